This design comes from an exercise in tuning for a short achievable clock period and few clock cycles on the open sky130 flow, not from production work.
Where RTL was checked, it was by simulation tests only, not by an equivalence proof against the original.
The runs stand in the order in which they began. Some may have run side by side, so a run need not build on the results above it, and the first need not be the original design.
Not every run is shown, and edits may drop behaviour that the tests do not exercise.
Function not checked in run 3: the RTL went through the layout flow alone.

[flow/design.v]
module fetchStage #(
   parameter int imemAddrBits = 8
) (
   input  logic                    clk,
   input  logic                    rstN,
   input  logic                    run,
   input  logic                    progWe,
   input  logic [imemAddrBits-1:0] progAddr,
   input  logic [15:0]             progData,
   input  logic                    hold,
   input  logic                    squash,
   input  logic                    redirect,
   input  logic [15:0]             redirectPc,
   input  logic                    stop,
   output logic [15:0]             fdNextInstr,
   output logic [15:0]             fdNextPcPlusOne,
   output logic                    fdNextValid
);
   logic [15:0] imem [0:2**imemAddrBits-1];
   logic [15:0] pc;
   always_ff @(posedge clk) begin
      if (progWe) begin
         imem[progAddr] <= progData;
      end
   end
   always_ff @(posedge clk) begin
      if (!rstN) begin
         pc <= '0;
      end else if (!stop && !hold) begin
         if (redirect) begin
            pc <= redirectPc;
         end else if (run) begin
            pc <= pc + 16'd1;
         end
      end
   end
   assign fdNextInstr     = imem[pc[imemAddrBits-1:0]];
   assign fdNextPcPlusOne = pc + 16'd1;
   assign fdNextValid     = run & ~squash & ~stop;
endmodule
module decodeStage (
   input  logic [15:0] fdInstr,
   input  logic [15:0] fdPcPlusOne,
   input  logic        fdValid,
   input  logic [15:0] rdDataA,
   input  logic [15:0] rdDataB,
   input  logic [15:0] rdDataC,
   output logic [2:0]  rdAddrA,
   output logic [2:0]  rdAddrB,
   output logic [2:0]  rdAddrC,
   output logic [1:0]  aluOp,
   output logic        useImm,
   output logic        memRead,
   output logic        memWrite,
   output logic        regWrite,
   output logic [2:0]  dest,
   output logic        isHalt,
   output logic        isIllegal,
   output logic [15:0] opA,
   output logic [15:0] opB,
   output logic [15:0] storeData,
   output logic        branchTaken,
   output logic [15:0] branchTarget,
   output logic        haltSeen
);
   localparam logic [3:0] OP_HALT = 4'h0;
   localparam logic [3:0] OP_NOP  = 4'h1;
   localparam logic [3:0] OP_ADD  = 4'h2;
   localparam logic [3:0] OP_SUB  = 4'h3;
   localparam logic [3:0] OP_AND  = 4'h4;
   localparam logic [3:0] OP_XOR  = 4'h5;
   localparam logic [3:0] OP_ADDI = 4'h6;
   localparam logic [3:0] OP_LD   = 4'h7;
   localparam logic [3:0] OP_ST   = 4'h8;
   localparam logic [3:0] OP_BEQZ = 4'h9;
   localparam logic [1:0] ALU_ADD = 2'd0;
   localparam logic [1:0] ALU_SUB = 2'd1;
   localparam logic [1:0] ALU_AND = 2'd2;
   localparam logic [1:0] ALU_XOR = 2'd3;
   logic [3:0]  op;
   logic [15:0] imm;
   assign op      = fdInstr[15:12];
   assign rdAddrA = fdInstr[11:9];
   assign rdAddrB = fdInstr[8:6];
   assign rdAddrC = fdInstr[5:3];
   assign imm     = {{10{fdInstr[5]}}, fdInstr[5:0]};
   always_comb begin
      aluOp     = ALU_ADD;
      useImm    = 1'b0;
      memRead   = 1'b0;
      memWrite  = 1'b0;
      regWrite  = 1'b0;
      dest      = rdAddrA;
      isHalt    = 1'b0;
      isIllegal = 1'b0;
      case (op)
         OP_NOP:  regWrite = 1'b0;
         OP_ADD:  regWrite = 1'b1;
         OP_SUB: begin
            aluOp    = ALU_SUB;
            regWrite = 1'b1;
         end
         OP_AND: begin
            aluOp    = ALU_AND;
            regWrite = 1'b1;
         end
         OP_XOR: begin
            aluOp    = ALU_XOR;
            regWrite = 1'b1;
         end
         OP_ADDI: begin
            useImm   = 1'b1;
            regWrite = 1'b1;
         end
         OP_LD: begin
            useImm   = 1'b1;
            memRead  = 1'b1;
            regWrite = 1'b1;
         end
         OP_ST: begin
            useImm   = 1'b1;
            memWrite = 1'b1;
         end
         OP_BEQZ: regWrite = 1'b0;
         OP_HALT: isHalt   = 1'b1;
         default: begin
            isHalt    = 1'b1;
            isIllegal = 1'b1;
         end
      endcase
      if (!fdValid) begin
         aluOp     = ALU_ADD;
         useImm    = 1'b0;
         memRead   = 1'b0;
         memWrite  = 1'b0;
         regWrite  = 1'b0;
         dest      = 3'd0;
         isHalt    = 1'b0;
         isIllegal = 1'b0;
      end
   end
   assign opA       = rdDataB;
   assign opB       = useImm ? imm : rdDataC;
   assign storeData = rdDataA;
   assign branchTaken  = fdValid && (op == OP_BEQZ) && (rdDataA == 16'd0);
   assign branchTarget = fdPcPlusOne + imm;
   assign haltSeen     = isHalt;
endmodule
module regFile (
   input  logic        clk,
   input  logic        rstN,
   input  logic [2:0]  rdAddrA,
   input  logic [2:0]  rdAddrB,
   input  logic [2:0]  rdAddrC,
   input  logic        wrEn,
   input  logic [2:0]  wrAddr,
   input  logic [15:0] wrData,
   output logic [15:0] rdDataA,
   output logic [15:0] rdDataB,
   output logic [15:0] rdDataC
);
   logic [15:0] regs [0:7];
   always_ff @(posedge clk) begin
      if (!rstN) begin
         for (int i = 0; i < 8; i++) begin
            regs[i] <= '0;
         end
      end else if (wrEn) begin
         regs[wrAddr] <= wrData;
      end
   end
   assign rdDataA = (wrEn && wrAddr == rdAddrA) ? wrData : regs[rdAddrA];
   assign rdDataB = (wrEn && wrAddr == rdAddrB) ? wrData : regs[rdAddrB];
   assign rdDataC = (wrEn && wrAddr == rdAddrC) ? wrData : regs[rdAddrC];
endmodule
module stallDetector (
   input  logic [15:0] fdInstr,
   input  logic        fdValid,
   input  logic        deRegWrite,
   input  logic [2:0]  deDest,
   input  logic        emRegWrite,
   input  logic [2:0]  emDest,
   output logic        stall
);
   localparam logic [3:0] OP_ADD  = 4'h2;
   localparam logic [3:0] OP_SUB  = 4'h3;
   localparam logic [3:0] OP_AND  = 4'h4;
   localparam logic [3:0] OP_XOR  = 4'h5;
   localparam logic [3:0] OP_ADDI = 4'h6;
   localparam logic [3:0] OP_LD   = 4'h7;
   localparam logic [3:0] OP_ST   = 4'h8;
   localparam logic [3:0] OP_BEQZ = 4'h9;
   logic [3:0] op;
   logic       isRType;
   logic       readsA;
   logic       readsB;
   logic       readsC;
   logic [2:0] srcA;
   logic [2:0] srcB;
   logic [2:0] srcC;
   logic       pendA;
   logic       pendB;
   logic       pendC;
   assign op   = fdInstr[15:12];
   assign srcA = fdInstr[11:9];
   assign srcB = fdInstr[8:6];
   assign srcC = fdInstr[5:3];
   assign isRType = (op == OP_ADD) || (op == OP_SUB) || (op == OP_AND) || (op == OP_XOR);
   assign readsA  = (op == OP_ST) || (op == OP_BEQZ);
   assign readsB  = isRType || (op == OP_ADDI) || (op == OP_LD) || (op == OP_ST);
   assign readsC  = isRType;
   assign pendA = (deRegWrite && deDest == srcA) || (emRegWrite && emDest == srcA);
   assign pendB = (deRegWrite && deDest == srcB) || (emRegWrite && emDest == srcB);
   assign pendC = (deRegWrite && deDest == srcC) || (emRegWrite && emDest == srcC);
   assign stall = fdValid && ((readsA && pendA) || (readsB && pendB) || (readsC && pendC));
endmodule
module executeStage (
   input  logic [1:0]  aluOp,
   input  logic [15:0] opA,
   input  logic [15:0] opB,
   output logic [15:0] aluResult
);
   always_comb begin
      case (aluOp)
         2'd0: aluResult = opA + opB;
         2'd1: aluResult = opA - opB;
         2'd2: aluResult = opA & opB;
         default: aluResult = opA ^ opB;
      endcase
   end
endmodule
module memStage (
   input  logic        clk,
   input  logic        rstN,
   input  logic        emMemRead,
   input  logic        emMemWrite,
   input  logic [15:0] emAluResult,
   input  logic [15:0] emStoreData,
   input  logic [15:0] wbDatI,
   input  logic        wbAck,
   output logic        wbCyc,
   output logic        wbStb,
   output logic        wbWe,
   output logic [15:0] wbAdr,
   output logic [15:0] wbDatO,
   output logic        memWait,
   output logic [15:0] wbVal
);
   localparam logic MEM_IDLE = 1'b0;
   localparam logic MEM_BUSY = 1'b1;
   logic        state;
   logic        memOp;
   logic        start;
   logic        done;
   logic [15:0] rdData;
   assign memOp = emMemRead | emMemWrite;
   assign start = (state == MEM_IDLE) && memOp && !done;
   assign wbCyc  = start || (state == MEM_BUSY);
   assign wbStb  = wbCyc;
   assign wbWe   = emMemWrite;
   assign wbAdr  = emAluResult;
   assign wbDatO = emStoreData;
   assign memWait = wbCyc;
   always_ff @(posedge clk) begin
      if (!rstN) begin
         state <= MEM_IDLE;
         done  <= 1'b0;
      end else begin
         done <= wbCyc & wbAck;
         case (state)
            MEM_IDLE: if (start && !wbAck) state <= MEM_BUSY;
            MEM_BUSY: if (wbAck) state <= MEM_IDLE;
         endcase
      end
   end
   always_ff @(posedge clk) begin
      if (wbCyc && wbAck && !wbWe) begin
         rdData <= wbDatI;
      end
   end
   assign wbVal = emMemRead ? rdData : emAluResult;
endmodule
module procTop #(
   parameter int imemAddrBits = 8
) (
   input  logic                    clk,
   input  logic                    rstN,
   input  logic                    run,
   input  logic                    progWe,
   input  logic [imemAddrBits-1:0] progAddr,
   input  logic [15:0]             progData,
   output logic                    wbCyc,
   output logic                    wbStb,
   output logic                    wbWe,
   output logic [15:0]             wbAdr,
   output logic [15:0]             wbDatO,
   input  logic [15:0]             wbDatI,
   input  logic                    wbAck,
   output logic                    halted,
   output logic                    err
);
   logic [15:0] fdNextInstr, fdInstr;
   logic [15:0] fdNextPcPlusOne, fdPcPlusOne;
   logic        fdNextValid, fdValid;
   logic [1:0]  dnAluOp;
   logic        dnUseImm, dnMemRead, dnMemWrite, dnRegWrite, dnIsHalt, dnIsIllegal;
   logic [2:0]  dnDest;
   logic [15:0] dnOpA, dnOpB, dnStoreData;
   logic [1:0]  deAluOp;
   logic        deUseImm, deMemRead, deMemWrite, deRegWrite, deIsHalt, deIsIllegal;
   logic [2:0]  deDest;
   logic [15:0] deOpA, deOpB, deStoreData;
   logic [15:0] exAluResult;
   logic [1:0]  emAluOp;
   logic        emUseImm, emMemRead, emMemWrite, emRegWrite, emIsHalt, emIsIllegal;
   logic [2:0]  emDest;
   logic [15:0] emAluResult, emStoreData;
   logic [15:0] mwNextVal;
   logic        mwRegWrite, mwIsHalt, mwIsIllegal;
   logic [2:0]  mwDest;
   logic [15:0] mwVal;
   logic        stall, memWait, redirect, stop, fetchStopped;
   logic        branchTaken, haltSeen;
   logic [15:0] branchTarget;
   logic [2:0]  rdAddrA, rdAddrB, rdAddrC;
   logic [15:0] rdDataA, rdDataB, rdDataC;
   assign redirect = branchTaken & ~stall & ~memWait;
   assign stop     = haltSeen | fetchStopped;
   fetchStage #(.imemAddrBits(imemAddrBits)) fetch (
      .clk(clk), .rstN(rstN), .run(run),
      .progWe(progWe), .progAddr(progAddr), .progData(progData),
      .hold(memWait | stall), .squash(redirect), .redirect(redirect),
      .redirectPc(branchTarget), .stop(stop),
      .fdNextInstr(fdNextInstr), .fdNextPcPlusOne(fdNextPcPlusOne),
      .fdNextValid(fdNextValid));
   decodeStage decode (
      .fdInstr(fdInstr), .fdPcPlusOne(fdPcPlusOne), .fdValid(fdValid),
      .rdDataA(rdDataA), .rdDataB(rdDataB), .rdDataC(rdDataC),
      .rdAddrA(rdAddrA), .rdAddrB(rdAddrB), .rdAddrC(rdAddrC),
      .aluOp(dnAluOp), .useImm(dnUseImm), .memRead(dnMemRead),
      .memWrite(dnMemWrite), .regWrite(dnRegWrite), .dest(dnDest),
      .isHalt(dnIsHalt), .isIllegal(dnIsIllegal),
      .opA(dnOpA), .opB(dnOpB), .storeData(dnStoreData),
      .branchTaken(branchTaken), .branchTarget(branchTarget),
      .haltSeen(haltSeen));
   regFile regs (
      .clk(clk), .rstN(rstN),
      .rdAddrA(rdAddrA), .rdAddrB(rdAddrB), .rdAddrC(rdAddrC),
      .wrEn(mwRegWrite), .wrAddr(mwDest), .wrData(mwVal),
      .rdDataA(rdDataA), .rdDataB(rdDataB), .rdDataC(rdDataC));
   stallDetector hazard (
      .fdInstr(fdInstr), .fdValid(fdValid),
      .deRegWrite(deRegWrite), .deDest(deDest),
      .emRegWrite(emRegWrite), .emDest(emDest), .stall(stall));
   executeStage execute (
      .aluOp(deAluOp), .opA(deOpA), .opB(deOpB), .aluResult(exAluResult));
   memStage mem (
      .clk(clk), .rstN(rstN),
      .emMemRead(emMemRead), .emMemWrite(emMemWrite),
      .emAluResult(emAluResult), .emStoreData(emStoreData),
      .wbDatI(wbDatI), .wbAck(wbAck),
      .wbCyc(wbCyc), .wbStb(wbStb), .wbWe(wbWe), .wbAdr(wbAdr), .wbDatO(wbDatO),
      .memWait(memWait), .wbVal(mwNextVal));
   always_ff @(posedge clk) begin
      if (!rstN) begin
         fdInstr     <= '0;
         fdPcPlusOne <= '0;
         fdValid     <= 1'b0;
         deAluOp     <= '0;
         deUseImm    <= 1'b0;
         deMemRead   <= 1'b0;
         deMemWrite  <= 1'b0;
         deRegWrite  <= 1'b0;
         deDest      <= '0;
         deIsHalt    <= 1'b0;
         deIsIllegal <= 1'b0;
         deOpA       <= '0;
         deOpB       <= '0;
         deStoreData <= '0;
         emAluOp     <= '0;
         emUseImm    <= 1'b0;
         emMemRead   <= 1'b0;
         emMemWrite  <= 1'b0;
         emRegWrite  <= 1'b0;
         emDest      <= '0;
         emIsHalt    <= 1'b0;
         emIsIllegal <= 1'b0;
         emAluResult <= '0;
         emStoreData <= '0;
         mwRegWrite  <= 1'b0;
         mwDest      <= '0;
         mwIsHalt    <= 1'b0;
         mwIsIllegal <= 1'b0;
         mwVal       <= '0;
      end else begin
         if (!memWait) begin
            if (!stall) begin
               fdInstr     <= fdNextInstr;
               fdPcPlusOne <= fdNextPcPlusOne;
               fdValid     <= fdNextValid;
            end
            if (stall) begin
               deAluOp     <= '0;
               deUseImm    <= 1'b0;
               deMemRead   <= 1'b0;
               deMemWrite  <= 1'b0;
               deRegWrite  <= 1'b0;
               deDest      <= '0;
               deIsHalt    <= 1'b0;
               deIsIllegal <= 1'b0;
               deOpA       <= '0;
               deOpB       <= '0;
               deStoreData <= '0;
            end else begin
               deAluOp     <= dnAluOp;
               deUseImm    <= dnUseImm;
               deMemRead   <= dnMemRead;
               deMemWrite  <= dnMemWrite;
               deRegWrite  <= dnRegWrite;
               deDest      <= dnDest;
               deIsHalt    <= dnIsHalt;
               deIsIllegal <= dnIsIllegal;
               deOpA       <= dnOpA;
               deOpB       <= dnOpB;
               deStoreData <= dnStoreData;
            end
            emAluOp     <= deAluOp;
            emUseImm    <= deUseImm;
            emMemRead   <= deMemRead;
            emMemWrite  <= deMemWrite;
            emRegWrite  <= deRegWrite;
            emDest      <= deDest;
            emIsHalt    <= deIsHalt;
            emIsIllegal <= deIsIllegal;
            emAluResult <= exAluResult;
            emStoreData <= deStoreData;
         end
         if (memWait) begin
            mwRegWrite  <= 1'b0;
            mwDest      <= '0;
            mwIsHalt    <= 1'b0;
            mwIsIllegal <= 1'b0;
            mwVal       <= '0;
         end else begin
            mwRegWrite  <= emRegWrite;
            mwDest      <= emDest;
            mwIsHalt    <= emIsHalt;
            mwIsIllegal <= emIsIllegal;
            mwVal       <= mwNextVal;
         end
      end
   end
   always_ff @(posedge clk) begin
      if (!rstN) begin
         fetchStopped <= 1'b0;
         halted       <= 1'b0;
         err          <= 1'b0;
      end else begin
         if (haltSeen) begin
            fetchStopped <= 1'b1;
         end
         if (mwIsHalt) begin
            halted <= 1'b1;
            err    <= err | mwIsIllegal;
         end
      end
   end
endmodule
[flow/run.sh]
#!/bin/bash
# synth_recipe.tcl (not shown) runs the flow's synth.tcl, then flattens the netlist and writes it again
# the make line also repeats each setting of config.mk as NAME=value (left out here)
make -C /OpenROAD-flow-scripts/flow DESIGN_CONFIG=/design/flow/config.mk WORK_HOME=/design/flow/orfs CLKGATE_MAP_FILE= SYNTH_SCRIPT=/design/flow/synth_recipe.tcl finish
[flow/config.mk]
export PLATFORM = sky130hd
export DESIGN_NAME = procTop
export DESIGN_NICKNAME = procTop
export VERILOG_FILES = /design/flow/design.v
export SDC_FILE = /design/flow/constraint.sdc
export NUM_CORES = 4
export LEC_CHECK = 0
export CAP_MARGIN = 20
export CORE_MARGIN = 2
export CORE_UTILIZATION = 45
export PLACE_DENSITY = 0.6
export SLEW_MARGIN = 20
[flow/constraint.sdc]
create_clock -name core_clock -period 6.5 [get_ports {clk}]
set_input_delay 1.3000 -clock core_clock [delete_from_list [all_inputs] [get_ports {clk}]]
set_output_delay 1.3000 -clock core_clock [all_outputs]
set_load 0.01 [all_outputs]
==> reports/qor.txt, run 1 <==
PortBufs -> 81
clock sink total -> 4398
clock latency (worst-skew pair) -> 0.97 ns
area leader, netlist -> edfxtp_1
Top-Level Pins -> 82
Final Skew -> 0.0621 ns
number of flops mapped to enable cells by yosys -> 4240
DRT Wirelength -> 457 mm
DIE WIDTH -> 624 um
Setup TNS -> 0 ns
Total GRT Usage -> 23.3%
worst-margin pin slew -> 1.22 ns
WL per Instance -> 33.7 um
register bit total from synthesis -> 4398
full die area -> 389000 um2
Tightest Hold Check Type -> flop to flop
CP endpoint kind -> output pin
Max transition margin -> 18.7%
Hold Buf Count CTS -> 0
vias -> 82900
Fmax -> 205 MHz
CP required -> 5.20 ns
CTS resizes -> 0
Initial Util -> 45.2%
fin util -> 51.3%
count leader, synth -> edfxtp_1
sequential element share of the synthesized area -> 75.5%
top-area cell type share of the netlist area -> 73.7%
fin crit share -> 75.0%
routed vias/inst -> 6.12
routability congestion estimate -> 0.854
Mapped Cells -> 7740
setup bufs post-CTS -> 0
Final Net Count -> 8215
CP Max Fanout -> 38
Core Rows -> 227
largest cells by area after synthesis -> edfxtp_1, mux4_2, dfxtp_1
first-pass GRT wire length -> 643 mm
Root Driver -> clkbuf_16
most used flip-flop cell after synthesis -> edfxtp_1
largest net degree at the start of global routing -> 155
Cell Area, Synth -> 173000 um2
clock buffer depth -> 4
synthesized area per cell -> 22.3 um2
Fin. Hold Viols -> 0
Die H -> 624 um
drt drc -> 0
TritonCTS clock tree -> done
initial drt markers -> 10900
area delta synth->final -> 13.5%
drt first pass iters -> 6
Clock transition at path regs -> 0.06 ns
minimum clock period -> 4.88 ns
RSZ-0062 raised after global routing -> no
synth cell count leaders -> edfxtp_1, mux4_2, nor2_1, clkbuf_1, nand2_1
Core Region -> 382000 um2
clock buffers created by TritonCTS -> 438
number of routed nets with antenna violations -> 0
post-synthesis cell type count -> 64
# setup viols final -> 0
crit path DAT -> 3.58 ns
synth warn -> 6
max cap viols -> 0
gr ovfl total -> 0
HPWL after detailed placement -> 278 mm
htree depth -> 5
Async SR Flop Fraction -> 0%
CP Launch Type -> flop
initial antenna violation count -> 33
Pins Over Slew Limit -> 0
Setup Crit Path Kind -> flop to output pin
share of layout cells above drive strength 1 -> 30.6%
outcome -> complete, no violations
vias in the first global route -> 82400
syn_nets -> 7827
[placed cells by master (no fill, tap or decap), types with 27 or more instances in the layout]
master / count
o21ai_0: 99
clkbuf_1: 84
edfxtp_1: 4240
mux4_2: 1409
clkinv_1: 102
bufinv_16: 44
nor2_1: 195
clkbuf_16: 447
buf_4: 295
clkinv_2: 76
ha_1: 40
nor3_1: 27
dfxtp_1: 145
nor2_2: 155
buf_12: 51
and2_1: 132
a21oi_1: 96
xnor2_1: 56
mux2i_1: 123
clkdlybuf4s50_1: 64
nand2_1: 216
[final cells by class]
type / instances / area, um2
fillers: 29500 / 186000
flip-flops and latches: 4398 / 131000
multi-input cells: 2843 / 40600
clock buffers: 534 / 11500
well taps: 5038 / 6300
repair buffers: 428 / 4120
clock inverters: 271 / 2780
inverters: 19 / 76.3
diodes: 10 / 25.0
[worst max-delay path, stage by stage (launching register included)]
cell and delay, ns:
dfxtp_1 1.04, nor2_1 0.09, nor2_1 0.21, nor2_4 0.05, inv_2 0.53, clkdlybuf4s50_1 0.67
[path summary, 6_finish.rpt]
kind                                     start        endpoint  slack, ns  depth (start not counted)
worst max-delay path                 emMemRead           wbStb       1.62                          5
worst max register to register     fetch.pc[0]      fdInstr[6]       1.90                          9
worst min register to register  deStoreData[0]  deStoreData[0]       0.44                          2
worst min-delay path            deStoreData[0]  deStoreData[0]       0.44                          2
[metrics by stage]
stage	area, um2	setup slack (ns)	hold WS, ns	cells
after floorplan	173000	3.03	0.415	7740
after global placement	182000	0.975	0.438	12700
after detailed placement	182000	0.857	0.434	12700
after CTS	196000	1.52	0.443	13500
after global routing	196000	1.40	0.470	13500
final	196000	1.62	0.440	13500
[metal layers]
layer	vias up	share of wire [%]	GRT usage, %
li1	33500	-	-
met1	45100	41	34.1
met2	3752	48	37.2
met3	577	7.7	3.22
met4	6	2.8	6.20
met5	-	0.0090	0
[cells by family after synthesis]
kind of cell	count (synthesis)	synth area share [%]
buf+inv	499	1.21
flops	4398	75.5
compound gates	340	1.20
simple gates	854	2.25
fa+ha+maj	42	0.313
mux	1542	19.2
xor+xnor	65	0.330
[flip-flops by register name, summed over array words and instances (netlist names), 2 cells and up]
register / cells
mem.rdData: 16
mwVal: 16
emAluResult: 16
emStoreData: 16
fdInstr: 16
mwDest: 3
emDest: 3
deStoreData: 16
fetch.imem: 4096
deDest: 3
fetch.pc: 8
deOpB: 16
fdPcPlusOne: 8
deOpA: 16
deAluOp: 2
regs.regs: 128
Testbench counts, summed over its fixed seeds: cycles 42,854.
Power of run 1 is not shown: the default activity estimate is doubtful for this run.
==> inputs of run 2 (changes only) <==
==> flow/design.v (replaced) <==
module procTop #(
   parameter int imemAddrBits = 8
) (
   input  logic                    clk,
   input  logic                    rstN,
   input  logic                    run,
   input  logic                    progWe,
   input  logic [imemAddrBits-1:0] progAddr,
   input  logic [15:0]             progData,
   output logic                    wbCyc,
   output logic                    wbStb,
   output logic                    wbWe,
   output logic [15:0]             wbAdr,
   output logic [15:0]             wbDatO,
   input  logic [15:0]             wbDatI,
   input  logic                    wbAck,
   output logic                    halted,
   output logic                    err
);
   localparam int QD = 4;    
   localparam logic [3:0] OP_HALT = 4'h0;
   localparam logic [3:0] OP_NOP  = 4'h1;
   localparam logic [3:0] OP_ADD  = 4'h2;
   localparam logic [3:0] OP_SUB  = 4'h3;
   localparam logic [3:0] OP_AND  = 4'h4;
   localparam logic [3:0] OP_XOR  = 4'h5;
   localparam logic [3:0] OP_ADDI = 4'h6;
   localparam logic [3:0] OP_LD   = 4'h7;
   localparam logic [3:0] OP_ST   = 4'h8;
   localparam logic [3:0] OP_BEQZ = 4'h9;
   localparam logic [1:0] ALU_ADD = 2'd0;
   localparam logic [1:0] ALU_SUB = 2'd1;
   localparam logic [1:0] ALU_AND = 2'd2;
   localparam logic [1:0] ALU_XOR = 2'd3;
   logic [15:0] imI [0:255];
   logic [7:0]  imT [0:255];
   always_ff @(posedge clk) begin
      if (progWe) begin
         imI[progAddr] <= progData;
         imT[progAddr] <= progAddr + 8'd1 + {{2{progData[5]}}, progData[5:0]};
      end
   end
   logic [7:0]  pc;           
   logic        fdV;
   logic [15:0] fdI;
   logic [7:0]  fdT;
   logic        stopped;
   logic        xV, xWr, xMem, xSt, xSub;
   logic [1:0]  xOp;
   logic [2:0]  xDest;
   logic [15:0] xA, xB, xS;
   logic [15:0] regs [0:7];
   logic [7:0]  regZ;
   logic [7:0]  busy;
   logic        ldV;
   logic [2:0]  ldDest;
   logic [15:0] ldData;
   logic        busCyc, busWe, busLd;
   logic [15:0] busAdr, busDat;
   logic [2:0]  busDest;
   logic        qWe   [0:QD-1];
   logic [15:0] qAdr  [0:QD-1];
   logic [15:0] qDat  [0:QD-1];
   logic [2:0]  qDest [0:QD-1];
   logic [1:0]  qHead, qTail;
   logic [2:0]  qCnt;
   logic        hp, hpErr;
   logic [3:0]  op;
   logic [2:0]  fA, fB, fC;
   logic [15:0] imm;
   logic        dAlu, dRR, dLd, dSt, dBr, dHalt, dIll, dWr, dMem;
   logic        rdA, rdB, rdC;
   logic        stall, go, taken;
   assign op  = fdI[15:12];
   assign fA  = fdI[11:9];
   assign fB  = fdI[8:6];
   assign fC  = fdI[5:3];
   assign imm = {{10{fdI[5]}}, fdI[5:0]};
   assign dRR   = (op == OP_ADD) || (op == OP_SUB) || (op == OP_AND) || (op == OP_XOR);
   assign dAlu  = dRR || (op == OP_ADDI);
   assign dLd   = (op == OP_LD);
   assign dSt   = (op == OP_ST);
   assign dBr   = (op == OP_BEQZ);
   assign dIll  = (op >= 4'd10);
   assign dHalt = (op == OP_HALT) || dIll;
   assign dWr   = dAlu || dLd;
   assign dMem  = dLd || dSt;
   assign rdA   = dSt || dBr;
   assign rdB   = dAlu || dMem;
   assign rdC   = dRR;
   assign stall = fdV && ((rdA && busy[fA]) || (rdB && busy[fB]) || (rdC && busy[fC]) ||
                          (dWr && busy[fA]) ||
                          (dMem && ({1'b0, qCnt} + {3'b0, xV && xMem} >= 4'(QD))));
   assign go    = fdV && !stall;
   logic [15:0] xSum, xRes;
   logic        xZero;
   logic        xWrEn;
   assign xSum = xA + (xB ^ {16{xSub}}) + {15'd0, xSub};
   always_comb begin
      case (xOp)
         ALU_AND: xRes = xA & xB;
         ALU_XOR: xRes = xA ^ xB;
         default: xRes = xSum;
      endcase
   end
   always_comb begin
      case (xOp)
         ALU_ADD: xZero = ((xA ^ xB) == {(xA[14:0] | xB[14:0]), 1'b0});
         ALU_AND: xZero = ((xA & xB) == 16'd0);
         default: xZero = (xA == xB);
      endcase
   end
   assign xWrEn = xV && xWr;
   logic        fxA, fxB, fxC, flA, flB, flC;
   logic [15:0] vA, vB, vC;
   logic        zA;
   assign fxA = xWrEn && (xDest == fA);
   assign fxB = xWrEn && (xDest == fB);
   assign fxC = xWrEn && (xDest == fC);
   assign flA = ldV && (ldDest == fA);
   assign flB = ldV && (ldDest == fB);
   assign flC = ldV && (ldDest == fC);
   assign vA = fxA ? xRes : flA ? ldData : regs[fA];
   assign vB = fxB ? xRes : flB ? ldData : regs[fB];
   assign vC = fxC ? xRes : flC ? ldData : regs[fC];
   assign zA = fxA ? xZero : flA ? (ldData == 16'd0) : regZ[fA];
   assign taken = go && dBr && zA;
   logic [15:0] p1I, p2I;
   logic [7:0]  p1T, p2T;
   assign p1I = imI[pc];
   assign p1T = imT[pc];
   assign p2I = imI[fdT];
   assign p2T = imT[fdT];
   always_ff @(posedge clk) begin
      if (!rstN) begin
         pc      <= '0;
         fdV     <= 1'b0;
         fdI     <= '0;
         fdT     <= '0;
         stopped <= 1'b0;
      end else if (stopped) begin
         fdV <= 1'b0;
      end else if (fdV && stall) begin
      end else if (fdV && dHalt) begin
         stopped <= 1'b1;
         fdV     <= 1'b0;
      end else if (taken) begin
         fdI <= p2I;
         fdT <= p2T;
         fdV <= run;
         pc  <= run ? fdT + 8'd1 : fdT;
      end else begin
         fdI <= p1I;
         fdT <= p1T;
         fdV <= run;
         pc  <= run ? pc + 8'd1 : pc;
      end
   end
   always_ff @(posedge clk) begin
      if (!rstN) begin
         xV    <= 1'b0;
         xWr   <= 1'b0;
         xMem  <= 1'b0;
         xSt   <= 1'b0;
         xSub  <= 1'b0;
         xOp   <= ALU_ADD;
         xDest <= '0;
         xA    <= '0;
         xB    <= '0;
         xS    <= '0;
      end else begin
         xV    <= go && (dAlu || dMem);
         xWr   <= dAlu;
         xMem  <= dMem;
         xSt   <= dSt;
         xSub  <= (op == OP_SUB);
         xOp   <= (op == OP_SUB) ? ALU_SUB : (op == OP_AND) ? ALU_AND :
                  (op == OP_XOR) ? ALU_XOR : ALU_ADD;
         xDest <= fA;
         xA    <= vB;
         xB    <= dRR ? vC : imm;
         xS    <= vA;
      end
   end
   always_ff @(posedge clk) begin
      if (!rstN) begin
         for (int i = 0; i < 8; i++) regs[i] <= '0;
         regZ <= '1;
      end else begin
         if (ldV) begin
            regs[ldDest] <= ldData;
            regZ[ldDest] <= (ldData == 16'd0);
         end
         if (xWrEn) begin
            regs[xDest] <= xRes;
            regZ[xDest] <= xZero;
         end
      end
   end
   logic xPush, done, busFree, qPop, qPush;
   assign xPush   = xV && xMem;
   assign done    = busCyc && wbAck;
   assign busFree = !busCyc || done;
   assign qPop    = busFree && (qCnt != 3'd0);
   assign qPush   = xPush && !(busFree && (qCnt == 3'd0));
   always_ff @(posedge clk) begin
      if (!rstN) begin
         busCyc <= 1'b0;
         qHead  <= '0;
         qTail  <= '0;
         qCnt   <= '0;
      end else begin
         if (busFree) begin
            if (qCnt != 3'd0) begin
               busCyc <= 1'b1;
               qHead  <= qHead + 2'd1;
            end else begin
               busCyc <= xPush;
            end
         end
         if (qPush) qTail <= qTail + 2'd1;
         qCnt <= qCnt + {2'b0, qPush} - {2'b0, qPop};
      end
   end
   always_ff @(posedge clk) begin
      if (busFree) begin
         if (qCnt != 3'd0) begin
            busWe   <= qWe[qHead];
            busLd   <= !qWe[qHead];
            busAdr  <= qAdr[qHead];
            busDat  <= qDat[qHead];
            busDest <= qDest[qHead];
         end else begin
            busWe   <= xSt;
            busLd   <= !xSt;
            busAdr  <= xSum;
            busDat  <= xS;
            busDest <= xDest;
         end
      end
      if (qPush) begin
         qWe[qTail]   <= xSt;
         qAdr[qTail]  <= xSum;
         qDat[qTail]  <= xS;
         qDest[qTail] <= xDest;
      end
   end
   always_ff @(posedge clk) begin
      if (!rstN) begin
         ldV <= 1'b0;
      end else begin
         ldV <= done && busLd;
      end
      if (done && busLd) begin
         ldData <= wbDatI;
         ldDest <= busDest;
      end
   end
   always_ff @(posedge clk) begin
      if (!rstN) begin
         busy <= '0;
      end else begin
         for (int i = 0; i < 8; i++) begin
            if (go && dLd && fA == 3'(i)) busy[i] <= 1'b1;
            else if (done && busLd && busDest == 3'(i)) busy[i] <= 1'b0;
         end
      end
   end
   assign wbCyc  = busCyc;
   assign wbStb  = busCyc;
   assign wbWe   = busWe;
   assign wbAdr  = busAdr;
   assign wbDatO = busDat;
   logic hAny, hErr, memIdle;
   assign hAny    = hp || (fdV && dHalt);
   assign hErr    = hp ? hpErr : dIll;
   assign memIdle = !xPush && (qCnt == 3'd0) && busFree;
   always_ff @(posedge clk) begin
      if (!rstN) begin
         hp     <= 1'b0;
         hpErr  <= 1'b0;
         halted <= 1'b0;
         err    <= 1'b0;
      end else begin
         if (fdV && dHalt && !stopped) begin
            hp    <= 1'b1;
            hpErr <= dIll;
         end
         if (!halted && hAny && memIdle) begin
            halted <= 1'b1;
            err    <= hErr;
         end
      end
   end
endmodule
--- a/flow/config.mk
+++ b/flow/config.mk
@@ -6,7 +6,10 @@
 export NUM_CORES = 4
 export LEC_CHECK = 0
+export ABC_CLOCK_PERIOD_IN_PS = 2200
 export CAP_MARGIN = 20
 export CORE_MARGIN = 2
-export CORE_UTILIZATION = 45
+export CORE_UTILIZATION = 35
 export PLACE_DENSITY = 0.6
+export SETUP_SLACK_MARGIN = 4.3
 export SLEW_MARGIN = 20
+export TNS_END_PERCENT = 100
==> reports/qor.txt, run 2 <==
outcome -> complete, no violations
crit path DAT -> 5.08 ns
htree depth -> 6
worst-path cell chain -> buf_12, buf_6, buf_6, buf_16, mux2i_1, a22oi_1, a21oi_1, nor4_1, o211ai_1, a211oi_1, nor2_1, nor4_1
number of flops mapped to enable cells by yosys -> 6472
Final Net Count -> 18300
CP Max Fanout -> 52
Root Driver -> clkbuf_16
Max transition margin -> 8.08%
most frequent cells in the layout -> edfxtp_1, mux4_2, buf_4
Clock transition at path regs -> 0.07 ns
Crit-path slowest cell -> a21oi_1
number of flip-flops in the largest register -> 4096
area delta synth->final -> 25.1%
Largest Register -> imI
RSZ-0062 raised after global routing -> yes
worst-margin pin slew -> 1.37 ns
synth warn -> 1
hold path depth -> 1
Die H -> 940 um
area leader, netlist -> edfxtp_1
CP endpoint kind -> flop
Tightest Hold Check Type -> input pin to flop
Async SR Flop Fraction -> 0%
CP max stage delay -> 1.05 ns
Pins Over Slew Limit -> 0
initial drt markers -> 38800
Total GRT Usage -> 30.2%
synthesized area per cell -> 18.9 um2
clock sink total -> 6614
largest net degree at the start of global routing -> 177
most used flip-flop cell after synthesis -> edfxtp_1
Final Skew -> 0.149 ns
most common cell after layout, fill and taps aside -> edfxtp_1
minimum clock period -> 4.05 ns
min-delay src -> progData[0]
Worst Hold Endpoint -> imI[84][0]
clock latency (worst-skew pair) -> 1.25 ns
routability congestion estimate -> 1.06
number of routed nets with antenna violations -> 0
PortBufs -> 81
HPWL after detailed placement -> 857 mm
dpl ws -> 1.09 ns
drt drc -> 0
register bit total from synthesis -> 6614
WL per Instance -> 46.3 um
vias -> 207000
post-synthesis cell type count -> 83
clock buffer depth -> 4
Setup Crit Path Kind -> flop to flop
DRT Wirelength -> 1410 mm
routed vias/inst -> 6.78
vias in the first global route -> 190000
# setup viols final -> 0
path depth of the worst reg2reg path -> 12
Cell Area, Synth -> 307000 um2
Hold Buf Count CTS -> 0
sequential element share of the synthesized area -> 64.2%
R2R Path End -> fdI[6]
fin util -> 43.8%
final worst slack -> 2.45 ns
final instance area -> 384000 um2
DIE WIDTH -> 940 um
full die area -> 885000 um2
Core Rows -> 344
worst reg2reg setup slack -> 2.45 ns
Fillers -> 74200
largest cells by area after synthesis -> edfxtp_1, mux4_2, mux2i_1
first-pass GRT wire length -> 1800 mm
Setup TNS -> 0 ns
clock buffers created by TritonCTS -> 686
TritonCTS clock tree -> done
initial antenna violation count -> 164
biggest regs -> imI x4096, imT x2048, regs x128
count leader, synth -> edfxtp_1
DP Area -> 329000 um2
Initial Util -> 35.0%
drt first pass iters -> 9
top-area cell type share of the netlist area -> 63.3%
CP required -> 7.54 ns
Fmax -> 247 MHz
Top-Level Pins -> 82
synth cell count leaders -> edfxtp_1, mux4_2, mux2i_1, clkbuf_1, nor2_1
Fin. Hold Viols -> 0
syn_nets -> 16300
fin crit share -> 62.3%
Mapped Cells -> 16200
gr ovfl total -> 0
share of layout cells above drive strength 1 -> 42.5%
CP Launch Type -> flop
Core Region -> 876000 um2
max cap viols -> 0
run 2: cell types whose count changed after synthesis, sizes merged, moves of 193 or more:
| cell | change |
|---|---|
| a21oi | +208 |
| nand2 | +196 |
| buf | +492 |
| a22oi | +415 |
| mux2i | +865 |
| edfxtp | +2232 |
| a22o | +195 |
| nor2 | +215 |
| o22ai | +225 |
| nor3 | +193 |
| mux4 | +1569 |
| clkbuf | +381 |
| a221oi | +201 |
run 2: metrics by stage:
step,cells,hold slack [ns]
after detailed placement,27600,0.468
after floorplan,16200,0.425
final,30500,0.483
after CTS,29900,0.448
after global placement,27600,0.453
after global routing,30400,0.496
run 2: worst max-delay path: cells and delay by family, from the launching register on:
family / cells / cell delay (ns)
mux: 1 / 0.24
compound gates: 4 / 1.82
simple gates: 3 / 0.29
buf+inv: 4 / 0.98
flops: 1 / 0.37
run 2: how the worst max path moves through the flow:
stage | endpoint | slack (ns) | depth (start not counted)
after global routing | fdI[1] | 2.64 | 12
after global placement | flop | 0.78 | 13
final | fdI[6] | 2.45 | 12
after CTS | fdI[6] | 2.75 | 13
after detailed placement | imI[31][1] | 1.09 | 6
after floorplan | imT[0][7] | 0.91 | 11
run 2: repair_timing:
item                       in CTS  in global routing
gates resized for setup      2171                915
setup endpoints to repair    8944               5213
hold endpoints to repair        0                  0
pin swaps                     384                304
gates cloned                  347                 69
setup buffers                 671                413
run 2: area by class of cell:
class / instances / area, um2 / share of cell area [%]
multi-input combinational: 8271 / 114000 / 29.6
antenna: 116 / 290 / 0.0756
inverter: 64 / 293 / 0.0763
timing repair buffer: 2529 / 35800 / 9.34
sequential: 6614 / 197000 / 51.4
tap: 11600 / 14500 / 3.78
clock buffer: 864 / 18000 / 4.70
clock inverter: 403 / 4010 / 1.04
timing repair inverter: 1 / 5.00 / 0.00130
run 2: cells by family after synthesis:
kind of cell	after synthesis	share of synthesized area (%)
AND/OR/NAND/NOR	1752	2.68
AO/OA/AOI/OAI	2231	5.16
adder cells (fa/ha/maj)	72	0.301
flip-flops	6614	64.2
buffers and inverters	1417	2.06
multiplexers	4037	25.3
XOR/XNOR	80	0.228
run 2: metal layers:
metal | vias to the layer above | share of wire, % | global-route usage, %
met5 | - | 0.22 | 1.27
met4 | 110 | 9.1 | 20.8
met3 | 4170 | 16 | 13.7
met2 | 18900 | 41 | 42.7
met1 | 109000 | 33 | 36.9
li1 | 74400 | - | -
Testbench counts for the RTL of run 2, summed over its fixed seeds: cycles 23,114.
Power of run 2 is not shown: the default activity estimate is doubtful for this run.
==> inputs of run 3 (changes only) <==
--- a/flow/design.v
+++ b/flow/design.v
@@ -35,8 +35,16 @@
    logic [15:0] imI [0:255];
    logic [7:0]  imT [0:255];
+   logic        pW;
+   logic [7:0]  pA;
+   logic [15:0] pD;
    always_ff @(posedge clk) begin
-      if (progWe) begin
-         imI[progAddr] <= progData;
-         imT[progAddr] <= progAddr + 8'd1 + {{2{progData[5]}}, progData[5:0]};
+      pW <= progWe;
+      pA <= progAddr;
+      pD <= progData;
+   end
+   always_ff @(posedge clk) begin
+      if (pW) begin
+         imI[pA] <= pD;
+         imT[pA] <= pA + 8'd1 + {{2{pD[5]}}, pD[5:0]};
       end
    end
@@ -47,4 +55,6 @@
    logic        stopped;
    logic        xV, xWr, xMem, xSt, xSub;
+   logic        xWA, xWB, xWS;         
+   logic [2:0]  xTA, xTB, xTS;         
    logic [1:0]  xOp;
    logic [2:0]  xDest;
@@ -60,4 +70,6 @@
    logic [2:0]  busDest;
    logic        qWe   [0:QD-1];
+   logic        qP    [0:QD-1];        
+   logic [2:0]  qTg   [0:QD-1];
    logic [15:0] qAdr  [0:QD-1];
    logic [15:0] qDat  [0:QD-1];
@@ -89,6 +101,8 @@
    assign rdB   = dAlu || dMem;
    assign rdC   = dRR;
-   assign stall = fdV && ((rdA && busy[fA]) || (rdB && busy[fB]) || (rdC && busy[fC]) ||
-                          (dWr && busy[fA]) ||
+   logic xWait, ackLd;
+   assign xWait = xV && (xWA || xWB);
+   assign ackLd = busCyc && wbAck && busLd;
+   assign stall = fdV && (xWait || (dBr && busy[fA]) || (dWr && busy[fA]) ||
                           (dMem && ({1'b0, qCnt} + {3'b0, xV && xMem} >= 4'(QD))));
    assign go    = fdV && !stall;
@@ -111,5 +125,7 @@
       endcase
    end
-   assign xWrEn = xV && xWr;
+   logic xExec;
+   assign xExec = xV && !xWA && !xWB;
+   assign xWrEn = xExec && xWr;
    logic        fxA, fxB, fxC, flA, flB, flC;
    logic [15:0] vA, vB, vC;
@@ -128,8 +144,16 @@
    logic [15:0] p1I, p2I;
    logic [7:0]  p1T, p2T;
-   assign p1I = imI[pc];
-   assign p1T = imT[pc];
-   assign p2I = imI[fdT];
-   assign p2T = imT[fdT];
+   always_comb begin
+      p1I = '0;
+      p1T = '0;
+      p2I = '0;
+      p2T = '0;
+      for (int i = 0; i < 256; i++) begin
+         p1I = p1I | ({16{pc  == 8'(i)}} & imI[i]);
+         p1T = p1T | ({8{pc  == 8'(i)}}  & imT[i]);
+         p2I = p2I | ({16{fdT == 8'(i)}} & imI[i]);
+         p2T = p2T | ({8{fdT == 8'(i)}}  & imT[i]);
+      end
+   end
    always_ff @(posedge clk) begin
       if (!rstN) begin
@@ -148,13 +172,20 @@
          fdI <= p2I;
          fdT <= p2T;
-         fdV <= run;
-         pc  <= run ? fdT + 8'd1 : fdT;
+         fdV <= run && !pW;
+         pc  <= (run && !pW) ? fdT + 8'd1 : fdT;
       end else begin
          fdI <= p1I;
          fdT <= p1T;
-         fdV <= run;
-         pc  <= run ? pc + 8'd1 : pc;
+         fdV <= run && !pW;
+         pc  <= (run && !pW) ? pc + 8'd1 : pc;
       end
    end
+   logic ackA, ackB, ackS, ackXA, ackXB, ackXS;
+   assign ackA  = ackLd && (busDest == fA);
+   assign ackB  = ackLd && (busDest == fB);
+   assign ackS  = ackLd && (busDest == fC);
+   assign ackXA = ackLd && (busDest == xTA);
+   assign ackXB = ackLd && (busDest == xTB);
+   assign ackXS = ackLd && (busDest == xTS);
    always_ff @(posedge clk) begin
       if (!rstN) begin
@@ -169,4 +200,23 @@
          xB    <= '0;
          xS    <= '0;
+         xWA   <= 1'b0;
+         xWB   <= 1'b0;
+         xWS   <= 1'b0;
+         xTA   <= '0;
+         xTB   <= '0;
+         xTS   <= '0;
+      end else if (xWait) begin
+         if (xWA && ackXA) begin
+            xA  <= wbDatI;
+            xWA <= 1'b0;
+         end
+         if (xWB && ackXB) begin
+            xB  <= wbDatI;
+            xWB <= 1'b0;
+         end
+         if (xWS && ackXS) begin
+            xS  <= wbDatI;
+            xWS <= 1'b0;
+         end
       end else begin
          xV    <= go && (dAlu || dMem);
@@ -178,7 +228,13 @@
                   (op == OP_XOR) ? ALU_XOR : ALU_ADD;
          xDest <= fA;
-         xA    <= vB;
-         xB    <= dRR ? vC : imm;
-         xS    <= vA;
+         xTA   <= fB;
+         xTB   <= fC;
+         xTS   <= fA;
+         xA    <= (busy[fB] && ackB) ? wbDatI : vB;
+         xWA   <= rdB && busy[fB] && !ackB;
+         xB    <= dRR ? ((busy[fC] && ackS) ? wbDatI : vC) : imm;
+         xWB   <= rdC && busy[fC] && !ackS;
+         xS    <= (busy[fA] && ackA) ? wbDatI : vA;
+         xWS   <= dSt && busy[fA] && !ackA;
       end
    end
@@ -199,5 +255,5 @@
    end
    logic xPush, done, busFree, qPop, qPush;
-   assign xPush   = xV && xMem;
+   assign xPush   = xExec && xMem;
    assign done    = busCyc && wbAck;
    assign busFree = !busCyc || done;
@@ -224,10 +280,16 @@
    end
    always_ff @(posedge clk) begin
-      if (busFree) begin
+      if (!rstN) begin
+         busWe   <= 1'b0;
+         busLd   <= 1'b0;
+         busAdr  <= '0;
+         busDat  <= '0;
+         busDest <= '0;
+      end else if (busFree) begin
          if (qCnt != 3'd0) begin
             busWe   <= qWe[qHead];
             busLd   <= !qWe[qHead];
             busAdr  <= qAdr[qHead];
-            busDat  <= qDat[qHead];
+            busDat  <= qP[qHead] ? wbDatI : qDat[qHead];
             busDest <= qDest[qHead];
          end else begin
@@ -235,12 +297,22 @@
             busLd   <= !xSt;
             busAdr  <= xSum;
-            busDat  <= xS;
+            busDat  <= xWS ? wbDatI : xS;
             busDest <= xDest;
          end
       end
+   end
+   always_ff @(posedge clk) begin
+      for (int i = 0; i < QD; i++) begin
+         if (qP[i] && ackLd && busDest == qTg[i]) begin
+            qDat[i] <= wbDatI;
+            qP[i]   <= 1'b0;
+         end
+      end
       if (qPush) begin
          qWe[qTail]   <= xSt;
          qAdr[qTail]  <= xSum;
-         qDat[qTail]  <= xS;
+         qDat[qTail]  <= xWS ? wbDatI : xS;
+         qP[qTail]    <= xWS && !ackXS;
+         qTg[qTail]   <= xTS;
          qDest[qTail] <= xDest;
       end
@@ -275,5 +347,5 @@
    assign hAny    = hp || (fdV && dHalt);
    assign hErr    = hp ? hpErr : dIll;
-   assign memIdle = !xPush && (qCnt == 3'd0) && busFree;
+   assign memIdle = !(xV && xMem) && (qCnt == 3'd0) && busFree;
    always_ff @(posedge clk) begin
       if (!rstN) begin
==> flow/config.mk (replaced) <==
export PLATFORM = sky130hd
export DESIGN_NAME = procTop
export DESIGN_NICKNAME = procTop
export VERILOG_FILES = /design/flow/design.v
export SDC_FILE = /design/flow/constraint.sdc
export NUM_CORES = 4
export LEC_CHECK = 0
export ABC_CLOCK_PERIOD_IN_PS = 2800
export CAP_MARGIN = 20
export CORE_MARGIN = 2
export CORE_UTILIZATION = 50
export PLACE_DENSITY = 0.65
export SETUP_SLACK_MARGIN = 3.7
export SLEW_MARGIN = 20
export TNS_END_PERCENT = 100
==> reports/qor.txt, run 3 <==
synth warn -> 1
synthesized area per cell -> 13.4 um2
Mapped Cells -> 21900
Async SR Flop Fraction -> 0%
Die H -> 771 um
clock buffers created by TritonCTS -> 680
htree depth -> 6
top-area cell type share of the netlist area -> 65.7%
first-pass GRT wire length -> 4680 mm
vias in the first global route -> 355000
outcome -> stopped before the end
number of flops mapped to enable cells by yosys -> 6439
synth cell count leaders -> edfxtp_1, a22oi_1, nand3_1, clkbuf_1, and3_1
largest net degree at the start of global routing -> 257
PortBufs -> 81
error msg -> [ERROR GRT-0116] Global routing finished with congestion. Check the congestion regions in the DRC Viewer.
gr ovfl total -> 137000
sequential element share of the synthesized area -> 67.1%
Total GRT Usage -> 125%
Cell Area, Synth -> 294000 um2
Fail Step -> global routing
Initial Util -> 50.2%
most used flip-flop cell after synthesis -> edfxtp_1
clock sink total -> 6642
HPWL after detailed placement -> 2120 mm
Root Driver -> clkbuf_16
syn_nets -> 22000
count leader, synth -> edfxtp_1
register bit total from synthesis -> 6642
Top-Level Pins -> 82
Core Rows -> 281
area leader, netlist -> edfxtp_1
clock buffer depth -> 4
routability congestion estimate -> 1.92
largest cells by area after synthesis -> edfxtp_1, a22oi_1, nand3_1
post-synthesis cell type count -> 88
DIE WIDTH -> 771 um
## run 3: changes by cell type after synthesis, moves of 760 or more
cell / delta
nand3_1: +1854
nand4_1: +760
mux4_2: -2834
and3_1: +1200
mux2i_1: -893
a22oi_1: +3070
clkbuf_1: +829
## run 3: layer usage
metal  GRT usage [%]  overflow
met2             151     68200
met1             123     42100
met5            95.3      1473
met4             107     10400
met3             106     15200
## run 3: what timing repair did
| item | in CTS |
|---|---|
| pin swaps | 825 |
| resized for setup | 2865 |
| cloned | 185 |
| endpoints found under the hold margin | 0 |
| setup buffers | 1802 |
| hold buffers | 0 |
| endpoints found under the setup margin | 7960 |
## run 3: kinds of logic after synthesis
| group | count (synthesis) | share of synthesized area [%] |
|---|---|---|
| AOI/OAI and AO/OA | 6111 | 15.8 |
| xor gates and xnor gates | 109 | 0.324 |
| adders and majority gates | 76 | 0.331 |
| buffers and inverters | 1962 | 2.63 |
| DFF | 6642 | 67.1 |
| muxes | 331 | 1.78 |
| and+or+nand+nor | 6697 | 12.1 |
## run 3: worst max path at each step
stage,startpoint,to,cells after the start
after CTS,fdT[0],fdT[1],13
after detailed placement,fdT[0],fdT[1],9
after global placement,fdT[0],flop,10
after floorplan,pD[0],imT[0][7],10
## run 3: metrics by stage
stage	hold slack (ns)	util [%]	setup slack, ns	instances	cell area [um2]
after floorplan	0.406	-	0.967	21900	295000
after global placement	0.446	55.0	0.255	29900	323000
after detailed placement	0.460	55.3	0.992	30000	324000
after CTS	0.467	65.2	2.65	33200	382000
==> inputs of run 4 (changes only) <==
--- a/flow/design.v
+++ b/flow/design.v
@@ -34,17 +34,17 @@
    localparam logic [1:0] ALU_XOR = 2'd3;
    logic [15:0] imI [0:255];
-   logic [7:0]  imT [0:255];
    logic        pW;
    logic [7:0]  pA;
    logic [15:0] pD;
+   logic [7:0]  pT;
+   assign pT = progAddr + 8'd1 + {{2{progData[5]}}, progData[5:0]};
    always_ff @(posedge clk) begin
       pW <= progWe;
       pA <= progAddr;
-      pD <= progData;
+      pD <= (progData[15:12] == 4'h9) ? {progData[15:9], 1'b0, pT} : progData;
    end
    always_ff @(posedge clk) begin
       if (pW) begin
          imI[pA] <= pD;
-         imT[pA] <= pA + 8'd1 + {{2{pD[5]}}, pD[5:0]};
       end
    end
@@ -52,8 +52,9 @@
    logic        fdV;
    logic [15:0] fdI;
-   logic [7:0]  fdT;
+   logic [7:0]  fdT;           
    logic        stopped;
    logic        xV, xWr, xMem, xSt, xSub;
    logic        xWA, xWB, xWS;         
+   logic        xWAn, xWBn;            
    logic [2:0]  xTA, xTB, xTS;         
    logic [1:0]  xOp;
@@ -62,11 +63,15 @@
    logic [15:0] regs [0:7];
    logic [7:0]  regZ;
-   logic [7:0]  busy;
+   logic [7:0]  busy;                  
+   logic [2:0]  tagR [0:7];            
+   logic [2:0]  ldCnt;                 
+   logic [2:0]  xID;
    logic        ldV;
    logic [2:0]  ldDest;
    logic [15:0] ldData;
    logic        busCyc, busWe, busLd;
+   logic        busIdle;               
    logic [15:0] busAdr, busDat;
-   logic [2:0]  busDest;
+   logic [2:0]  busDest, busID;
    logic        qWe   [0:QD-1];
    logic        qP    [0:QD-1];        
@@ -75,4 +80,5 @@
    logic [15:0] qDat  [0:QD-1];
    logic [2:0]  qDest [0:QD-1];
+   logic [2:0]  qID   [0:QD-1];
    logic [1:0]  qHead, qTail;
    logic [2:0]  qCnt;
@@ -86,4 +92,5 @@
    assign op  = fdI[15:12];
    assign fA  = fdI[11:9];
+   assign fdT = fdI[7:0];
    assign fB  = fdI[8:6];
    assign fC  = fdI[5:3];
@@ -102,7 +109,20 @@
    assign rdC   = dRR;
    logic xWait, ackLd;
-   assign xWait = xV && (xWA || xWB);
-   assign ackLd = busCyc && wbAck && busLd;
-   assign stall = fdV && (xWait || (dBr && busy[fA]) || (dWr && busy[fA]) ||
+   assign ackLd = !busIdle && wbAck && busLd;
+   logic ackA, ackB, ackS, ackXA, ackXB, ackXS;
+   assign ackA  = ackLd && (busID == tagR[fA]);
+   assign ackB  = ackLd && (busID == tagR[fB]);
+   assign ackS  = ackLd && (busID == tagR[fC]);
+   assign ackXA = ackLd && (busID == xTA);
+   assign ackXB = ackLd && (busID == xTB);
+   assign ackXS = ackLd && (busID == xTS);
+   logic xRdyA, xRdyB;
+   logic [15:0] opA, opB;
+   assign xRdyA = !xWA || ackXA;
+   assign xRdyB = !xWB || ackXB;
+   assign xWait = xV && !(xRdyA && xRdyB);
+   assign opA   = xWAn ? xA : wbDatI;
+   assign opB   = xWBn ? xB : wbDatI;
+   assign stall = fdV && (xWait || (dBr && busy[fA]) ||
                           (dMem && ({1'b0, qCnt} + {3'b0, xV && xMem} >= 4'(QD))));
    assign go    = fdV && !stall;
@@ -110,9 +130,9 @@
    logic        xZero;
    logic        xWrEn;
-   assign xSum = xA + (xB ^ {16{xSub}}) + {15'd0, xSub};
+   assign xSum = opA + (opB ^ {16{xSub}}) + {15'd0, xSub};
    always_comb begin
       case (xOp)
-         ALU_AND: xRes = xA & xB;
-         ALU_XOR: xRes = xA ^ xB;
+         ALU_AND: xRes = opA & opB;
+         ALU_XOR: xRes = opA ^ opB;
          default: xRes = xSum;
       endcase
@@ -120,11 +140,11 @@
    always_comb begin
       case (xOp)
-         ALU_ADD: xZero = ((xA ^ xB) == {(xA[14:0] | xB[14:0]), 1'b0});
-         ALU_AND: xZero = ((xA & xB) == 16'd0);
-         default: xZero = (xA == xB);
+         ALU_ADD: xZero = ((opA ^ opB) == {(opA[14:0] | opB[14:0]), 1'b0});
+         ALU_AND: xZero = ((opA & opB) == 16'd0);
+         default: xZero = (opA == opB);
       endcase
    end
    logic xExec;
-   assign xExec = xV && !xWA && !xWB;
+   assign xExec = xV && xRdyA && xRdyB;
    assign xWrEn = xExec && xWr;
    logic        fxA, fxB, fxC, flA, flB, flC;
@@ -143,15 +163,29 @@
    assign taken = go && dBr && zA;
    logic [15:0] p1I, p2I;
-   logic [7:0]  p1T, p2T;
+   logic [7:0]  pcN, fdTn;
+   logic [7:0]  pcNx;
+   logic [15:0] fdINx;
+   logic        fdVNx, stopNx;
+   assign p1I = {imI[~pcN][15:8],  imI[pc][7:0]};
+   assign p2I = {imI[~fdTn][15:8], imI[fdT][7:0]};
    always_comb begin
-      p1I = '0;
-      p1T = '0;
-      p2I = '0;
-      p2T = '0;
-      for (int i = 0; i < 256; i++) begin
-         p1I = p1I | ({16{pc  == 8'(i)}} & imI[i]);
-         p1T = p1T | ({8{pc  == 8'(i)}}  & imT[i]);
-         p2I = p2I | ({16{fdT == 8'(i)}} & imI[i]);
-         p2T = p2T | ({8{fdT == 8'(i)}}  & imT[i]);
+      pcNx   = pc;
+      fdINx  = fdI;
+      fdVNx  = fdV;
+      stopNx = stopped;
+      if (stopped) begin
+         fdVNx = 1'b0;
+      end else if (fdV && stall) begin
+      end else if (fdV && dHalt) begin
+         stopNx = 1'b1;
+         fdVNx  = 1'b0;
+      end else if (taken) begin
+         fdINx = p2I;
+         fdVNx = run && !pW;
+         pcNx  = (run && !pW) ? fdT + 8'd1 : fdT;
+      end else begin
+         fdINx = p1I;
+         fdVNx = run && !pW;
+         pcNx  = (run && !pW) ? pc + 8'd1 : pc;
       end
    end
@@ -159,33 +193,18 @@
       if (!rstN) begin
          pc      <= '0;
+         pcN     <= '1;
          fdV     <= 1'b0;
          fdI     <= '0;
-         fdT     <= '0;
+         fdTn    <= '1;
          stopped <= 1'b0;
-      end else if (stopped) begin
-         fdV <= 1'b0;
-      end else if (fdV && stall) begin
-      end else if (fdV && dHalt) begin
-         stopped <= 1'b1;
-         fdV     <= 1'b0;
-      end else if (taken) begin
-         fdI <= p2I;
-         fdT <= p2T;
-         fdV <= run && !pW;
-         pc  <= (run && !pW) ? fdT + 8'd1 : fdT;
       end else begin
-         fdI <= p1I;
-         fdT <= p1T;
-         fdV <= run && !pW;
-         pc  <= (run && !pW) ? pc + 8'd1 : pc;
+         pc      <= pcNx;
+         pcN     <= ~pcNx;
+         fdV     <= fdVNx;
+         fdI     <= fdINx;
+         fdTn    <= ~fdINx[7:0];
+         stopped <= stopNx;
       end
    end
-   logic ackA, ackB, ackS, ackXA, ackXB, ackXS;
-   assign ackA  = ackLd && (busDest == fA);
-   assign ackB  = ackLd && (busDest == fB);
-   assign ackS  = ackLd && (busDest == fC);
-   assign ackXA = ackLd && (busDest == xTA);
-   assign ackXB = ackLd && (busDest == xTB);
-   assign ackXS = ackLd && (busDest == xTS);
    always_ff @(posedge clk) begin
       if (!rstN) begin
@@ -202,4 +221,6 @@
          xWA   <= 1'b0;
          xWB   <= 1'b0;
+         xWAn  <= 1'b1;
+         xWBn  <= 1'b1;
          xWS   <= 1'b0;
          xTA   <= '0;
@@ -209,9 +230,11 @@
          if (xWA && ackXA) begin
             xA  <= wbDatI;
-            xWA <= 1'b0;
+            xWA  <= 1'b0;
+            xWAn <= 1'b1;
          end
          if (xWB && ackXB) begin
             xB  <= wbDatI;
-            xWB <= 1'b0;
+            xWB  <= 1'b0;
+            xWBn <= 1'b1;
          end
          if (xWS && ackXS) begin
@@ -228,11 +251,14 @@
                   (op == OP_XOR) ? ALU_XOR : ALU_ADD;
          xDest <= fA;
-         xTA   <= fB;
-         xTB   <= fC;
-         xTS   <= fA;
+         xTA   <= tagR[fB];
+         xTB   <= tagR[fC];
+         xTS   <= tagR[fA];
+         xID   <= ldCnt;
          xA    <= (busy[fB] && ackB) ? wbDatI : vB;
          xWA   <= rdB && busy[fB] && !ackB;
+         xWAn  <= !(rdB && busy[fB] && !ackB);
          xB    <= dRR ? ((busy[fC] && ackS) ? wbDatI : vC) : imm;
          xWB   <= rdC && busy[fC] && !ackS;
+         xWBn  <= !(rdC && busy[fC] && !ackS);
          xS    <= (busy[fA] && ackA) ? wbDatI : vA;
          xWS   <= dSt && busy[fA] && !ackA;
@@ -256,11 +282,12 @@
    logic xPush, done, busFree, qPop, qPush;
    assign xPush   = xExec && xMem;
-   assign done    = busCyc && wbAck;
-   assign busFree = !busCyc || done;
+   assign done    = !busIdle && wbAck;
+   assign busFree = busIdle || done;
    assign qPop    = busFree && (qCnt != 3'd0);
    assign qPush   = xPush && !(busFree && (qCnt == 3'd0));
    always_ff @(posedge clk) begin
       if (!rstN) begin
-         busCyc <= 1'b0;
+         busCyc  <= 1'b0;
+         busIdle <= 1'b1;
          qHead  <= '0;
          qTail  <= '0;
@@ -269,8 +296,10 @@
          if (busFree) begin
             if (qCnt != 3'd0) begin
-               busCyc <= 1'b1;
+               busCyc  <= 1'b1;
+               busIdle <= 1'b0;
                qHead  <= qHead + 2'd1;
             end else begin
-               busCyc <= xPush;
+               busCyc  <= xPush;
+               busIdle <= !xPush;
             end
          end
@@ -286,4 +315,5 @@
          busDat  <= '0;
          busDest <= '0;
+         busID   <= '0;
       end else if (busFree) begin
          if (qCnt != 3'd0) begin
@@ -293,4 +323,5 @@
             busDat  <= qP[qHead] ? wbDatI : qDat[qHead];
             busDest <= qDest[qHead];
+            busID   <= qID[qHead];
          end else begin
             busWe   <= xSt;
@@ -299,4 +330,5 @@
             busDat  <= xWS ? wbDatI : xS;
             busDest <= xDest;
+            busID   <= xID;
          end
       end
@@ -304,5 +336,5 @@
    always_ff @(posedge clk) begin
       for (int i = 0; i < QD; i++) begin
-         if (qP[i] && ackLd && busDest == qTg[i]) begin
+         if (qP[i] && ackLd && busID == qTg[i]) begin
             qDat[i] <= wbDatI;
             qP[i]   <= 1'b0;
@@ -316,13 +348,16 @@
          qTg[qTail]   <= xTS;
          qDest[qTail] <= xDest;
+         qID[qTail]   <= xID;
       end
    end
+   logic ldLive;
+   assign ldLive = ackLd && busy[busDest] && (tagR[busDest] == busID);
    always_ff @(posedge clk) begin
       if (!rstN) begin
          ldV <= 1'b0;
       end else begin
-         ldV <= done && busLd;
+         ldV <= ldLive;
       end
-      if (done && busLd) begin
+      if (ackLd) begin
          ldData <= wbDatI;
          ldDest <= busDest;
@@ -331,9 +366,16 @@
    always_ff @(posedge clk) begin
       if (!rstN) begin
-         busy <= '0;
+         busy  <= '0;
+         ldCnt <= '0;
+         for (int i = 0; i < 8; i++) tagR[i] <= '0;
       end else begin
+         if (go && dLd) ldCnt <= ldCnt + 3'd1;
          for (int i = 0; i < 8; i++) begin
-            if (go && dLd && fA == 3'(i)) busy[i] <= 1'b1;
-            else if (done && busLd && busDest == 3'(i)) busy[i] <= 1'b0;
+            if (go && dWr && fA == 3'(i)) begin
+               busy[i] <= dLd;
+               if (dLd) tagR[i] <= ldCnt;
+            end else if (ldLive && busDest == 3'(i)) begin
+               busy[i] <= 1'b0;
+            end
          end
       end
==> flow/config.mk (replaced) <==
export PLATFORM = sky130hd
export DESIGN_NAME = procTop
export DESIGN_NICKNAME = procTop
export VERILOG_FILES = /design/flow/design.v
export SDC_FILE = /design/flow/constraint.sdc
export NUM_CORES = 4
export LEC_CHECK = 0
export ABC_CLOCK_PERIOD_IN_PS = 1000
export CAP_MARGIN = 20
export CORE_MARGIN = 2
export CORE_UTILIZATION = 55
export PLACE_DENSITY = 0.7
export SETUP_SLACK_MARGIN = 3.3
export SLEW_MARGIN = 20
export TNS_END_PERCENT = 100
==> reports/qor.txt, run 4 <==
outcome -> complete, no violations
WL per Instance -> 41.5 um
clock buffers created by TritonCTS -> 478
count leader, synth -> edfxtp_1
gr ovfl total -> 0
RSZ-0062 raised after global routing -> yes
routed vias/inst -> 7.51
Final Skew -> 0.0548 ns
most common cell after layout, fill and taps aside -> edfxtp_1
full die area -> 407000 um2
register bit total from synthesis -> 4659
max cap viols -> 0
HPWL after detailed placement -> 419 mm
CP required -> 7.37 ns
syn_nets -> 11200
TritonCTS clock tree -> done
Total GRT Usage -> 35.1%
initial antenna violation count -> 29
worst-margin pin slew -> 1.25 ns
post-synthesis cell type count -> 94
share of layout cells above drive strength 1 -> 43.0%
initial drt markers -> 19700
Core Rows -> 232
Initial Util -> 55.3%
Tightest Hold Check Type -> flop to flop
Clock transition at path regs -> 0.07 ns
biggest regs -> imI x4096, regs x128
drt first pass iters -> 6
largest cells by area after synthesis -> edfxtp_1, mux4_2, dfxtp_1
Min Hold Slack -> 0.473 ns
first-pass GRT wire length -> 997 mm
crit path DAT -> 4.83 ns
reg2reg start -> fdTn[0]
Root Driver -> clkbuf_16
number of routed nets with antenna violations -> 0
fin crit share -> 60.9%
synthesized area per cell -> 19.8 um2
Final Net Count -> 11700
CP endpoint kind -> flop
drt drc -> 0
Largest Register -> imI
Die H -> 638 um
Top-Level Pins -> 82
final instance area -> 255000 um2
Fillers -> 26300
min-delay src -> stopped
# setup viols final -> 0
PortBufs -> 81
vias -> 130000
area delta synth->final -> 15.6%
Core Region -> 399000 um2
Max transition margin -> 16.5%
Non-Filler Instances -> 17300
clock buffer depth -> 4
Critical Path Source -> fdTn[0]
clock sink total -> 4659
Setup Crit Path Kind -> flop to flop
synth cell count leaders -> edfxtp_1, mux4_2, clkbuf_1, nor2_1, nand2_1
DRT Wirelength -> 716 mm
number of flops mapped to enable cells by yosys -> 4418
Cell Area, Synth -> 221000 um2
Setup TNS -> 0 ns
Hold Buf Count CTS -> 0
vias in the first global route -> 130000
routability congestion estimate -> 0.959
area leader, netlist -> edfxtp_1
Async SR Flop Fraction -> 0%
synth warn -> 2
most frequent cells in the layout -> edfxtp_1, mux4_2, clkbuf_16
number of flip-flops in the largest register -> 4096
Mapped Cells -> 11100
Cell Count Post-Placement -> 16000
CP Max Fanout -> 7
Fmax -> 253 MHz
minimum clock period -> 3.96 ns
clock latency (worst-skew pair) -> 1.04 ns
sequential element share of the synthesized area -> 62.2%
DP Area -> 231000 um2
largest net degree at the start of global routing -> 205
Pins Over Slew Limit -> 0
top-area cell type share of the netlist area -> 60.1%
CP Launch Type -> flop
most used flip-flop cell after synthesis -> edfxtp_1
DIE WIDTH -> 638 um
htree depth -> 5
Fin. Hold Viols -> 0
## run 4: cell count changes after synthesis, moves of 762 or more
cell	before	now
a22oi_1	3485	22
and3_1	1228	18
clkbuf_1	1472	570
edfxtp_1	6439	4418
mux4_2	144	2756
nand3_1	2026	214
nand4_1	787	25
## run 4: layer usage
metal,wire (um),track usage [%]
met3,90500,8.99
met1,244000,46.7
met4,47000,18.5
met5,148,0
met2,334000,54.0
## run 4: area by class of cell
cell class                 instances  area, um2  area share [%]
sequential                      4659     138000            53.9
clock inverter                   333       2980            1.17
clock buffer                     559      12500            4.91
antenna                           15       37.5          0.0147
tap                             5265       6590            2.58
multi-input combinational       5442      83400            32.7
timing repair buffer             911      11700            4.58
inverter                          81        360           0.141
## run 4: cells by family after synthesis
family          share of synthesized area [%]
simple gates                             2.62
flops                                    62.2
compound gates                           2.41
xor+xnor                                0.490
mux                                      29.9
fa+ha+maj                               0.426
buf+inv                                  1.94
## run 4: worst max-delay path, stage by stage, from the launching register on
cell      delay (ns)
dfxtp_4         0.50
buf_12          0.21
buf_12          0.12
buf_16          0.14
mux4_2          0.51
mux4_2          0.58
mux4_2          0.63
a22oi_2         0.73
nand2_1         0.14
nand2_1         0.11
o221ai_2        0.08
## run 4: stage by stage
step	setup slack (ns)	util [%]
floorplan	2.34	-
global placement	0.762	57.9
detailed placement	0.770	57.9
CTS	2.76	63.4
global route	2.64	63.9
finish	2.54	63.9
## run 4: path summary, 6_finish.rpt
path	slack [ns]	endpoint	depth (start not counted)
min	0.47	fdV	1
min reg2reg	0.47	fdV	1
max	2.54	fdI[15]	10
max reg2reg	2.54	fdI[15]	10
## run 4: timing repair
item / 4_1_cts / 5_1_grt
pin swaps: 113 / 99
setup buffers: 257 / 80
setup endpoints to repair: 1412 / 522
resized for setup: 518 / 213
gates cloned: 55 / 10
Testbench counts for the RTL of run 4, summed over its fixed seeds: cycles 21,205.
Power of run 4 is not shown: the default activity estimate is doubtful for this run.
==> inputs of run 5 (changes only) <==
--- a/flow/design.v
+++ b/flow/design.v
@@ -34,17 +34,11 @@
    localparam logic [1:0] ALU_XOR = 2'd3;
    logic [15:0] imI [0:255];
-   logic        pW;
-   logic [7:0]  pA;
    logic [15:0] pD;
    logic [7:0]  pT;
    assign pT = progAddr + 8'd1 + {{2{progData[5]}}, progData[5:0]};
+   assign pD = (progData[15:12] == 4'h9) ? {progData[15:9], 1'b0, pT} : progData;
    always_ff @(posedge clk) begin
-      pW <= progWe;
-      pA <= progAddr;
-      pD <= (progData[15:12] == 4'h9) ? {progData[15:9], 1'b0, pT} : progData;
-   end
-   always_ff @(posedge clk) begin
-      if (pW) begin
-         imI[pA] <= pD;
+      if (progWe) begin
+         imI[progAddr] <= pD;
       end
    end
@@ -124,5 +118,5 @@
    assign opA   = xWAn ? xA : wbDatI;
    assign opB   = xWBn ? xB : wbDatI;
-   assign stall = fdV && (xWait || (dBr && busy[fA]) ||
+   assign stall = fdV && (xWait || (dBr && busy[fA] && !ackA) ||
                           (dMem && ({1'b0, qCnt} + {3'b0, xV && xMem} >= 4'(QD))));
    assign go    = fdV && !stall;
@@ -160,13 +154,14 @@
    assign vB = fxB ? xRes : flB ? ldData : regs[fB];
    assign vC = fxC ? xRes : flC ? ldData : regs[fC];
-   assign zA = fxA ? xZero : flA ? (ldData == 16'd0) : regZ[fA];
+   assign zA = fxA ? xZero : (busy[fA] && ackA) ? (wbDatI == 16'd0) :
+               flA ? (ldData == 16'd0) : regZ[fA];
    assign taken = go && dBr && zA;
    logic [15:0] p1I, p2I;
-   logic [7:0]  pcN, fdTn;
+   logic [7:0]  pcN, fdTn, fdTa, fdTb;
    logic [7:0]  pcNx;
    logic [15:0] fdINx;
    logic        fdVNx, stopNx;
    assign p1I = {imI[~pcN][15:8],  imI[pc][7:0]};
-   assign p2I = {imI[~fdTn][15:8], imI[fdT][7:0]};
+   assign p2I = {imI[~fdTn][15:12], imI[fdTa][11:8], imI[~fdTb][7:4], imI[fdT][3:0]};
    always_comb begin
       pcNx   = pc;
@@ -182,10 +177,10 @@
       end else if (taken) begin
          fdINx = p2I;
-         fdVNx = run && !pW;
-         pcNx  = (run && !pW) ? fdT + 8'd1 : fdT;
+         fdVNx = run;
+         pcNx  = run ? fdT + 8'd1 : fdT;
       end else begin
          fdINx = p1I;
-         fdVNx = run && !pW;
-         pcNx  = (run && !pW) ? pc + 8'd1 : pc;
+         fdVNx = run;
+         pcNx  = run ? pc + 8'd1 : pc;
       end
    end
@@ -197,4 +192,6 @@
          fdI     <= '0;
          fdTn    <= '1;
+         fdTa    <= '1;
+         fdTb    <= '0;
          stopped <= 1'b0;
       end else begin
@@ -204,4 +201,6 @@
          fdI     <= fdINx;
          fdTn    <= ~fdINx[7:0];
+         fdTa    <= fdINx[7:0];
+         fdTb    <= ~fdINx[7:0];
          stopped <= stopNx;
       end
--- a/flow/config.mk
+++ b/flow/config.mk
@@ -7,9 +7,9 @@
 export LEC_CHECK = 0
 export ABC_CLOCK_PERIOD_IN_PS = 1000
-export CAP_MARGIN = 20
+export CAP_MARGIN = 40
 export CORE_MARGIN = 2
 export CORE_UTILIZATION = 55
 export PLACE_DENSITY = 0.7
 export SETUP_SLACK_MARGIN = 3.3
-export SLEW_MARGIN = 20
+export SLEW_MARGIN = 40
 export TNS_END_PERCENT = 100
==> reports/qor.txt, run 5 <==
synth warn -> 2
WL per Instance -> 49.2 um
largest net degree at the start of global routing -> 170
Min Hold Slack -> 0.474 ns
vias in the first global route -> 146000
routability congestion estimate -> 1.06
first-pass GRT wire length -> 1270 mm
Fmax -> 252 MHz
post-synthesis cell type count -> 99
PortBufs -> 81
top-area cell type share of the netlist area -> 59.7%
TritonCTS clock tree -> done
initial drt markers -> 30400
Largest Register -> imI
Setup Crit Path Kind -> flop to flop
clock buffers created by TritonCTS -> 476
gr ovfl total -> 0
DIE WIDTH -> 640 um
Mapped Cells -> 12700
crit path DAT -> 4.94 ns
sequential element share of the synthesized area -> 61.8%
Final Skew -> 0.0806 ns
met1 usage in global routing -> 57.6%
Final Net Count -> 13900
DRT Wirelength -> 969 mm
Non-Filler Instances -> 19700
Core Rows -> 233
clock buffer depth -> 4
fin util -> 66.5%
Top-Level Pins -> 82
full die area -> 409000 um2
Root Driver -> clkbuf_16
RSZ-0062 raised after global routing -> yes
Async SR Flop Fraction -> 0%
worst-margin pin slew -> 1.21 ns
Hold Buf Count CTS -> 0
number of flops mapped to enable cells by yosys -> 4418
largest cells by area after synthesis -> edfxtp_1, mux4_2, mux2i_1
register bit total from synthesis -> 4650
most frequent cells in the layout -> edfxtp_1, mux4_2, buf_4
htree depth -> 5
routed vias/inst -> 7.94
CP endpoint kind -> flop
fin crit share -> 61.2%
drt drc -> 0
most common cell after layout, fill and taps aside -> edfxtp_1
Most Used Layer, Global Route -> met2
drt first pass iters -> 9
Cell Area, Synth -> 222000 um2
number of routed nets with antenna violations -> 0
synthesized area per cell -> 17.6 um2
initial antenna violation count -> 104
Clock transition at path regs -> 0.06 ns
outcome -> complete, no violations
clock latency (worst-skew pair) -> 1.13 ns
Cell Count Post-Placement -> 18000
synth cell count leaders -> edfxtp_1, mux4_2, mux2i_1, clkbuf_1, nor2_1
Fin. Hold Viols -> 0
clock sink total -> 4650
Max transition margin -> 19.1%
number of flip-flops in the largest register -> 4096
biggest regs -> imI x4096, regs x128
Pins Over Slew Limit -> 0
most used flip-flop cell after synthesis -> edfxtp_1
# setup viols final -> 0
Tightest Hold Check Type -> flop to flop
area delta synth->final -> 20.5%
HPWL after detailed placement -> 608 mm
area leader, netlist -> edfxtp_1
met2 Use GR -> 63.2%
Setup TNS -> 0 ns
share of layout cells above drive strength 1 -> 40.9%
M3 GR Usage -> 24.3%
Core Region -> 403000 um2
CP Max Fanout -> 13
count leader, synth -> edfxtp_1
syn_nets -> 12800
CP Launch Type -> flop
Total GRT Usage -> 46.5%
vias -> 156000
CP required -> 7.47 ns
Initial Util -> 55.2%
minimum clock period -> 3.98 ns
Die H -> 640 um
max cap viols -> 0
==> run 5: per-layer routing <==
metal  up-vias  part of all wire [%]  wire, um
li1      55800                     -         -
met1     80100                    32    307000
met2     16400                    41    396000
met3      3882                    18    177000
met4        76                   9.0     86900
met5         -                  0.21      2080
==> run 5: metrics by stage <==
stage | instance area [um2] | setup WS (ns)
6_report | 268000 | 2.52
5_1_grt | 268000 | 2.71
2_1_floorplan | 222000 | 0.826
3_5_place_dp | 235000 | 0.597
3_3_place_gp | 234000 | 0.574
4_1_cts | 263000 | 2.84
==> run 5: final cells by class <==
cell class                      count  area, um2
Multi-Input combinational cell   6852      86300
Tap cell                         5405       6760
Antenna cell                      119        298
Clock inverter                    315       3440
Clock buffer                      567      12400
Timing Repair Buffer             1689      20800
Sequential cell                  4650     138000
Inverter                           86        373
Fill cell                       26300     135000
==> run 5: logic make-up (layout without fill, tap and decap cells) <==
kind of cell / after synthesis / after routing / synth area share [%]
AND/OR/NAND/NOR: 1884 / 1885 / 3.96
adder cells (fa/ha/maj): 73 / 73 / 0.421
multiplexers: 2971 / 2971 / 25.5
AO/OA/AOI/OAI: 1809 / 1810 / 5.57
flip-flops: 4650 / 4650 / 61.8
other: 0 / 119 / 0
XOR/XNOR: 113 / 113 / 0.452
buffers and inverters: 1159 / 2657 / 2.31
==> run 5: final timing paths <==
path	startpoint	endpoint	slack [ns]	cells past startpoint
max	fdTb[0]	flop	2.52	12
min	busLd	busLd	0.47	2
max reg2reg	fdTb[0]	flop	2.52	12
min reg2reg	busLd	busLd	0.47	2
==> run 5: what timing repair did <==
| item | CTS | global route |
|---|---|---|
| setup endpoints to repair | 4466 | 1056 |
| setup buffers | 407 | 175 |
| pin swaps | 245 | 229 |
| gates cloned | 91 | 32 |
| gates resized for setup | 1288 | 477 |
==> run 5: critical path, stage by stage, from the launching register on <==
cell,delay [ns]
dfxtp_4,0.41
buf_12,0.19
buf_12,0.17
buf_12,0.15
buf_16,0.18
mux4_2,0.52
nand2_1,0.08
nand4_1,0.80
nand4_1,0.49
a32oi_4,0.16
nand4_1,0.22
a31oi_4,0.12
or2_2,0.28
Testbench counts for the RTL of run 5, summed over its fixed seeds: cycles 21,102.
Power of run 5 is not shown: the default activity estimate is doubtful for this run.
==> inputs of run 6 (changes only) <==
--- a/flow/design.v
+++ b/flow/design.v
@@ -118,9 +118,12 @@
    assign opA   = xWAn ? xA : wbDatI;
    assign opB   = xWBn ? xB : wbDatI;
-   assign stall = fdV && (xWait || (dBr && busy[fA] && !ackA) ||
+   logic brBus;
+   assign brBus = dBr && xV && xWr && (xDest == fA) && (xWA || xWB);
+   assign stall = fdV && (xWait || (dBr && busy[fA]) || brBus ||
                           (dMem && ({1'b0, qCnt} + {3'b0, xV && xMem} >= 4'(QD))));
    assign go    = fdV && !stall;
    logic [15:0] xSum, xRes;
-   logic        xZero;
+   logic        xZero;       
+   logic        xZeroR;      
    logic        xWrEn;
    assign xSum = opA + (opB ^ {16{xSub}}) + {15'd0, xSub};
@@ -138,4 +141,9 @@
          default: xZero = (opA == opB);
       endcase
+      case (xOp)
+         ALU_ADD: xZeroR = ((xA ^ xB) == {(xA[14:0] | xB[14:0]), 1'b0});
+         ALU_AND: xZeroR = ((xA & xB) == 16'd0);
+         default: xZeroR = (xA == xB);
+      endcase
    end
    logic xExec;
@@ -154,6 +162,5 @@
    assign vB = fxB ? xRes : flB ? ldData : regs[fB];
    assign vC = fxC ? xRes : flC ? ldData : regs[fC];
-   assign zA = fxA ? xZero : (busy[fA] && ackA) ? (wbDatI == 16'd0) :
-               flA ? (ldData == 16'd0) : regZ[fA];
+   assign zA = fxA ? xZeroR : flA ? (ldData == 16'd0) : regZ[fA];
    assign taken = go && dBr && zA;
    logic [15:0] p1I, p2I;
--- a/flow/config.mk
+++ b/flow/config.mk
@@ -7,9 +7,9 @@
 export LEC_CHECK = 0
 export ABC_CLOCK_PERIOD_IN_PS = 1000
-export CAP_MARGIN = 40
+export CAP_MARGIN = 20
 export CORE_MARGIN = 2
 export CORE_UTILIZATION = 55
 export PLACE_DENSITY = 0.7
 export SETUP_SLACK_MARGIN = 3.3
-export SLEW_MARGIN = 40
+export SLEW_MARGIN = 20
 export TNS_END_PERCENT = 100
==> reports/qor.txt, run 6 <==
CP required -> 7.49 ns
clock latency (worst-skew pair) -> 1.09 ns
sequential element share of the synthesized area -> 61.8%
Top-Level Pins -> 82
fin crit share -> 58.2%
share of layout cells above drive strength 1 -> 42.1%
most used flip-flop cell after synthesis -> edfxtp_1
min-delay src -> xWr
synthesized area per cell -> 18.1 um2
Mapped Cells -> 12300
number of flip-flops in the largest register -> 4096
max cap viols -> 0
biggest regs -> imI x4096, regs x128
Core Region -> 403000 um2
CP Max Fanout -> 14
path depth of the worst reg2reg path -> 10
area leader, netlist -> edfxtp_1
Async SR Flop Fraction -> 0%
register bit total from synthesis -> 4650
Fmax -> 264 MHz
final instance area -> 264000 um2
reg2reg start -> fdT[3]
Clock transition at path regs -> 0.06 ns
DIE WIDTH -> 640 um
CP endpoint kind -> flop
synth warn -> 2
Tightest Hold Check Type -> flop to flop
Fillers -> 26500
initial drt markers -> 28500
Pins Over Slew Limit -> 0
gr ovfl total -> 0
Root Driver -> clkbuf_16
area delta synth->final -> 18.9%
WL per Instance -> 48.0 um
clock buffers created by TritonCTS -> 469
mux cell area share after synthesis -> 26.0%
post-synthesis compound-gate area fraction -> 4.91%
main combinational cell family by area after synthesis -> multiplexers
DRT Wirelength -> 921 mm
post-synthesis cell type count -> 100
clock sink total -> 4650
Setup TNS -> 0 ns
# setup viols final -> 0
Max transition margin -> 12.1%
syn_nets -> 12500
most common cell after layout, fill and taps aside -> edfxtp_1
largest cells by area after synthesis -> edfxtp_1, mux4_2, dfxtp_1
Largest Register -> imI
count leader, synth -> edfxtp_1
RSZ-0062 raised after global routing -> yes
R2R Path End -> fdTb[0]
outcome -> complete, no violations
worst reg2reg setup slack -> 2.71 ns
simple-gate share of the synthesized area -> 3.84%
CP Launch Type -> flop
most frequent cells in the layout -> edfxtp_1, mux4_2, buf_4
vias -> 151000
minimum clock period -> 3.79 ns
number of flops mapped to enable cells by yosys -> 4418
TritonCTS clock tree -> done
Final Net Count -> 13400
DP Area -> 233000 um2
number of routed nets with antenna violations -> 0
vias in the first global route -> 142000
routability congestion estimate -> 1.08
XOR/XNOR share of the synthesized area -> 0.529%
first-pass GRT wire length -> 1220 mm
Setup Crit Path Kind -> flop to flop
Fin. Hold Viols -> 0
Core Rows -> 233
initial antenna violation count -> 80
htree depth -> 5
synth cell count leaders -> edfxtp_1, mux4_2, nor2_1, clkbuf_1, nand2_1
drt drc -> 0
HPWL after detailed placement -> 569 mm
crit path DAT -> 4.77 ns
clock buffer depth -> 4
hold path depth -> 2
adder-cell share of the synthesized area -> 0.596%
largest net degree at the start of global routing -> 145
Die H -> 640 um
full die area -> 409000 um2
routed vias/inst -> 7.86
Worst Hold Endpoint -> xWr
worst-margin pin slew -> 1.31 ns
Final Skew -> 0.0584 ns
top-area cell type share of the netlist area -> 59.7%
Initial Util -> 55.2%
PortBufs -> 81
drt first pass iters -> 9
Cell Area, Synth -> 222000 um2
Total GRT Usage -> 44.2%
## run 6: cell types whose count changed after synthesis, moves of 50 or more
cell      previous run  this run
o22ai_1            142        77
a22o_1              44       102
mux4_2            2131      2315
nand2_1            504       454
mux2i_1            685       402
o221ai_1            86        34
nand3_1            321       250
o21ai_0            336       269
## run 6: repair_timing
action	CTS	global route
gates resized for setup	1143	550
hold endpoints to repair	0	0
pin swaps	215	199
setup buffers	361	207
endpoints found under the setup margin	3883	2116
hold buffers	0	0
gates cloned	75	26
## run 6: cell type report
| cell class | instances | area [um2] | share of cell area, % |
|---|---|---|---|
| sequential | 4650 | 138000 | 52.0 |
| multi-input combinational | 6520 | 86300 | 32.7 |
| timing repair buffer | 1507 | 17600 | 6.66 |
| clock buffer | 583 | 12400 | 4.68 |
| tap | 5405 | 6760 | 2.56 |
| clock inverter | 293 | 2940 | 1.11 |
| inverter | 125 | 519 | 0.196 |
| antenna | 100 | 250 | 0.0947 |
## run 6: cells by family (layout without fill, tap and decap cells)
| group | count (synthesis) | count (layout) |
|---|---|---|
| compound gates | 1583 | 1587 |
| xor+xnor | 131 | 131 |
| fa+ha+maj | 104 | 104 |
| buf+inv | 1151 | 2508 |
| flops | 4650 | 4650 |
| mux | 2869 | 2881 |
| other cells | 0 | 100 |
| simple gates | 1813 | 1817 |
## run 6: worst max-delay path, cell delays in order, from the launching register on
cell and delay, ns:
dfxtp_4 0.43, buf_4 0.49, or3b_4 0.55, nor3_1 0.09
a2111oi_0 0.41, nand4b_1 0.45, a32o_1 0.40, a211oi_1 0.28
mux2i_1 0.14, mux2i_2 0.26, and2_1 0.19
## run 6: metrics by stage
step           setup WS [ns]  hold slack (ns)  utilization [%]  std cells
2_1_floorplan          0.971            0.406                -      12300
3_3_place_gp           0.753            0.447             58.0      17500
3_5_place_dp           0.768            0.457             58.0      17500
4_1_cts                 2.90            0.465             64.4      18800
5_1_grt                 2.77            0.508             65.6      19100
6_report                2.71            0.476             65.6      19200
## run 6: how the worst max path moves through the flow
stage,from,endpoint,slack (ns),cells past startpoint
2_1_floorplan,progAddr[0],imI[0][7],0.97,12
3_3_place_gp,wbDatI[0],regs[4][12],0.75,14
3_5_place_dp,wbDatI[0],regs[3][12],0.77,14
4_1_cts,fdTb[0],fdTn[6],2.90,11
5_1_grt,flop,flop,2.77,13
6_report,fdT[3],fdTb[0],2.71,10
## run 6: metal layers
metal	up-vias	GRT usage, %	part of all wire (%)
met5	-	0.780	0.18
met4	59	29.4	8.5
met3	3358	20.2	18
met2	15000	61.5	42
met1	78000	55.8	32
li1	54300	-	-
Testbench counts for the RTL of run 6, summed over its fixed seeds: cycles 21,186.
Power of run 6 is not shown: the default activity estimate is doubtful for this run.

re-timing with driven ports:
In the flow no input, the clock included, has a driving cell. The finished layouts below were timed again as built, in two steps.
Step 1: set_driving_cell puts a clkbuf_16 on clk and a buf_2 on each other input, an assumption about the parent block.
Step 2, shift: input delay + t, output delay - t, t = (earliest + latest rising clock arrival at the registers) / 2. This alone moves slack from input paths to output paths.
Slacks: ideal ports / drivers / drivers and shift; pairs: ideal ports / drivers.
run | t, ns | setup WS [ns] | latest minus earliest clock arrival (ns)
run 1 | 1.067 | 1.623 / 1.514 / 0.904 | 0.102 / 0.101
run 2 | 1.328 | 2.452 / 2.452 / 2.047 | 0.165 / 0.164
run 4 | 1.125 | 2.540 / 2.540 / 1.702 | 0.058 / 0.058
run 5 | 1.204 | 2.524 / 2.524 / 1.709 | 0.108 / 0.109
run 6 | 1.171 | 2.714 / 2.714 / 1.920 | 0.082 / 0.083
After both steps setup and hold are still met in every run listed. For run 4, which loses most, drivers alone change the setup slack by 0.000 ns; drivers and shift together by -0.838 ns.
